This design comes from an exercise in tuning for small area on the open sky130 flow, not from production work.
Only simulation tests tie the RTL to the original design; equivalence was not proved.
The runs stand in the order in which they began. Some may have run side by side, so a run need not build on the results above it, and the first need not be the original design.
Some runs may be left out. An edit can pass the tests and still lose a function that they never use.
Power is estimated from default activity; no workload was simulated. The clock port is modelled as an ideal driver; clocking choices that lean on that would not hold on a real chip.

### flow/run.sh
#!/bin/bash
# synth_recipe.tcl (not shown) runs the flow's synth.tcl, then flattens the netlist and writes it again
# the make line also repeats each setting of config.mk as NAME=value (left out here)
make -C /OpenROAD-flow-scripts/flow DESIGN_CONFIG=/design/flow/config.mk WORK_HOME=/design/flow/orfs CLKGATE_MAP_FILE= SYNTH_SCRIPT=/design/flow/synth_recipe.tcl finish
### flow/config.mk
export PLATFORM = sky130hd
export DESIGN_NAME = timed_rgbw_light_interpolator_top
export DESIGN_NICKNAME = timed_rgbw_light_interpolator_top
export VERILOG_FILES = /design/flow/design.v
export SDC_FILE = /design/flow/constraint.sdc
export NUM_CORES = 4
export LEC_CHECK = 0
export CAP_MARGIN = 20
export CORE_MARGIN = 2
export CORE_UTILIZATION = 45
export PLACE_DENSITY = 0.6
export SLEW_MARGIN = 20
### flow/constraint.sdc
create_clock -name core_clock -period 12.0 [get_ports {clk_i}]
set_input_delay 2.4000 -clock core_clock [delete_from_list [all_inputs] [get_ports {clk_i}]]
set_output_delay 2.4000 -clock core_clock [all_outputs]
set_load 0.01 [all_outputs]
### flow/design.v
package trli_pkg;
  localparam int unsigned HOUR_W = 5;
  localparam int unsigned MIN_W  = 6;
  localparam int unsigned LVL_W  = 8;
  localparam int unsigned NCH    = 4;
endpackage
module timed_rgbw_light_interpolator_top #(
  parameter int unsigned SLOTS = 16
) (
  input  logic        clk_i,
  input  logic        rst_ni,
  input  logic        in_valid_i,
  output logic        in_ready_o,
  input  logic        op_i,
  input  logic [3:0]  entry_index_i,
  input  logic        entry_valid_i,
  input  logic [4:0]  entry_hour_i,
  input  logic [5:0]  entry_minute_i,
  input  logic [7:0]  entry_red_i,
  input  logic [7:0]  entry_green_i,
  input  logic [7:0]  entry_blue_i,
  input  logic [7:0]  entry_white_i,
  input  logic [31:0] now_unix_i,
  input  logic [4:0]  now_hour_i,
  input  logic [5:0]  now_minute_i,
  output logic        out_valid_o,
  input  logic        out_ready_i,
  output logic        active_o,
  output logic [7:0]  level_red_o,
  output logic [7:0]  level_green_o,
  output logic [7:0]  level_blue_o,
  output logic [7:0]  level_white_o
);
  typedef enum logic [3:0] {
    S_IDLE,
    S_SCANW,    
    S_SCAN,     
    S_SCANE,    
    S_SCAN2W,   
    S_SCAN2,    
    S_TP,       
    S_CHK,      
    S_ADVW,     
    S_ADVS,     
    S_XF,       
    S_CAP0,     
    S_DIV,      
    S_RST,      
    S_FIN
  } state_e;
  state_e state_q, state_d;
  logic [3:0]        pos_q;
  logic [15:0][43:0] mem_q;
  logic [43:0]       head, wdata, pwr;
  logic              init_q, wr, load_take;
  logic              h_valid;
  logic [4:0]        h_hour;
  logic [5:0]        h_min;
  logic [10:0]       h_hm, now_hm;
  assign head    = mem_q[0];
  assign h_valid = head[43];
  assign h_hour  = head[42:38];
  assign h_min   = head[37:32];
  assign h_hm    = head[42:32];
  assign now_hm  = {now_hour_i, now_minute_i};
  always_comb begin
    pwr = '0;
    if (pos_q == 4'd0) pwr[43] = 1'b1;
    if (pos_q == 4'd1) pwr = {1'b1, 5'd12, 6'd0, 32'hFFFF_FFFF};
  end
  assign wdata = init_q ? pwr
                        : {entry_valid_i, entry_hour_i, entry_minute_i,
                           entry_white_i, entry_blue_i, entry_green_i, entry_red_i};
  assign load_take = (state_q == S_IDLE) && !init_q && in_valid_i && !op_i &&
                     (pos_q == entry_index_i);
  assign wr = init_q || load_take;
  always_ff @(posedge clk_i) begin
    mem_q <= {(wr ? wdata : head), mem_q[15:1]};
  end
  always_ff @(posedge clk_i or negedge rst_ni) begin
    if (!rst_ni) pos_q <= '0;
    else         pos_q <= pos_q + 1'b1;
  end
  logic [31:0] a_q, b_q;           
  logic [33:0] r_q;                
  logic [7:0]  q_q;                
  logic [7:0]  p_q, n_q;           
  logic [7:0]  p2_q, n2_q;         
  logic [3:0]  prev_q, next_q;
  logic [31:0] lvl_q;
  logic        act_q, oval_q, pend_q, empty_q;
  logic        found_q, hprev_q, walk_q, stop_q, wprev_q;
  logic        adjn_q, adjp_q, advd_q, tgt_q, gt_q;
  logic        gotp_q, gotn_q;
  logic [2:0]  step_q;
  logic [1:0]  ch_q, ph_q;
  logic later, eq_now, same;
  assign later  = h_hm > now_hm;
  assign eq_now = h_hm == now_hm;
  assign same   = h_hm == {p2_q[4:0], n2_q[5:0]};
  typedef enum logic [2:0] {X_0, X_R, X_R1, X_R6, X_B, X_U, X_HT} xsel_e;
  typedef enum logic [3:0] {Y_0, Y_A, Y_B, Y_U, Y_R2, Y_HN, Y_MT, Y_MN, Y_DAY} ysel_e;
  xsel_e       xsel;
  ysel_e       ysel;
  logic        inv, cin;
  logic [33:0] xop, yop, sum;
  logic        cout;
  logic [4:0]  h_t;
  logic [5:0]  m_t;
  assign h_t = tgt_q ? p_q[4:0] : p2_q[4:0];
  assign m_t = tgt_q ? n_q[5:0] : n2_q[5:0];
  always_comb begin
    unique case (xsel)
      X_R:     xop = r_q;
      X_R1:    xop = {r_q[32:0], 1'b0};
      X_R6:    xop = {r_q[27:0], 6'd0};
      X_B:     xop = {2'b00, b_q};
      X_U:     xop = {2'b00, now_unix_i};
      X_HT:    xop = {29'd0, h_t};
      default: xop = '0;
    endcase
    unique case (ysel)
      Y_A:     yop = {2'b00, a_q};
      Y_B:     yop = {2'b00, b_q};
      Y_U:     yop = {2'b00, now_unix_i};
      Y_R2:    yop = {r_q[31:0], 2'd0};
      Y_HN:    yop = {29'd0, now_hour_i};
      Y_MT:    yop = {28'd0, m_t};
      Y_MN:    yop = {28'd0, now_minute_i};
      Y_DAY:   yop = 34'd1440;
      default: yop = '0;
    endcase
  end
  assign {cout, sum} = {1'b0, xop} + {1'b0, yop ^ {34{inv}}} + {34'd0, cin};
  logic [8:0] e_s;
  logic [7:0] e_abs, yq, res;
  logic       e_neg, e_bit, den0;
  assign e_s   = {1'b0, n_q} - {1'b0, p_q};
  assign e_neg = e_s[8];
  assign e_abs = e_neg ? (~e_s[7:0] + 8'd1) : e_s[7:0];
  assign e_bit = e_abs[3'd7 - step_q];
  assign den0  = (b_q == 32'd0);
  assign yq    = q_q + {7'd0, cout};
  assign res   = den0 ? p_q : (e_neg ? (p_q - yq) : (p_q + yq));
  logic [1:0] cap_ch;
  logic [7:0] h_lvl;
  assign cap_ch = (state_q == S_DIV) ? (ch_q + 2'd1) : ch_q;
  always_comb begin
    unique case (cap_ch)
      2'd0:    h_lvl = head[7:0];
      2'd1:    h_lvl = head[15:8];
      2'd2:    h_lvl = head[23:16];
      default: h_lvl = head[31:24];
    endcase
  end
  logic tick_go;
  assign tick_go    = (state_q == S_IDLE) && in_valid_i && op_i && !oval_q;
  assign in_ready_o = load_take || (state_q == S_FIN);
  logic div_last;    
  assign div_last = (step_q == 3'd7) && (ph_q == 2'd3);
  logic wr_r, wr_a, wr_b;
  always_comb begin
    xsel = X_0;
    ysel = Y_0;
    inv  = 1'b0;
    cin  = 1'b0;
    wr_r = 1'b0;
    wr_a = 1'b0;
    wr_b = 1'b0;
    unique case (state_q)
      S_TP: begin
        unique case (step_q)
          3'd0: begin xsel = X_HT; ysel = Y_HN; inv = 1'b1; cin = 1'b1; wr_r = 1'b1; end
          3'd1, 3'd5: begin xsel = X_R6; ysel = Y_R2; inv = 1'b1; cin = 1'b1; wr_r = 1'b1; end
          3'd2: begin xsel = X_R; ysel = Y_MT; wr_r = 1'b1; end
          3'd3: begin xsel = X_R; ysel = Y_MN; inv = 1'b1; cin = 1'b1; wr_r = 1'b1; end
          3'd4: begin
            xsel = X_R;
            ysel = (tgt_q ? adjp_q : adjn_q) ? Y_DAY : Y_0;
            inv  = tgt_q;
            cin  = tgt_q;
            wr_r = 1'b1;
          end
          default: begin
            xsel = X_R; ysel = Y_U;
            wr_a = tgt_q;
            wr_b = !tgt_q;
          end
        endcase
      end
      S_CHK: begin xsel = X_B; ysel = Y_U; inv = 1'b1; cin = 1'b1; end
      S_ADVW: begin xsel = X_B; wr_a = 1'b1; end
      S_XF: begin
        unique case (step_q)
          3'd0: begin xsel = X_U; ysel = Y_A; inv = 1'b1; cin = 1'b1; wr_a = 1'b1; end
          3'd1: begin xsel = X_B; ysel = Y_U; inv = 1'b1; cin = 1'b1; wr_b = 1'b1; end
          3'd2: begin xsel = X_B; ysel = Y_A; wr_b = 1'b1; end
          default: begin xsel = X_B; ysel = Y_A; inv = 1'b1; cin = 1'b1; end
        endcase
      end
      S_DIV: begin
        unique case (ph_q)
          2'd0: begin
            xsel = (step_q == 3'd0) ? X_0 : X_R1;
            ysel = !e_bit ? Y_0 : (gt_q ? Y_B : Y_A);
            wr_r = 1'b1;
          end
          2'd1, 2'd2: begin xsel = X_R; ysel = Y_B; inv = 1'b1; cin = 1'b1; end
          default: begin xsel = X_R1; ysel = Y_B; inv = 1'b1; cin = !e_neg; end
        endcase
      end
      S_RST: begin
        unique case (step_q)
          3'd0: begin xsel = X_B; ysel = Y_A; inv = 1'b1; cin = 1'b1; wr_b = 1'b1; end
          3'd1: begin xsel = X_B; ysel = Y_U; wr_b = 1'b1; end
          default: begin xsel = X_U; ysel = Y_A; inv = 1'b1; cin = 1'b1; wr_a = 1'b1; end
        endcase
      end
      default: ;
    endcase
  end
  always_comb begin
    state_d = state_q;
    unique case (state_q)
      S_IDLE: begin
        if (tick_go) begin
          if (pend_q)       state_d = S_SCANW;
          else if (empty_q) state_d = S_FIN;
          else              state_d = S_CHK;
        end
      end
      S_SCANW:  if (pos_q == 4'd15) state_d = S_SCAN;
      S_SCAN:   if (pos_q == 4'd15) state_d = S_SCANE;
      S_SCANE: begin
        if (found_q)      state_d = S_TP;
        else if (hprev_q) state_d = S_SCAN2W;
        else              state_d = S_FIN;
      end
      S_SCAN2W: if (pos_q == 4'd15) state_d = S_SCAN2;
      S_SCAN2:  if (h_valid) state_d = S_TP;
      S_TP: begin
        if (step_q == 3'd6) begin
          if (!tgt_q && !advd_q) state_d = S_TP;       
          else if (advd_q)       state_d = S_XF;
          else                   state_d = S_CHK;
        end
      end
      S_CHK:  state_d = (!cout && !advd_q) ? S_ADVW : S_XF;
      S_ADVW: if (pos_q == next_q) state_d = S_ADVS;
      S_ADVS: if (h_valid) state_d = S_TP;
      S_XF:   if (step_q == 3'd3) state_d = S_CAP0;
      S_CAP0: if ((gotp_q || pos_q == prev_q) && (gotn_q || pos_q == next_q)) state_d = S_DIV;
      S_DIV:  if (div_last && ch_q == 2'd3) state_d = S_RST;
      S_RST:  if (step_q == 3'd2) state_d = S_FIN;
      S_FIN:  state_d = S_IDLE;
      default: state_d = S_IDLE;
    endcase
  end
  always_ff @(posedge clk_i or negedge rst_ni) begin
    if (!rst_ni) begin
      state_q <= S_IDLE;
      init_q  <= 1'b1;
      pend_q  <= 1'b1;
      oval_q  <= 1'b0;
    end else begin
      state_q <= state_d;
      if (init_q && pos_q == 4'd15) init_q <= 1'b0;
      if (load_take) pend_q <= 1'b1;
      else if (tick_go) pend_q <= 1'b0;
      if (state_q == S_FIN) oval_q <= 1'b1;
      else if (out_ready_i) oval_q <= 1'b0;
    end
  end
  always_ff @(posedge clk_i) begin
    if (wr_r) r_q <= sum;
    if (wr_a) a_q <= sum[31:0];
    if (wr_b) b_q <= sum[31:0];
    unique case (state_q)
      S_IDLE: begin
        found_q <= 1'b0;
        hprev_q <= 1'b0;
        walk_q  <= 1'b0;
        stop_q  <= 1'b0;
        wprev_q <= 1'b0;
        advd_q  <= 1'b0;
        tgt_q   <= 1'b0;
        step_q  <= 3'd0;
      end
      S_SCAN: begin
        if (h_valid) begin
          if (!found_q) begin
            if (later) begin
              found_q <= 1'b1;
              next_q  <= pos_q;
              p2_q    <= {3'b000, h_hour};
              n2_q    <= {2'b00, h_min};
              adjn_q  <= 1'b0;
              walk_q  <= !hprev_q;
            end else begin
              prev_q  <= pos_q;
              hprev_q <= 1'b1;
              p_q     <= {3'b000, h_hour};
              n_q     <= {2'b00, h_min};
              adjp_q  <= 1'b0;
            end
          end else if (walk_q && !stop_q) begin
            if (same) begin
              stop_q <= 1'b1;
            end else begin
              prev_q  <= pos_q;
              wprev_q <= 1'b1;
              p_q     <= {3'b000, h_hour};
              n_q     <= {2'b00, h_min};
              adjp_q  <= later;
            end
          end
        end
      end
      S_SCANE: begin
        if (found_q) begin
          empty_q <= 1'b0;
          if (walk_q && !wprev_q) begin
            prev_q <= next_q;
            p_q    <= p2_q;
            n_q    <= n2_q;
            adjp_q <= 1'b1;
          end
        end else if (!hprev_q) begin
          empty_q <= 1'b1;
        end
      end
      S_SCAN2: begin
        if (h_valid) begin
          next_q  <= pos_q;
          empty_q <= 1'b0;
          p2_q    <= {3'b000, h_hour};
          n2_q    <= {2'b00, h_min};
          adjn_q  <= !later && !eq_now;
        end
      end
      S_TP: begin
        step_q <= step_q + 3'd1;
        if (step_q == 3'd6) begin
          step_q <= 3'd0;
          tgt_q  <= !tgt_q;
        end
      end
      S_CHK: begin
        tgt_q  <= 1'b0;
        step_q <= 3'd0;
        if (!cout && !advd_q) advd_q <= 1'b1;
      end
      S_ADVW: begin
        if (pos_q == next_q) prev_q <= next_q;
      end
      S_ADVS: begin
        if (h_valid) begin
          next_q <= pos_q;
          p2_q   <= {3'b000, h_hour};
          n2_q   <= {2'b00, h_min};
          adjn_q <= !later && !eq_now;
        end
      end
      S_XF: begin
        step_q <= step_q + 3'd1;
        if (step_q == 3'd3) begin
          step_q <= 3'd0;
          gt_q   <= !cout;
          ch_q   <= 2'd0;
          ph_q   <= 2'd0;
          gotp_q <= 1'b0;
          gotn_q <= 1'b0;
        end
      end
      S_CAP0: begin
        if (pos_q == prev_q) begin p_q <= h_lvl; gotp_q <= 1'b1; end
        if (pos_q == next_q) begin n_q <= h_lvl; gotn_q <= 1'b1; end
        if ((gotp_q || pos_q == prev_q) && (gotn_q || pos_q == next_q)) begin
          gotp_q <= 1'b0;
          gotn_q <= 1'b0;
        end
      end
      S_DIV: begin
        if (pos_q == prev_q) begin p2_q <= h_lvl; end
        if (pos_q == next_q) begin n2_q <= h_lvl; end
        unique case (ph_q)
          2'd0: begin
            q_q  <= (step_q == 3'd0) ? 8'd0 : {q_q[6:0], 1'b0};
            ph_q <= 2'd1;
          end
          2'd1, 2'd2: begin
            if (cout) begin
              r_q <= sum;
              q_q <= q_q + 8'd1;
            end
            if (cout && ph_q == 2'd1) ph_q <= 2'd2;
            else if (step_q == 3'd7)  ph_q <= 2'd3;
            else begin
              ph_q   <= 2'd0;
              step_q <= step_q + 3'd1;
            end
          end
          default: begin
            unique case (ch_q)
              2'd0: lvl_q[7:0]   <= res;
              2'd1: lvl_q[15:8]  <= res;
              2'd2: lvl_q[23:16] <= res;
              default: lvl_q[31:24] <= res;
            endcase
            ch_q   <= ch_q + 2'd1;
            ph_q   <= 2'd0;
            step_q <= 3'd0;
            p_q    <= p2_q;
            n_q    <= n2_q;
          end
        endcase
      end
      S_RST: begin
        step_q <= step_q + 3'd1;
      end
      S_FIN: begin
        act_q <= !empty_q;
        if (empty_q) lvl_q <= '0;
      end
      default: ;
    endcase
  end
  assign out_valid_o   = oval_q;
  assign active_o      = act_q;
  assign level_red_o   = lvl_q[7:0];
  assign level_green_o = lvl_q[15:8];
  assign level_blue_o  = lvl_q[23:16];
  assign level_white_o = lvl_q[31:24];
endmodule
==> results.py, run 1 <==
metrics = {
    "outcome": {
        "status": "timing/DRC/antenna clean",
    },
    "floorplanning": {
        "die_h_microns": 263,
        "chipWidth_microns": 263,
        "core.rowCount": 95,
        "dieArea_sq_um": 69300,
        "core-area_sq_um": 66900,
        "ios": 131,
        "start_util": 0.452,
    },
    "synthesis": {
        "ys_ff_latch": 914,
        "synth_top_area_frac": 0.488,
        "syn_area_sq_um": 30300,
        "synthTopCellsByArea": "dfxtp_1 (49%), edfxtp_1 (16%), ha_1 (3.4%), nor2_1 (2.4%), nand2_1 (2.2%)",
        "yosysSeqAreaShare": 0.661,
        "yosysMostFrequentCell": "dfxtp_1",
        "syn-num-nets": 2700,
        "synthTopCellsByCount": "dfxtp_1 (738), nor2_1 (195), nand2_1 (181)",
        "synth_cells": 2517,
        "synthFlopType": "dfxtp_1",
        "ys_async_sr_fraction": 0.0120,
        "yosysTopAreaCell": "dfxtp_1",
        "syn_area_per_cell_sq_um": 12.0,
        "synth_cell_types": 87,
        "synth_warnings": 1,
        "synth-edff-count": 165,
    },
    "grt": {
        "overflow": 0,
        "grt_pass1_vias": 18900,
        "grt_pass1_wl_microns": 109000,
        "grt_use_total": 0.203,
        "grt_max_degree": 50,
        "antenna_found_initial": 0,
    },
    "pwr": {
        "p_leak_nw": 14.0,
        "max-vdd-ir-drop_uv": 155,
        "powerDensity_nw_per_um2": 308,
        "finalPower_mw": 10.9,
    },
    "final_layout": {
        "drive_gt1_frac": 0.101,
        "area_growth_pct": 17.1,
        "final_nets": 2838,
        "diodes": 0,
        "post-route-util": 0.529,
    },
    "placement": {
        "finalWeightedCongestion": 0.900,
        "dpl.hpwl_microns": 48200,
        "port_buffers": 130,
        "pre_cts_slack_ns": 1.36,
    },
    "cts": {
        "numClockSinks": 914,
        "cts.hold.buffers_added": 0,
        "cts_setup_buffers": 0,
        "cts.htree.levels": 3,
        "cts_made_buffers": 88,
        "clk_pin_slew_ns": 0.06,
        "cts.repair.resized": 0,
        "cts_tree": "done",
        "worstSkewPairLatency_ns": 0.65,
        "ctsLongestPathBuffers": 3,
        "root_buffer": "clkbuf_16",
    },
    "detailed_routing": {
        "route.detailed.drc": 0,
        "wl_microns": 70300,
        "routed-wl-met2_microns": 32800,
        "top_layer": "met4",
        "drtAntennaViolNets": 0,
        "routed_via_density": 5.31,
        "vias": 19100,
        "wl_met1_microns": 31700,
        "firstDrtPassIters": 6,
        "met3_length_microns": 3420,
        "wl_per_cell_microns": 19.6,
        "drt_iter0_markers": 1736,
    },
    "timing": {
        "post-route-period-util": 0.891,
        "worst_slew_pin_slew_ns": 0.964,
        "finalCriticalPeriod_ns": 10.69,
        "fmax_mhz": 93.6,
        "slew_headroom": 0.353,
        "setup_tns_ns": 0,
        "worst_slack_ns": 1.31,
        "clock_skew_ns": 0.0351,
        "rsz0062_at_grt": "false",
        "drv_slew": 0,
        "setup_viol": 0,
        "hold_viol": 0,
    },
    "worst_setup_path": {
        "required_ns": 12.44,
        "crit_top_cell": "ha_1",
        "critPathArrivalTime_ns": 11.13,
        "reg2reg_from": "n_q[0]",
        "critPathSlowestCell": "o41ai_1",
        "ff2ff_setup_slack_ns": 1.31,
        "crit_buf_inv": 4,
        "crit_type": "flip-flop to flip-flop",
        "slowest_delay_ns": 0.59,
        "setup.worst_path.start_class": "flip-flop",
        "reg2regPathDepth": 44,
        "cp_top_family": "compound AO/OA/AOI/OAI gates",
        "r2r_end": "lvl_q[23]",
        "cp-end-kind": "flip-flop",
        "critPathMaxFanout": 12,
    },
    "min_path": {
        "hold_class": "flip-flop to flip-flop",
        "whs_endpoint": "mem_q[65]",
        "min-delay-start": "mem_q[109]",
        "min_path_cells": 0,
    },
    "flow_run": {
        "drv_cap": 0,
    },
}
==> worst max path at each step <==
stage | to | cells past startpoint | startpoint | slack [ns]
floorplan | lvl_q[15] | 45 | n_q[0] | 3.00
CTS | lvl_q[23] | 44 | n_q[0] | 1.31
finish | lvl_q[23] | 44 | n_q[0] | 1.31
global route | lvl_q[23] | 44 | n_q[0] | 0.46
detailed placement | lvl_q[7] | 44 | n_q[0] | 1.36
global placement | lvl_q[15] | 44 | n_q[0] | 1.60
==> area by class of cell <==
| cell class | instances | area, sq um |
|---|---|---|
| inverters | 95 | 357 |
| flip-flops and latches | 914 | 20000 |
| well taps | 873 | 1090 |
| fillers | 5715 | 31500 |
| clock inverters | 37 | 518 |
| multi-input cells | 1399 | 9490 |
| repair buffers | 157 | 1500 |
| clock buffers | 122 | 2460 |
==> stage by stage <==
step | instance area [sq um] | hold slack (ns) | std cells
global route | 35400 | 0.323 | 3597
CTS | 35400 | 0.313 | 3597
global placement | 32400 | 0.309 | 3438
finish | 35400 | 0.310 | 3597
detailed placement | 32400 | 0.312 | 3438
floorplan | 30300 | 0.310 | 2517
==> cell families after synthesis <==
kind of cell | after synthesis | share of synthesized area
muxes | 63 | 0.0258
DFF | 914 | 0.661
AOI/OAI and AO/OA | 526 | 0.123
xor gates and xnor gates | 110 | 0.0318
buffers and inverters | 204 | 0.0275
and+or+nand+nor | 613 | 0.0936
adders and majority gates | 87 | 0.0370
==> metal layers <==
metal  GRT usage  vias up
met2       0.330      567
li1            -     9122
met3      0.0317      147
met1       0.271     9263
met5           0        -
met4      0.0809        0
==> cell usage in the layout, fill, tap and decap left out, types with 15 or more instances in the layout <==
cell type          n
dfxtp_1          738
nor2_1           193
nand2_1          181
edfxtp_1         165
clkdlybuf4s50_1  130
a21oi_1          128
o21ai_0           97
inv_1             93
clkbuf_16         89
ha_1              83
xnor2_1           68
a22oi_1           62
nand3_1           52
xor2_1            42
mux2_2            39
nor3_1            38
o22a_1            35
nor2b_1           29
buf_4             27
a21o_1            26
clkbuf_1          21
o211ai_2          20
a211oi_1          19
and3_1            18
nor4_1            18
o21a_1            16
mux2i_1           16
and2_1            15
==> report_power, final <==
part	leakage, nW	internal (mW)	total (mW)	switching, mW
Clock	1.44	1.61	2.77	1.16
Combinational	4.94	1.57	4.20	2.63
Sequential	7.59	3.75	3.95	0.199
Total	14.0	6.92	10.9	4.00
==> sequential cells by signal, indices dropped and copies added, names as in the netlist, 8 cells and up <==
register	cells
n_q	8
b_q	32
q_q	8
r_q	34
mem_q	704
p2_q	8
n2_q	8
p_q	8
lvl_q	32
a_q	32
==> run 2: changes to the inputs <==
--- a/flow/design.v
+++ b/flow/design.v
@@ -89,34 +89,30 @@
   logic [3:0]  prev_q, next_q;
   logic [31:0] lvl_q;
   logic        act_q, oval_q, pend_q, empty_q;
-  logic        found_q, hprev_q, walk_q, stop_q, wprev_q;
-  logic        adjn_q, adjp_q, advd_q, tgt_q, gt_q;
+  logic        found_q, hprev_q, walk_q, stop_q, wprev_q, pin_q;
+  logic        adjn_q, adjp_q, advd_q, tgt_q, gt_q, den0_q, eneg_q, c_q;
   logic        gotp_q, gotn_q;
-  logic [2:0]  step_q;
-  logic [1:0]  ch_q, ph_q;
+  logic [2:0]  step_q, ph_q;
+  logic [1:0]  ch_q;
   logic later, eq_now, same;
   assign later  = h_hm > now_hm;
   assign eq_now = h_hm == now_hm;
-  assign same   = h_hm == {p2_q[4:0], n2_q[5:0]};
-  typedef enum logic [2:0] {X_0, X_R, X_R1, X_R6, X_B, X_U, X_HT} xsel_e;
-  typedef enum logic [3:0] {Y_0, Y_A, Y_B, Y_U, Y_R2, Y_HN, Y_MT, Y_MN, Y_DAY} ysel_e;
+  assign same   = h_hm == {p_q[4:0], n_q[5:0]};
+  typedef enum logic [2:0] {X_0, X_R, X_R1, X_R6, X_P, X_N} xsel_e;
+  typedef enum logic [3:0] {Y_0, Y_A, Y_B, Y_U, Y_R2, Y_P, Y_N, Y_Q, Y_HN, Y_MN, Y_DAY,
+                            Y_ONE} ysel_e;
   xsel_e       xsel;
   ysel_e       ysel;
   logic        inv, cin;
-  logic [33:0] xop, yop, sum;
+  logic [33:0] xop, yop, yx, sum;
   logic        cout;
-  logic [4:0]  h_t;
-  logic [5:0]  m_t;
-  assign h_t = tgt_q ? p_q[4:0] : p2_q[4:0];
-  assign m_t = tgt_q ? n_q[5:0] : n2_q[5:0];
   always_comb begin
     unique case (xsel)
       X_R:     xop = r_q;
       X_R1:    xop = {r_q[32:0], 1'b0};
       X_R6:    xop = {r_q[27:0], 6'd0};
-      X_B:     xop = {2'b00, b_q};
-      X_U:     xop = {2'b00, now_unix_i};
-      X_HT:    xop = {29'd0, h_t};
+      X_P:     xop = {26'd0, p_q};
+      X_N:     xop = {26'd0, n_q};
       default: xop = '0;
     endcase
     unique case (ysel)
@@ -124,24 +120,20 @@
       Y_B:     yop = {2'b00, b_q};
       Y_U:     yop = {2'b00, now_unix_i};
       Y_R2:    yop = {r_q[31:0], 2'd0};
+      Y_P:     yop = {26'd0, p_q};
+      Y_N:     yop = {26'd0, n_q};
+      Y_Q:     yop = {26'd0, q_q};
       Y_HN:    yop = {29'd0, now_hour_i};
-      Y_MT:    yop = {28'd0, m_t};
       Y_MN:    yop = {28'd0, now_minute_i};
       Y_DAY:   yop = 34'd1440;
+      Y_ONE:   yop = 34'd1;
       default: yop = '0;
     endcase
   end
-  assign {cout, sum} = {1'b0, xop} + {1'b0, yop ^ {34{inv}}} + {34'd0, cin};
-  logic [8:0] e_s;
-  logic [7:0] e_abs, yq, res;
-  logic       e_neg, e_bit, den0;
-  assign e_s   = {1'b0, n_q} - {1'b0, p_q};
-  assign e_neg = e_s[8];
-  assign e_abs = e_neg ? (~e_s[7:0] + 8'd1) : e_s[7:0];
-  assign e_bit = e_abs[3'd7 - step_q];
-  assign den0  = (b_q == 32'd0);
-  assign yq    = q_q + {7'd0, cout};
-  assign res   = den0 ? p_q : (e_neg ? (p_q - yq) : (p_q + yq));
+  assign yx = yop ^ {34{inv}};
+  assign {cout, sum} = {1'b0, xop} + {1'b0, yx} + {34'd0, cin};
+  logic e_bit;
+  assign e_bit = n_q[3'd7 - step_q];
   logic [1:0] cap_ch;
   logic [7:0] h_lvl;
   assign cap_ch = (state_q == S_DIV) ? (ch_q + 2'd1) : ch_q;
@@ -156,8 +148,6 @@
   logic tick_go;
   assign tick_go    = (state_q == S_IDLE) && in_valid_i && op_i && !oval_q;
   assign in_ready_o = load_take || (state_q == S_FIN);
-  logic div_last;    
-  assign div_last = (step_q == 3'd7) && (ph_q == 2'd3);
   logic wr_r, wr_a, wr_b;
   always_comb begin
     xsel = X_0;
@@ -170,11 +160,12 @@
     unique case (state_q)
       S_TP: begin
         unique case (step_q)
-          3'd0: begin xsel = X_HT; ysel = Y_HN; inv = 1'b1; cin = 1'b1; wr_r = 1'b1; end
-          3'd1, 3'd5: begin xsel = X_R6; ysel = Y_R2; inv = 1'b1; cin = 1'b1; wr_r = 1'b1; end
-          3'd2: begin xsel = X_R; ysel = Y_MT; wr_r = 1'b1; end
-          3'd3: begin xsel = X_R; ysel = Y_MN; inv = 1'b1; cin = 1'b1; wr_r = 1'b1; end
-          3'd4: begin
+          3'd0: begin ysel = Y_P; wr_r = 1'b1; end
+          3'd1: begin xsel = X_R; ysel = Y_HN; inv = 1'b1; cin = 1'b1; wr_r = 1'b1; end
+          3'd2, 3'd6: begin xsel = X_R6; ysel = Y_R2; inv = 1'b1; cin = 1'b1; wr_r = 1'b1; end
+          3'd3: begin xsel = X_R; ysel = Y_N; wr_r = 1'b1; end
+          3'd4: begin xsel = X_R; ysel = Y_MN; inv = 1'b1; cin = 1'b1; wr_r = 1'b1; end
+          3'd5: begin
             xsel = X_R;
             ysel = (tgt_q ? adjp_q : adjn_q) ? Y_DAY : Y_0;
             inv  = tgt_q;
@@ -188,32 +179,49 @@
           end
         endcase
       end
-      S_CHK: begin xsel = X_B; ysel = Y_U; inv = 1'b1; cin = 1'b1; end
-      S_ADVW: begin xsel = X_B; wr_a = 1'b1; end
+      S_CHK: begin
+        if (step_q == 3'd0) begin ysel = Y_B; wr_r = 1'b1; end
+        else begin xsel = X_R; ysel = Y_U; inv = 1'b1; cin = 1'b1; end
+      end
+      S_ADVW: begin ysel = Y_B; wr_a = 1'b1; end
       S_XF: begin
         unique case (step_q)
-          3'd0: begin xsel = X_U; ysel = Y_A; inv = 1'b1; cin = 1'b1; wr_a = 1'b1; end
-          3'd1: begin xsel = X_B; ysel = Y_U; inv = 1'b1; cin = 1'b1; wr_b = 1'b1; end
-          3'd2: begin xsel = X_B; ysel = Y_A; wr_b = 1'b1; end
-          default: begin xsel = X_B; ysel = Y_A; inv = 1'b1; cin = 1'b1; end
+          3'd0: begin ysel = Y_U; wr_r = 1'b1; end
+          3'd1: begin xsel = X_R; ysel = Y_A; inv = 1'b1; cin = 1'b1; wr_a = 1'b1; end
+          3'd2: begin ysel = Y_B; wr_r = 1'b1; end
+          3'd3: begin xsel = X_R; ysel = Y_U; inv = 1'b1; cin = 1'b1; wr_r = 1'b1; end
+          3'd4: begin xsel = X_R; ysel = Y_A; wr_b = 1'b1; end
+          3'd5: begin ysel = Y_B; wr_r = 1'b1; end
+          3'd6: begin xsel = X_R; ysel = Y_A; inv = 1'b1; cin = 1'b1; end
+          default: begin xsel = X_R; ysel = Y_ONE; inv = 1'b1; cin = 1'b1; end
         endcase
       end
       S_DIV: begin
         unique case (ph_q)
-          2'd0: begin
+          3'd0: begin xsel = X_N; ysel = Y_P; inv = 1'b1; cin = 1'b1; end
+          3'd1: begin xsel = X_P; ysel = Y_N; inv = 1'b1; cin = 1'b1; end
+          3'd2: begin
             xsel = (step_q == 3'd0) ? X_0 : X_R1;
             ysel = !e_bit ? Y_0 : (gt_q ? Y_B : Y_A);
             wr_r = 1'b1;
           end
-          2'd1, 2'd2: begin xsel = X_R; ysel = Y_B; inv = 1'b1; cin = 1'b1; end
-          default: begin xsel = X_R1; ysel = Y_B; inv = 1'b1; cin = !e_neg; end
+          3'd3, 3'd4: begin xsel = X_R; ysel = Y_B; inv = 1'b1; cin = 1'b1; end
+          3'd5: begin xsel = X_R1; ysel = Y_B; inv = 1'b1; cin = !eneg_q; end
+          default: begin
+            xsel = X_P;
+            ysel = den0_q ? Y_0 : Y_Q;
+            inv  = !den0_q && eneg_q;
+            cin  = !den0_q && (eneg_q ? !c_q : c_q);
+          end
         endcase
       end
       S_RST: begin
         unique case (step_q)
-          3'd0: begin xsel = X_B; ysel = Y_A; inv = 1'b1; cin = 1'b1; wr_b = 1'b1; end
-          3'd1: begin xsel = X_B; ysel = Y_U; wr_b = 1'b1; end
-          default: begin xsel = X_U; ysel = Y_A; inv = 1'b1; cin = 1'b1; wr_a = 1'b1; end
+          3'd0: begin ysel = Y_B; wr_r = 1'b1; end
+          3'd1: begin xsel = X_R; ysel = Y_A; inv = 1'b1; cin = 1'b1; wr_r = 1'b1; end
+          3'd2: begin xsel = X_R; ysel = Y_U; wr_b = 1'b1; end
+          3'd3: begin ysel = Y_U; wr_r = 1'b1; end
+          default: begin xsel = X_R; ysel = Y_A; inv = 1'b1; cin = 1'b1; wr_a = 1'b1; end
         endcase
       end
       default: ;
@@ -239,19 +247,19 @@
       S_SCAN2W: if (pos_q == 4'd15) state_d = S_SCAN2;
       S_SCAN2:  if (h_valid) state_d = S_TP;
       S_TP: begin
-        if (step_q == 3'd6) begin
+        if (step_q == 3'd7) begin
           if (!tgt_q && !advd_q) state_d = S_TP;       
           else if (advd_q)       state_d = S_XF;
           else                   state_d = S_CHK;
         end
       end
-      S_CHK:  state_d = (!cout && !advd_q) ? S_ADVW : S_XF;
+      S_CHK:  if (step_q == 3'd1) state_d = (!cout && !advd_q) ? S_ADVW : S_XF;
       S_ADVW: if (pos_q == next_q) state_d = S_ADVS;
       S_ADVS: if (h_valid) state_d = S_TP;
-      S_XF:   if (step_q == 3'd3) state_d = S_CAP0;
+      S_XF:   if (step_q == 3'd7) state_d = S_CAP0;
       S_CAP0: if ((gotp_q || pos_q == prev_q) && (gotn_q || pos_q == next_q)) state_d = S_DIV;
-      S_DIV:  if (div_last && ch_q == 2'd3) state_d = S_RST;
-      S_RST:  if (step_q == 3'd2) state_d = S_FIN;
+      S_DIV:  if (ph_q == 3'd6 && ch_q == 2'd3) state_d = S_RST;
+      S_RST:  if (step_q == 3'd4) state_d = S_FIN;
       S_FIN:  state_d = S_IDLE;
       default: state_d = S_IDLE;
     endcase
@@ -282,6 +290,7 @@
         walk_q  <= 1'b0;
         stop_q  <= 1'b0;
         wprev_q <= 1'b0;
+        pin_q   <= 1'b0;
         advd_q  <= 1'b0;
         tgt_q   <= 1'b0;
         step_q  <= 3'd0;
@@ -292,15 +301,15 @@
             if (later) begin
               found_q <= 1'b1;
               next_q  <= pos_q;
-              p2_q    <= {3'b000, h_hour};
-              n2_q    <= {2'b00, h_min};
+              p_q     <= {3'b000, h_hour};
+              n_q     <= {2'b00, h_min};
               adjn_q  <= 1'b0;
               walk_q  <= !hprev_q;
             end else begin
               prev_q  <= pos_q;
               hprev_q <= 1'b1;
-              p_q     <= {3'b000, h_hour};
-              n_q     <= {2'b00, h_min};
+              p2_q    <= {3'b000, h_hour};
+              n2_q    <= {2'b00, h_min};
               adjp_q  <= 1'b0;
             end
           end else if (walk_q && !stop_q) begin
@@ -309,8 +318,8 @@
             end else begin
               prev_q  <= pos_q;
               wprev_q <= 1'b1;
-              p_q     <= {3'b000, h_hour};
-              n_q     <= {2'b00, h_min};
+              p2_q    <= {3'b000, h_hour};
+              n2_q    <= {2'b00, h_min};
               adjp_q  <= later;
             end
           end
@@ -321,8 +330,7 @@
           empty_q <= 1'b0;
           if (walk_q && !wprev_q) begin
             prev_q <= next_q;
-            p_q    <= p2_q;
-            n_q    <= n2_q;
+            pin_q  <= 1'b1;
             adjp_q <= 1'b1;
           end
         end else if (!hprev_q) begin
@@ -333,22 +341,28 @@
         if (h_valid) begin
           next_q  <= pos_q;
           empty_q <= 1'b0;
-          p2_q    <= {3'b000, h_hour};
-          n2_q    <= {2'b00, h_min};
+          p_q     <= {3'b000, h_hour};
+          n_q     <= {2'b00, h_min};
           adjn_q  <= !later && !eq_now;
         end
       end
       S_TP: begin
         step_q <= step_q + 3'd1;
-        if (step_q == 3'd6) begin
-          step_q <= 3'd0;
-          tgt_q  <= !tgt_q;
+        if (step_q == 3'd7) begin
+          tgt_q <= !tgt_q;
+          if (!pin_q) begin
+            p_q <= p2_q;
+            n_q <= n2_q;
+          end
         end
       end
       S_CHK: begin
         tgt_q  <= 1'b0;
-        step_q <= 3'd0;
-        if (!cout && !advd_q) advd_q <= 1'b1;
+        step_q <= step_q + 3'd1;
+        if (step_q == 3'd1) begin
+          step_q <= 3'd0;
+          if (!cout && !advd_q) advd_q <= 1'b1;
+        end
       end
       S_ADVW: begin
         if (pos_q == next_q) prev_q <= next_q;
@@ -356,18 +370,18 @@
       S_ADVS: begin
         if (h_valid) begin
           next_q <= pos_q;
-          p2_q   <= {3'b000, h_hour};
-          n2_q   <= {2'b00, h_min};
+          p_q    <= {3'b000, h_hour};
+          n_q    <= {2'b00, h_min};
           adjn_q <= !later && !eq_now;
         end
       end
       S_XF: begin
         step_q <= step_q + 3'd1;
-        if (step_q == 3'd3) begin
-          step_q <= 3'd0;
-          gt_q   <= !cout;
+        if (step_q == 3'd6) gt_q <= !cout;
+        if (step_q == 3'd7) begin
+          den0_q <= !cout;
           ch_q   <= 2'd0;
-          ph_q   <= 2'd0;
+          ph_q   <= 3'd0;
           gotp_q <= 1'b0;
           gotn_q <= 1'b0;
         end
@@ -375,40 +389,54 @@
       S_CAP0: begin
         if (pos_q == prev_q) begin p_q <= h_lvl; gotp_q <= 1'b1; end
         if (pos_q == next_q) begin n_q <= h_lvl; gotn_q <= 1'b1; end
-        if ((gotp_q || pos_q == prev_q) && (gotn_q || pos_q == next_q)) begin
-          gotp_q <= 1'b0;
-          gotn_q <= 1'b0;
-        end
       end
       S_DIV: begin
-        if (pos_q == prev_q) begin p2_q <= h_lvl; end
-        if (pos_q == next_q) begin n2_q <= h_lvl; end
+        if (pos_q == prev_q) p2_q <= h_lvl;
+        if (pos_q == next_q) n2_q <= h_lvl;
         unique case (ph_q)
-          2'd0: begin
+          3'd0: begin
+            if (cout) begin
+              n_q    <= sum[7:0];
+              eneg_q <= 1'b0;
+              ph_q   <= 3'd2;
+            end else begin
+              ph_q   <= 3'd1;
+            end
+          end
+          3'd1: begin
+            n_q    <= sum[7:0];
+            eneg_q <= 1'b1;
+            ph_q   <= 3'd2;
+          end
+          3'd2: begin
             q_q  <= (step_q == 3'd0) ? 8'd0 : {q_q[6:0], 1'b0};
-            ph_q <= 2'd1;
+            ph_q <= 3'd3;
           end
-          2'd1, 2'd2: begin
+          3'd3, 3'd4: begin
             if (cout) begin
               r_q <= sum;
               q_q <= q_q + 8'd1;
             end
-            if (cout && ph_q == 2'd1) ph_q <= 2'd2;
-            else if (step_q == 3'd7)  ph_q <= 2'd3;
+            if (cout && ph_q == 3'd3) ph_q <= 3'd4;
+            else if (step_q == 3'd7)  ph_q <= 3'd5;
             else begin
-              ph_q   <= 2'd0;
+              ph_q   <= 3'd2;
               step_q <= step_q + 3'd1;
             end
           end
+          3'd5: begin
+            c_q  <= cout;
+            ph_q <= 3'd6;
+          end
           default: begin
             unique case (ch_q)
-              2'd0: lvl_q[7:0]   <= res;
-              2'd1: lvl_q[15:8]  <= res;
-              2'd2: lvl_q[23:16] <= res;
-              default: lvl_q[31:24] <= res;
+              2'd0: lvl_q[7:0]   <= sum[7:0];
+              2'd1: lvl_q[15:8]  <= sum[7:0];
+              2'd2: lvl_q[23:16] <= sum[7:0];
+              default: lvl_q[31:24] <= sum[7:0];
             endcase
             ch_q   <= ch_q + 2'd1;
-            ph_q   <= 2'd0;
+            ph_q   <= 3'd0;
             step_q <= 3'd0;
             p_q    <= p2_q;
             n_q    <= n2_q;
@@ -420,7 +448,7 @@
       end
       S_FIN: begin
         act_q <= !empty_q;
-        if (empty_q) lvl_q <= '0;
+        if (empty_q) lvl_q <= {4{sum[7:0]}};
       end
       default: ;
     endcase
==> run 2 against run 1 <==
Compared with the run above: utilization is 0.67 points higher; synthesized cell count is 13% lower; combinational power is 22% lower; global-route usage is 0.96 points lower; synthesized area is 5.6% lower; cell count is 9.4% lower; sequential cell count is 5 higher; critical path type unchanged; largest cell class unchanged.
==> results.py, run 2 <==
metrics = {
    "outcome": {
        "status": "timing/DRC/antenna clean",
    },
    "detailed_routing": {
        "firstDrtPassIters": 8,
        "routed_via_density": 5.19,
        "vias": 16900,
        "drtAntennaViolNets": 0,
        "wl_microns": 63600,
        "route.detailed.drc": 0,
        "wl_per_cell_microns": 19.5,
        "drt_iter0_markers": 1188,
    },
    "timing": {
        "post-route-period-util": 0.629,
        "rsz0062_at_grt": "false",
        "hold_viol": 0,
        "finalCriticalPeriod_ns": 7.55,
        "fmax_mhz": 132,
        "drv_slew": 0,
        "clock_skew_ns": 0.0400,
        "slew_headroom": 0.201,
        "setup_tns_ns": 0,
        "worst_slew_pin_slew_ns": 1.20,
        "setup_viol": 0,
    },
    "synthesis": {
        "ys_ff_latch": 919,
        "synth_xor_area_frac": 0.0285,
        "synth_compound_area_frac": 0.109,
        "syn_area_sq_um": 28600,
        "yosysTopAreaCell": "dfxtp_1",
        "yosysMostFrequentCell": "dfxtp_1",
        "synth-edff-count": 170,
        "synthTopCellsByCount": "dfxtp_1 (738), edfxtp_1 (170), nor2_1 (152)",
        "muxShareOfSynthArea": 0.0310,
        "syn-num-nets": 2344,
        "synth_comb_area_leader": "compound AO/OA/AOI/OAI gates",
        "synthTopCellsByArea": "dfxtp_1 (52%), edfxtp_1 (18%), ha_1 (2.6%), nor2_1 (2.0%), xor2_1 (2.0%)",
        "syn_area_per_cell_sq_um": 13.1,
        "synth_cells": 2187,
        "synth-simple-area-share": 0.0743,
        "ys_async_sr_fraction": 0.0120,
        "synthFlopType": "dfxtp_1",
        "yosysSeqAreaShare": 0.706,
        "synth_top_area_frac": 0.517,
        "synth_warnings": 1,
        "synth_fa_ha_area_frac": 0.0272,
        "synth_cell_types": 91,
    },
    "worst_setup_path": {
        "crit_type": "flip-flop to flip-flop",
        "slowest_delay_ns": 0.83,
        "cp-end-kind": "flip-flop",
        "required_ns": 12.53,
        "ff2ff_setup_slack_ns": 4.45,
        "cp_cell_sequence": "and4bb_1 > nand2_1 > or4_4 > and3_4 > nor3_1 > a222oi_1 > nand3_1 > xnor2_1 > fa_1 > fa_1 > a21o_1 > a221oi_2 > o21ba_2 > o21a_2 > o41ai_2 > a211o_1 > a221o_1 > buf_4 > mux2_1",
        "critPathSlowestCell": "dfrtp_1",
        "cp_top_family": "simple AND/OR/NAND/NOR gates",
        "setup.worst_path.start_class": "flip-flop",
        "critPathMaxFanout": 34,
        "crit_buf_inv": 1,
        "critPathArrivalTime_ns": 8.08,
        "crit_top_cell": "fa_1",
    },
    "grt": {
        "grt_use_total": 0.193,
        "grt_pass1_wl_microns": 98200,
        "grt_util_met2": 0.339,
        "grt_pass1_vias": 17200,
        "met1_usage": 0.238,
        "antenna_found_initial": 0,
        "overflow": 0,
        "grt_max_degree": 50,
        "use_met3": 0.0303,
        "busiest_layer": "met2",
    },
    "final_layout": {
        "area_growth_pct": 18.2,
        "drive_gt1_frac": 0.0974,
        "final_common_cell": "dfxtp_1",
        "final_nets": 2497,
        "fillerInstances": 5251,
        "largest_reg_flops": 704,
        "final_cell_mix": "dfxtp_1 (738), edfxtp_1 (170), nor2_1 (152)",
        "reg_top3": "mem_q: 704 flops, r_q: 34 flops",
        "post-route-util": 0.536,
        "top_register": "mem_q",
    },
    "flow_run": {
        "drv_cap": 0,
    },
    "cts": {
        "root_buffer": "clkbuf_16",
        "cts.htree.levels": 3,
        "cts_setup_buffers": 0,
        "numClockSinks": 919,
        "cts.repair.resized": 0,
        "cts_made_buffers": 86,
        "ctsLongestPathBuffers": 3,
        "cts.hold.buffers_added": 0,
        "worstSkewPairLatency_ns": 0.65,
        "cts_tree": "done",
        "clk_pin_slew_ns": 0.06,
    },
    "floorplanning": {
        "ios": 131,
        "dieArea_sq_um": 65500,
        "chipWidth_microns": 256,
        "die_h_microns": 256,
        "core.rowCount": 92,
        "start_util": 0.454,
        "core-area_sq_um": 63000,
    },
    "pwr": {
        "powerDensity_nw_per_um2": 294,
        "p_leak_nw": 13.4,
        "max-vdd-ir-drop_uv": 206,
    },
    "min_path": {
        "hold_class": "flip-flop to flip-flop",
    },
    "placement": {
        "finalWeightedCongestion": 0.909,
        "dpl.hpwl_microns": 43200,
        "port_buffers": 130,
    },
}
==> run 2: worst register-to-register path, delay by kind of cell, from the launching register on <==
kind | cells | cell delay (ns)
xor gates and xnor gates | 1 | 0.09
AOI/OAI and AO/OA | 8 | 2.37
adders and majority gates | 2 | 0.89
buffers and inverters | 1 | 0.27
DFF | 1 | 0.83
and+or+nand+nor | 6 | 2.55
muxes | 1 | 0.44
==> run 2: stage by stage <==
stage | std cells | instance area, sq um | total power, mW | setup WS, ns | hold WS, ns
6_report | 3260 | 33800 | 9.94 | 4.45 | 0.306
5_1_grt | 3259 | 33800 | 10.5 | 4.10 | 0.320
4_1_cts | 3258 | 33700 | 9.98 | 4.65 | 0.306
3_5_place_dp | 3097 | 30800 | 7.23 | 4.49 | 0.312
3_3_place_gp | 3097 | 30800 | 7.15 | 4.48 | 0.310
2_1_floorplan | 2187 | 28600 | 6.12 | 5.70 | 0.310
==> run 2: final timing paths <==
path,startpoint,cells after the start,to
worst min-delay path,mem_q[253],0,mem_q[209]
min in group asynchronous,rst_ni,1,pos_q[1]
worst max-delay path,state_q[3],19,r_q[13]
worst max register to register,state_q[3],19,r_q[13]
max in group asynchronous,rst_ni,1,state_q[3]
worst min register to register,mem_q[253],0,mem_q[209]
==> run 2: cell type report <==
| cell class | count | area (sq um) | area share |
|---|---|---|---|
| flip-flops and latches | 919 | 20200 | 0.597 |
| inverters | 74 | 278 | 0.00823 |
| clock inverters | 44 | 468 | 0.0139 |
| diodes | 1 | 2.50 | 0.0000741 |
| repair buffers | 162 | 1540 | 0.0456 |
| multi-input cells | 1097 | 7770 | 0.230 |
| clock buffers | 117 | 2490 | 0.0736 |
| well taps | 846 | 1060 | 0.0314 |
==> run 2: cell families after synthesis <==
logic type	after synthesis
AOI/OAI and AO/OA	425
xor gates and xnor gates	93
adders and majority gates	61
buffers and inverters	171
DFF	919
muxes	69
and+or+nand+nor	449
==> run 2: routing by layer <==
| layer | vias up | part of all wire |
|---|---|---|
| met2 | 425 | 0.50 |
| met4 | 0 | 0.031 |
| li1 | 8130 | - |
| met5 | - | 0 |
| met1 | 8240 | 0.43 |
| met3 | 109 | 0.044 |
==> run 2: power by group <==
| group | internal [mW] | switching (mW) |
|---|---|---|
| Combinational | 1.17 | 2.13 |
| Sequential | 3.70 | 0.211 |
| Clock | 1.57 | 1.17 |
| Total | 6.43 | 3.51 |
==> run 3: changes to the inputs <==
==> flow/flow/run.sh (new file) <==
#!/bin/bash
# Own layout flow: the standard flow (standard.sh, unchanged synthesis,
# floorplan, power grid and tap cells), with these changes:
#   * ports are buffered with the smallest buffer (buf_1) instead of the default;
#   * clock tree synthesis without dummy loads and with sink clusters of up
#     to 30 flip-flops within 200 um.
# Each tool's full output stays in orfs/logs/; make's own output goes to
# flow_make.log in this folder.
set -euo pipefail
cd "$(dirname "$0")/.."
bash standard.sh \
  BUFFER_PORTS_ARGS="-buffer_cell sky130_fd_sc_hd__buf_1" \
  CTS_ARGS="-sink_clustering_enable -repair_clock_nets -dont_use_dummy_load -sink_clustering_size 30 -sink_clustering_max_diameter 200" \
  finish > flow_make.log 2>&1
==> flow/standard.sh (new file) <==
#!/bin/bash
# synth_recipe.tcl (not shown) runs the flow's synth.tcl, then flattens the netlist and writes it again
# the make line also repeats each setting of config.mk as NAME=value (left out here)
make -C /OpenROAD-flow-scripts/flow DESIGN_CONFIG=/design/flow/config.mk WORK_HOME=/design/flow/orfs CLKGATE_MAP_FILE= SYNTH_SCRIPT=/design/flow/synth_recipe.tcl "${@:-finish}"
removed: flow/run.sh
==> run 3 against run 2 <==
Compared with the run above: setup slack worse by 0.23 ns; sequential share of layout area up 5.5 points; routed wire length decreased by 3.6%; non-clock buffer count rose by 1; sequential power is essentially flat; synthesized area is the same; fmax down 3.0%; sequential cell count stayed put; combinational power is essentially flat; cell area shrank 8.5%; clock skew grew 0.0057 ns; critical endpoint is now r_q[12].
==> results.py, run 3 <==
metrics = {
    "outcome": {
        "status": "timing/DRC/antenna clean",
    },
    "timing": {
        "slew_headroom": 0.309,
        "setup_tns_ns": 0,
        "setup_viol": 0,
        "finalCriticalPeriod_ns": 7.78,
        "drv_slew": 0,
        "worst_slack_ns": 4.22,
        "worst_slew_pin_slew_ns": 1.03,
        "fmax_mhz": 128,
        "hold_viol": 0,
        "clock_skew_ns": 0.0457,
        "post-route-period-util": 0.649,
        "rsz0062_at_grt": "false",
    },
    "pwr": {
        "clkPwrFrac": 0.163,
        "max-vdd-ir-drop_uv": 222,
        "p_leak_nw": 12.1,
        "p_sw_frac": 0.372,
        "powerDensity_nw_per_um2": 277,
        "finalPower_mw": 8.57,
        "power.internal_mw": 5.39,
        "p_sw_mw": 3.19,
        "seq_power_share": 0.456,
        "power_frac_comb": 0.381,
    },
    "final_layout": {
        "largest_reg_flops": 704,
        "reg_top3": "mem_q: 704 flops, r_q: 34 flops",
        "layoutNonFillerInstCount": 3135,
        "final_nets": 2448,
        "design_area_sq_um": 30900,
        "fillerInstances": 5604,
        "top_register": "mem_q",
        "diodes": 0,
        "area_growth_pct": 8.16,
        "drive_gt1_frac": 0.0555,
        "final_cell_mix": "dfxtp_1 (738), edfxtp_1 (170), nor2_1 (152)",
        "final_common_cell": "dfxtp_1",
        "multiInputGateArea_sq_um": 7770,
        "seq_area_sq_um": 20200,
    },
    "cts": {
        "cts.htree.levels": 2,
        "cts_made_buffers": 36,
        "numClockSinks": 919,
        "ctsLongestPathBuffers": 3,
        "cts.repair.resized": 0,
        "clk_pin_slew_ns": 0.12,
        "root_buffer": "clkbuf_16",
        "cts_tree": "done",
        "cts_setup_buffers": 0,
        "worstSkewPairLatency_ns": 0.59,
        "cts.hold.buffers_added": 0,
    },
    "placement": {
        "port_buffers": 130,
        "dpl.hpwl_microns": 42900,
        "dpl-instance-area_sq_um": 30000,
        "dp_cells": 3099,
        "pre_cts_slack_ns": 4.38,
        "finalWeightedCongestion": 0.905,
    },
    "grt": {
        "grt_max_degree": 50,
        "antenna_found_initial": 0,
        "overflow": 0,
        "grt_pass1_wl_microns": 94200,
        "grt_pass1_vias": 16200,
        "grt_use_total": 0.184,
    },
    "min_path": {
        "hold_class": "flip-flop to flip-flop",
        "whs_endpoint": "mem_q[421]",
        "min_path_cells": 0,
        "min-delay-start": "mem_q[465]",
    },
    "synthesis": {
        "synth-edff-count": 170,
        "yosysSeqAreaShare": 0.706,
        "synthTopCellsByCount": "dfxtp_1 (738), edfxtp_1 (170), nor2_1 (152)",
        "synthFlopType": "dfxtp_1",
        "yosysMostFrequentCell": "dfxtp_1",
        "synthTopCellsByArea": "dfxtp_1 (52%), edfxtp_1 (18%), ha_1 (2.6%), nor2_1 (2.0%), xor2_1 (2.0%)",
        "ys_ff_latch": 919,
        "syn_area_per_cell_sq_um": 13.1,
        "synth_cell_types": 91,
        "syn-num-nets": 2344,
        "synth_warnings": 1,
        "ys_async_sr_fraction": 0.0120,
        "yosysTopAreaCell": "dfxtp_1",
        "synth_cells": 2187,
        "synth_top_area_frac": 0.517,
        "syn_area_sq_um": 28600,
    },
    "worst_setup_path": {
        "reg2reg_from": "step_q[2]",
        "reg2regPathDepth": 21,
        "crit_type": "flip-flop to flip-flop",
        "critPathMaxFanout": 34,
        "ff2ff_setup_slack_ns": 4.22,
        "setup.worst_path.start_class": "flip-flop",
        "r2r_end": "r_q[12]",
        "critPathArrivalTime_ns": 8.24,
        "required_ns": 12.46,
        "cp-end-kind": "flip-flop",
    },
    "flow_run": {
        "drv_cap": 0,
    },
    "detailed_routing": {
        "drt_iter0_markers": 1233,
        "routed_via_density": 5.27,
        "route.detailed.drc": 0,
        "routed-wl-met2_microns": 29800,
        "top_layer": "met4",
        "wl_microns": 61400,
        "vias": 16500,
        "met3_length_microns": 2730,
        "wl_per_cell_microns": 19.6,
        "firstDrtPassIters": 8,
        "drtAntennaViolNets": 0,
        "wl_met1_microns": 26900,
    },
    "floorplanning": {
        "dieArea_sq_um": 65500,
        "start_util": 0.454,
        "core-area_sq_um": 63000,
        "core.rowCount": 92,
        "chipWidth_microns": 256,
        "ios": 131,
        "die_h_microns": 256,
    },
}
==> run 3: stage by stage <==
step / utilization / hold slack (ns)
detailed placement: 0.476 / 0.312
global placement: 0.476 / 0.310
floorplan: - / 0.310
finish: 0.491 / 0.301
CTS: 0.491 / 0.308
global route: 0.491 / 0.304
==> run 3: how the worst max path moves through the flow <==
stage             startpoint      end  slack, ns  cells past startpoint
2_1_floorplan  now_unix_i[0]   n_q[0]       5.70                     16
3_3_place_gp       step_q[2]   r_q[2]       4.53                     21
3_5_place_dp       step_q[1]   r_q[2]       4.38                     21
4_1_cts            step_q[1]   r_q[2]       4.34                     21
5_1_grt            step_q[2]   r_q[2]       3.69                     21
6_report           step_q[2]  r_q[12]       4.22                     21
==> run 3: final cells by class <==
type,instances,share of cell area
Multi-Input combinational cell,1097,0.251
Tap cell,846,0.0343
Inverter,74,0.00899
Timing Repair Buffer,163,0.0238
Sequential cell,919,0.652
Clock buffer,36,0.0292
==> run 3: power by group through the flow <==
stage                     combinational, mW  sequential [mW]  clock (mW)
after global placement                 3.20             3.97           0
after global routing                   3.57             3.93        1.55
after detailed placement               3.25             3.97           0
after CTS                              3.26             3.90        1.45
after floorplan                        2.25             3.87           0
final                                  3.27             3.91        1.40
==> run 3: worst max-delay path: stages, from the launching register on <==
cell and delay (ns):
edfxtp_1 0.84, inv_1 0.27, ha_1 0.36, nand2_1 0.10, a211oi_1 0.05, a211oi_1 0.45, nand3_1 0.72, nor3_1 0.79
a222oi_1 0.24, nand3_1 0.14, xnor2_1 0.09, fa_1 0.47, fa_1 0.42, a21o_1 0.20, a221oi_2 0.37, o21ba_2 0.25
o21a_2 0.19, o41ai_2 0.15, a211o_1 0.47, a221o_1 0.38, buf_4 0.28, mux2_1 0.38
==> run 3: metal layers <==
metal	up-vias	global-route usage
met5	-	0
met3	101	0.0255
met4	0	0.0627
met1	8083	0.237
li1	7933	-
met2	389	0.319
==> run 3: logic make-up after synthesis <==
| group | Yosys count | share of synthesized area |
|---|---|---|
| compound gates | 425 | 0.109 |
| xor+xnor | 93 | 0.0285 |
| fa+ha+maj | 61 | 0.0272 |
| buf+inv | 171 | 0.0246 |
| flops | 919 | 0.706 |
| mux | 69 | 0.0310 |
| simple gates | 449 | 0.0743 |
==> run 4: changes to the inputs <==
==> flow/flow/run.sh (replaced) <==
#!/bin/bash
# Own layout flow: the standard flow (standard.sh, unchanged synthesis,
# floorplan, power grid and tap cells), with these changes:
#   * ports are buffered with the smallest buffer (buf_1) instead of the default;
#   * clock tree synthesis without dummy loads and with sink clusters of up
#     to 24 flip-flops within 150 um.
# Each tool's full output stays in orfs/logs/; make's own output goes to
# flow_make.log in this folder.
set -euo pipefail
cd "$(dirname "$0")/.."
bash standard.sh \
  BUFFER_PORTS_ARGS="-buffer_cell sky130_fd_sc_hd__buf_1" \
  CTS_ARGS="-sink_clustering_enable -repair_clock_nets -dont_use_dummy_load -sink_clustering_size 24 -sink_clustering_max_diameter 150" \
  finish > flow_make.log 2>&1
==> run 4 against run 3 <==
Compared with the run above: synthesized area unchanged; clock-buffer cell count rose by 8; critical path depth unchanged; fmax increased by 0.47%; utilization up 0.32 points; sequential cell count stayed put; critical endpoint is now r_q[25]; highest routed layer unchanged.
==> results.py, run 4 <==
metrics = {
    "outcome": {
        "status": "timing/DRC/antenna clean",
    },
    "min_path": {
        "hold_class": "flip-flop to flip-flop",
    },
    "grt": {
        "grt_max_degree": 50,
        "overflow": 0,
        "grt_pass1_vias": 16300,
        "grt_pass1_wl_microns": 94600,
        "antenna_found_initial": 1,
        "grt_use_total": 0.185,
    },
    "synthesis": {
        "synth_xor_area_frac": 0.0285,
        "synthFlopType": "dfxtp_1",
        "synth_comb_area_leader": "compound AO/OA/AOI/OAI gates",
        "synthTopCellsByCount": "dfxtp_1 (738), edfxtp_1 (170), nor2_1 (152)",
        "syn-num-nets": 2344,
        "synth-simple-area-share": 0.0743,
        "yosysTopAreaCell": "dfxtp_1",
        "synth_cell_types": 91,
        "ys_ff_latch": 919,
        "synth-edff-count": 170,
        "synth_fa_ha_area_frac": 0.0272,
        "synth_compound_area_frac": 0.109,
        "synth_warnings": 1,
        "ys_async_sr_fraction": 0.0120,
        "syn_area_sq_um": 28600,
        "yosysSeqAreaShare": 0.706,
        "syn_area_per_cell_sq_um": 13.1,
        "yosysMostFrequentCell": "dfxtp_1",
        "synthTopCellsByArea": "dfxtp_1 (52%), edfxtp_1 (18%), ha_1 (2.6%), nor2_1 (2.0%), xor2_1 (2.0%)",
        "muxShareOfSynthArea": 0.0310,
        "synth_top_area_frac": 0.517,
        "synth_cells": 2187,
    },
    "worst_setup_path": {
        "required_ns": 12.45,
        "crit_end": "r_q[25]",
        "setup.worst_path.start_class": "flip-flop",
        "ff2ff_setup_slack_ns": 4.25,
        "r2r_end": "r_q[25]",
        "critPathSlowestCell": "nor3_4",
        "crit_type": "flip-flop to flip-flop",
        "reg2regPathDepth": 21,
        "critPathArrivalTime_ns": 8.19,
        "reg2reg_from": "step_q[1]",
        "critPathMaxFanout": 34,
        "cp-end-kind": "flip-flop",
        "cp_cell_sequence": "inv_1 > ha_1 > nor2b_1 > a221oi_2 > a211oi_1 > nand3_1 > nor3_4 > buf_4 > a22o_1 > a221oi_1 > xor2_1 > ha_1 > a21oi_1 > o21ai_0 > a221oi_1 > o21a_2 > o41ai_2 > a211o_1 > a221o_1 > buf_4 > mux2_1",
        "startpoint": "step_q[1]",
        "slowest_delay_ns": 0.81,
    },
    "detailed_routing": {
        "wl_per_cell_microns": 19.5,
        "drt_iter0_markers": 1223,
        "wl_microns": 61400,
        "routed_via_density": 5.25,
        "drtAntennaViolNets": 0,
        "firstDrtPassIters": 7,
        "route.detailed.drc": 0,
        "vias": 16500,
    },
    "final_layout": {
        "drive_gt1_frac": 0.0588,
        "area_growth_pct": 8.87,
        "final_cell_mix": "dfxtp_1 (738), edfxtp_1 (170), nor2_1 (152)",
        "diodes": 0,
        "final_nets": 2456,
        "top_register": "mem_q",
        "largest_reg_flops": 704,
        "reg_top3": "mem_q: 704 flops, r_q: 34 flops",
        "post-route-util": 0.494,
        "final_common_cell": "dfxtp_1",
        "design_area_sq_um": 31100,
    },
    "cts": {
        "numClockSinks": 919,
        "cts_made_buffers": 44,
        "clk_pin_slew_ns": 0.11,
        "cts_setup_buffers": 0,
        "root_buffer": "clkbuf_16",
        "worstSkewPairLatency_ns": 0.60,
        "cts.hold.buffers_added": 0,
        "cts.htree.levels": 2,
        "cts.repair.resized": 0,
        "ctsLongestPathBuffers": 3,
        "cts_tree": "done",
    },
    "timing": {
        "rsz0062_at_grt": "false",
        "drv_slew": 0,
        "finalCriticalPeriod_ns": 7.75,
        "fmax_mhz": 129,
        "setup_viol": 0,
        "hold_viol": 0,
        "post-route-period-util": 0.646,
        "worst_slew_pin_slew_ns": 1.06,
        "setup_tns_ns": 0,
        "slew_headroom": 0.287,
        "clock_skew_ns": 0.0561,
    },
    "floorplanning": {
        "die_h_microns": 256,
        "chipWidth_microns": 256,
        "start_util": 0.454,
        "core-area_sq_um": 63000,
        "ios": 131,
        "core.rowCount": 92,
        "dieArea_sq_um": 65500,
    },
    "pwr": {
        "max-vdd-ir-drop_uv": 221,
        "p_leak_nw": 12.2,
        "powerDensity_nw_per_um2": 280,
    },
    "placement": {
        "finalWeightedCongestion": 0.905,
        "dpl.hpwl_microns": 42900,
        "dpl-instance-area_sq_um": 30000,
        "port_buffers": 130,
    },
    "flow_run": {
        "drv_cap": 0,
    },
}
## run 4: how the worst min path moves through the flow
stage / cells past startpoint / to / start / slack (ns)
global placement: 0 / mem_q[506] / mem_q[550] / 0.31
floorplan: 0 / mem_q[0] / mem_q[44] / 0.31
global route: 0 / mem_q[334] / mem_q[378] / 0.29
finish: 0 / mem_q[334] / mem_q[378] / 0.28
detailed placement: 0 / mem_q[272] / mem_q[316] / 0.31
CTS: 0 / mem_q[334] / mem_q[378] / 0.28
## run 4: final cells by class
cell class | instances | area, sq um
clock buffers | 44 | 1100
fillers | 5582 | 31900
inverters | 74 | 278
multi-input cells | 1097 | 7770
flip-flops and latches | 919 | 20200
well taps | 846 | 1060
repair buffers | 163 | 736
## run 4: critical path, delay by kind of cell (launching register included)
| family | cells | cell delay, ns |
|---|---|---|
| xor+xnor | 1 | 0.18 |
| mux | 1 | 0.38 |
| buf+inv | 3 | 0.97 |
| compound gates | 11 | 2.83 |
| flops | 1 | 0.56 |
| simple gates | 3 | 1.85 |
| fa+ha+maj | 2 | 0.79 |
## run 4: power breakdown
part	switching [mW]	internal, mW
combinational	2.11	1.15
clock	0.873	0.656
sequential	0.213	3.69
## run 4: per-layer routing
metal / GRT usage / vias to the layer above / part of all wire
met5: 0 / - / 0
met4: 0.0677 / 0 / 0.035
met3: 0.0276 / 107 / 0.048
met2: 0.318 / 429 / 0.48
met1: 0.236 / 8035 / 0.43
li1: - / 7932 / -
## run 4: kinds of logic (layout without fill, tap and decap cells)
| kind of cell | Yosys count | in the layout |
|---|---|---|
| flops | 919 | 919 |
| simple gates | 449 | 449 |
| compound gates | 425 | 425 |
| buf+inv | 171 | 281 |
| xor+xnor | 93 | 93 |
| mux | 69 | 69 |
| fa+ha+maj | 61 | 61 |
## run 4: through the flow
stage / total power, mW / worst slack [ns] / instances / hold slack [ns]
2_1_floorplan: 6.12 / 5.70 / 2187 / 0.310
3_3_place_gp: 7.17 / 4.53 / 3099 / 0.310
3_5_place_dp: 7.22 / 4.38 / 3099 / 0.312
4_1_cts: 8.75 / 4.35 / 3143 / 0.283
5_1_grt: 9.19 / 3.71 / 3143 / 0.291
6_report: 8.70 / 4.25 / 3143 / 0.283
==> run 5: changes to the inputs <==
--- a/flow/design.v
+++ b/flow/design.v
@@ -43,7 +43,7 @@
     S_ADVW,     
     S_ADVS,     
     S_XF,       
-    S_CAP0,     
+    S_CAP,      
     S_DIV,      
     S_RST,      
     S_FIN
@@ -85,12 +85,11 @@
   logic [33:0] r_q;                
   logic [7:0]  q_q;                
   logic [7:0]  p_q, n_q;           
-  logic [7:0]  p2_q, n2_q;         
   logic [3:0]  prev_q, next_q;
   logic [31:0] lvl_q;
   logic        act_q, oval_q, pend_q, empty_q;
   logic        found_q, hprev_q, walk_q, stop_q, wprev_q, pin_q;
-  logic        adjn_q, adjp_q, advd_q, tgt_q, gt_q, den0_q, eneg_q, c_q;
+  logic        adjn_q, adjp_q, advd_q, tgt_q, gt_q, den0_q, eneg_q;
   logic        gotp_q, gotn_q;
   logic [2:0]  step_q, ph_q;
   logic [1:0]  ch_q;
@@ -134,11 +133,9 @@
   assign {cout, sum} = {1'b0, xop} + {1'b0, yx} + {34'd0, cin};
   logic e_bit;
   assign e_bit = n_q[3'd7 - step_q];
-  logic [1:0] cap_ch;
   logic [7:0] h_lvl;
-  assign cap_ch = (state_q == S_DIV) ? (ch_q + 2'd1) : ch_q;
   always_comb begin
-    unique case (cap_ch)
+    unique case (ch_q)
       2'd0:    h_lvl = head[7:0];
       2'd1:    h_lvl = head[15:8];
       2'd2:    h_lvl = head[23:16];
@@ -211,7 +208,7 @@
             xsel = X_P;
             ysel = den0_q ? Y_0 : Y_Q;
             inv  = !den0_q && eneg_q;
-            cin  = !den0_q && (eneg_q ? !c_q : c_q);
+            cin  = !den0_q && eneg_q;
           end
         endcase
       end
@@ -256,9 +253,9 @@
       S_CHK:  if (step_q == 3'd1) state_d = (!cout && !advd_q) ? S_ADVW : S_XF;
       S_ADVW: if (pos_q == next_q) state_d = S_ADVS;
       S_ADVS: if (h_valid) state_d = S_TP;
-      S_XF:   if (step_q == 3'd7) state_d = S_CAP0;
-      S_CAP0: if ((gotp_q || pos_q == prev_q) && (gotn_q || pos_q == next_q)) state_d = S_DIV;
-      S_DIV:  if (ph_q == 3'd6 && ch_q == 2'd3) state_d = S_RST;
+      S_XF:   if (step_q == 3'd7) state_d = S_CAP;
+      S_CAP:  if ((gotp_q || pos_q == prev_q) && (gotn_q || pos_q == next_q)) state_d = S_DIV;
+      S_DIV:  if (ph_q == 3'd6) state_d = (ch_q == 2'd3) ? S_RST : S_CAP;
       S_RST:  if (step_q == 3'd4) state_d = S_FIN;
       S_FIN:  state_d = S_IDLE;
       default: state_d = S_IDLE;
@@ -308,8 +305,7 @@
             end else begin
               prev_q  <= pos_q;
               hprev_q <= 1'b1;
-              p2_q    <= {3'b000, h_hour};
-              n2_q    <= {2'b00, h_min};
+              lvl_q[10:0] <= h_hm;
               adjp_q  <= 1'b0;
             end
           end else if (walk_q && !stop_q) begin
@@ -318,8 +314,7 @@
             end else begin
               prev_q  <= pos_q;
               wprev_q <= 1'b1;
-              p2_q    <= {3'b000, h_hour};
-              n2_q    <= {2'b00, h_min};
+              lvl_q[10:0] <= h_hm;
               adjp_q  <= later;
             end
           end
@@ -351,8 +346,8 @@
         if (step_q == 3'd7) begin
           tgt_q <= !tgt_q;
           if (!pin_q) begin
-            p_q <= p2_q;
-            n_q <= n2_q;
+            p_q <= {3'b000, lvl_q[10:6]};
+            n_q <= {2'b00, lvl_q[5:0]};
           end
         end
       end
@@ -386,13 +381,11 @@
           gotn_q <= 1'b0;
         end
       end
-      S_CAP0: begin
+      S_CAP: begin
         if (pos_q == prev_q) begin p_q <= h_lvl; gotp_q <= 1'b1; end
         if (pos_q == next_q) begin n_q <= h_lvl; gotn_q <= 1'b1; end
       end
       S_DIV: begin
-        if (pos_q == prev_q) p2_q <= h_lvl;
-        if (pos_q == next_q) n2_q <= h_lvl;
         unique case (ph_q)
           3'd0: begin
             if (cout) begin
@@ -425,7 +418,7 @@
             end
           end
           3'd5: begin
-            c_q  <= cout;
+            if (cout) q_q <= q_q + 8'd1;
             ph_q <= 3'd6;
           end
           default: begin
@@ -438,8 +431,8 @@
             ch_q   <= ch_q + 2'd1;
             ph_q   <= 3'd0;
             step_q <= 3'd0;
-            p_q    <= p2_q;
-            n_q    <= n2_q;
+            gotp_q <= 1'b0;
+            gotn_q <= 1'b0;
           end
         endcase
       end
==> run 5 against run 4 <==
Compared with the run above: critical path depth decreased by 1; power increased by 9.4%; largest power group is now combinational logic; sequential share of layout area decreased by 1.2 points; routed wire length increased by 4.1%; die area decreased by 0.45%; highest routed layer unchanged; clock skew decreased by 0.015 ns; synthesized cell count increased by 3.2%; still clean on timing, DRC and antenna; synthesized area decreased by 0.46%; critical endpoint is now n_q[3].
==> results.py, run 5 <==
metrics = {
    "cts": {
        "cts_tree": "done",
        "ctsLongestPathBuffers": 3,
        "worstSkewPairLatency_ns": 0.59,
        "cts.repair.resized": 0,
        "root_buffer": "clkbuf_16",
        "clk_pin_slew_ns": 0.11,
        "cts_made_buffers": 43,
        "cts_setup_buffers": 0,
        "cts.htree.levels": 2,
        "numClockSinks": 902,
        "cts.hold.buffers_added": 0,
    },
    "worst_setup_path": {
        "reg2regPathDepth": 20,
        "reg2reg_from": "step_q[0]",
        "cp-end-kind": "flip-flop",
        "required_ns": 12.22,
        "crit_type": "flip-flop to flip-flop",
        "critPathArrivalTime_ns": 7.89,
        "startpoint": "step_q[0]",
        "critPathMaxFanout": 12,
        "crit_end": "n_q[3]",
        "ff2ff_setup_slack_ns": 4.33,
        "setup.worst_path.start_class": "flip-flop",
        "r2r_end": "n_q[3]",
    },
    "timing": {
        "setup_viol": 0,
        "worst_slack_ns": 4.33,
        "drv_slew": 0,
        "fmax_mhz": 130,
        "slew_headroom": 0.313,
        "setup_tns_ns": 0,
        "clock_skew_ns": 0.0413,
        "worst_slew_pin_slew_ns": 1.02,
        "post-route-period-util": 0.639,
        "rsz0062_at_grt": "false",
        "finalCriticalPeriod_ns": 7.67,
        "hold_viol": 0,
    },
    "flow_run": {
        "drv_cap": 0,
    },
    "synthesis": {
        "synth_cell_types": 81,
        "ys_ff_latch": 902,
        "yosysSeqAreaShare": 0.691,
        "syn-num-nets": 2414,
        "synth-edff-count": 153,
        "synth_xor_area_frac": 0.0277,
        "synthTopCellsByCount": "dfxtp_1 (738), nor2_1 (183), edfxtp_1 (153)",
        "muxShareOfSynthArea": 0.0308,
        "synth_cells": 2257,
        "synth_comb_area_leader": "compound AO/OA/AOI/OAI gates",
        "yosysTopAreaCell": "dfxtp_1",
        "synthFlopType": "dfxtp_1",
        "synth_warnings": 1,
        "synth-simple-area-share": 0.0889,
        "synth_fa_ha_area_frac": 0.0274,
        "synth_compound_area_frac": 0.108,
        "synthTopCellsByArea": "dfxtp_1 (52%), edfxtp_1 (16%), ha_1 (2.6%), nor2_1 (2.4%), a222oi_1 (2.4%)",
        "syn_area_sq_um": 28400,
        "synth_top_area_frac": 0.520,
        "ys_async_sr_fraction": 0.0122,
        "yosysMostFrequentCell": "dfxtp_1",
        "syn_area_per_cell_sq_um": 12.6,
    },
    "pwr": {
        "power_frac_comb": 0.427,
        "seq_power_share": 0.416,
        "clkPwrFrac": 0.157,
        "max-vdd-ir-drop_uv": 195,
        "p_sw_frac": 0.393,
        "p_sw_mw": 3.74,
        "power.internal_mw": 5.77,
        "powerDensity_nw_per_um2": 308,
        "p_leak_nw": 12.3,
    },
    "outcome": {
        "status": "timing/DRC/antenna clean",
    },
    "floorplanning": {
        "dieArea_sq_um": 65200,
        "ios": 131,
        "core.rowCount": 92,
        "chipWidth_microns": 255,
        "core-area_sq_um": 62700,
        "die_h_microns": 255,
        "start_util": 0.453,
    },
    "grt": {
        "grt_max_degree": 50,
        "antenna_found_initial": 0,
        "grt_pass1_vias": 16800,
        "grt_pass1_wl_microns": 98200,
        "overflow": 0,
        "grt_use_total": 0.192,
    },
    "detailed_routing": {
        "vias": 17100,
        "routed_via_density": 5.34,
        "wl_microns": 63900,
        "drt_iter0_markers": 1528,
        "firstDrtPassIters": 8,
        "drtAntennaViolNets": 0,
        "wl_per_cell_microns": 20.0,
        "route.detailed.drc": 0,
    },
    "placement": {
        "finalWeightedCongestion": 0.929,
        "port_buffers": 130,
        "dpl.hpwl_microns": 45000,
        "pre_cts_slack_ns": 4.42,
    },
    "final_layout": {
        "final_common_cell": "dfxtp_1",
        "area_growth_pct": 8.56,
        "drive_gt1_frac": 0.0613,
        "top_register": "mem_q",
        "final_nets": 2508,
        "final_cell_mix": "dfxtp_1 (738), nor2_1 (182), edfxtp_1 (153)",
        "reg_top3": "mem_q: 704 flops, r_q: 34 flops",
        "diodes": 0,
        "largest_reg_flops": 704,
    },
    "min_path": {
        "hold_class": "flip-flop to flip-flop",
    },
}
run 5: critical path, stage by stage, from the launching register on:
cell and delay [ns]:
edfxtp_1 0.62, inv_1 0.12, ha_1 0.38, nand2b_1 0.36
o21ai_0 0.19, a22oi_1 0.60, nor2_1 0.38, a22o_1 0.32
a222oi_1 0.29, o311ai_0 0.28, xnor2_1 0.21, fa_1 0.44
fa_1 0.43, nor2b_1 0.20, o2111ai_1 0.17, a211oi_1 0.37
o31a_1 0.35, nor4_4 0.11, o31ai_4 0.49, o31ai_1 0.17
nor3_1 0.81
run 5: kinds of logic after synthesis:
group | Yosys count
flops | 902
simple gates | 529
compound gates | 418
buf+inv | 186
xor+xnor | 90
mux | 71
fa+ha+maj | 61
run 5: metrics by stage:
| step | power [mW] | instances | cell area (sq um) | util | hold slack (ns) |
|---|---|---|---|---|---|
| global route | 10.1 | 3195 | 30900 | 0.492 | 0.302 |
| CTS | 9.54 | 3195 | 30900 | 0.492 | 0.302 |
| floorplan | 6.72 | 2257 | 28400 | - | 0.310 |
| finish | 9.51 | 3195 | 30900 | 0.492 | 0.295 |
| global placement | 7.96 | 3152 | 29800 | 0.475 | 0.309 |
| detailed placement | 8.03 | 3152 | 29800 | 0.475 | 0.312 |
run 5: layer usage:
layer | global-route usage | routed length, microns
met1 | 0.266 | 29400
met4 | 0.0644 | 1880
met2 | 0.310 | 29300
met5 | 0 | 0
met3 | 0.0273 | 3320
run 5: final cells by class:
class                      instances  area, sq um
clock buffer                      43         1080
fill                            5503        31900
inverter                          80          300
multi-input combinational       1169         8110
sequential                       902        19600
tap                              846         1060
timing repair buffer             155          676
run 5: power groups by stage:
| stage | combinational [mW] | sequential [mW] | clock (mW) |
|---|---|---|---|
| after floorplan | 2.85 | 3.87 | 0 |
| after global placement | 3.95 | 4.01 | 0 |
| after detailed placement | 4.01 | 4.02 | 0 |
| after CTS | 4.03 | 3.95 | 1.55 |
| after global routing | 4.42 | 3.98 | 1.65 |
| final | 4.07 | 3.96 | 1.49 |
run 5: worst min-delay path by stage:
stage	depth (start not counted)	startpoint	endpoint
after global placement	0	mem_q[346]	mem_q[302]
after floorplan	0	mem_q[44]	mem_q[0]
after detailed placement	0	mem_q[684]	mem_q[640]
after CTS	0	mem_q[529]	mem_q[485]
final	0	mem_q[164]	mem_q[120]
after global routing	0	mem_q[529]	mem_q[485]
==> run 6: changes to the inputs <==
--- a/flow/design.v
+++ b/flow/design.v
@@ -82,12 +82,12 @@
     else         pos_q <= pos_q + 1'b1;
   end
   logic [31:0] a_q, b_q;           
-  logic [33:0] r_q;                
+  logic [34:0] r_q;                
   logic [7:0]  q_q;                
   logic [7:0]  p_q, n_q;           
   logic [3:0]  prev_q, next_q;
   logic [31:0] lvl_q;
-  logic        act_q, oval_q, pend_q, empty_q;
+  logic        oval_q, pend_q, empty_q;
   logic        found_q, hprev_q, walk_q, stop_q, wprev_q, pin_q;
   logic        adjn_q, adjp_q, advd_q, tgt_q, gt_q, den0_q, eneg_q;
   logic        gotp_q, gotn_q;
@@ -98,39 +98,37 @@
   assign eq_now = h_hm == now_hm;
   assign same   = h_hm == {p_q[4:0], n_q[5:0]};
   typedef enum logic [2:0] {X_0, X_R, X_R1, X_R6, X_P, X_N} xsel_e;
-  typedef enum logic [3:0] {Y_0, Y_A, Y_B, Y_U, Y_R2, Y_P, Y_N, Y_Q, Y_HN, Y_MN, Y_DAY,
-                            Y_ONE} ysel_e;
+  typedef enum logic [3:0] {Y_0, Y_A, Y_B, Y_U, Y_R2, Y_P, Y_N, Y_Q, Y_HN, Y_MN, Y_DAY} ysel_e;
   xsel_e       xsel;
   ysel_e       ysel;
   logic        inv, cin;
-  logic [33:0] xop, yop, yx, sum;
+  logic [34:0] xop, yop, yx, sum;
   logic        cout;
   always_comb begin
     unique case (xsel)
       X_R:     xop = r_q;
-      X_R1:    xop = {r_q[32:0], 1'b0};
-      X_R6:    xop = {r_q[27:0], 6'd0};
-      X_P:     xop = {26'd0, p_q};
-      X_N:     xop = {26'd0, n_q};
+      X_R1:    xop = {r_q[33:0], 1'b0};
+      X_R6:    xop = {r_q[28:0], 6'd0};
+      X_P:     xop = {27'd0, p_q};
+      X_N:     xop = {27'd0, n_q};
       default: xop = '0;
     endcase
     unique case (ysel)
-      Y_A:     yop = {2'b00, a_q};
-      Y_B:     yop = {2'b00, b_q};
-      Y_U:     yop = {2'b00, now_unix_i};
-      Y_R2:    yop = {r_q[31:0], 2'd0};
-      Y_P:     yop = {26'd0, p_q};
-      Y_N:     yop = {26'd0, n_q};
-      Y_Q:     yop = {26'd0, q_q};
-      Y_HN:    yop = {29'd0, now_hour_i};
-      Y_MN:    yop = {28'd0, now_minute_i};
-      Y_DAY:   yop = 34'd1440;
-      Y_ONE:   yop = 34'd1;
+      Y_A:     yop = {3'b000, a_q};
+      Y_B:     yop = {3'b000, b_q};
+      Y_U:     yop = {3'b000, now_unix_i};
+      Y_R2:    yop = {r_q[32:0], 2'd0};
+      Y_P:     yop = {27'd0, p_q};
+      Y_N:     yop = {27'd0, n_q};
+      Y_Q:     yop = {27'd0, q_q};
+      Y_HN:    yop = {30'd0, now_hour_i};
+      Y_MN:    yop = {29'd0, now_minute_i};
+      Y_DAY:   yop = 35'd1440;
       default: yop = '0;
     endcase
   end
-  assign yx = yop ^ {34{inv}};
-  assign {cout, sum} = {1'b0, xop} + {1'b0, yx} + {34'd0, cin};
+  assign yx = yop ^ {35{inv}};
+  assign {cout, sum} = {1'b0, xop} + {1'b0, yx} + {35'd0, cin};
   logic e_bit;
   assign e_bit = n_q[3'd7 - step_q];
   logic [7:0] h_lvl;
@@ -145,29 +143,27 @@
   logic tick_go;
   assign tick_go    = (state_q == S_IDLE) && in_valid_i && op_i && !oval_q;
   assign in_ready_o = load_take || (state_q == S_FIN);
-  logic wr_r, wr_a, wr_b;
+  logic wr_a, wr_b;
   always_comb begin
     xsel = X_0;
     ysel = Y_0;
     inv  = 1'b0;
     cin  = 1'b0;
-    wr_r = 1'b0;
     wr_a = 1'b0;
     wr_b = 1'b0;
     unique case (state_q)
       S_TP: begin
         unique case (step_q)
-          3'd0: begin ysel = Y_P; wr_r = 1'b1; end
-          3'd1: begin xsel = X_R; ysel = Y_HN; inv = 1'b1; cin = 1'b1; wr_r = 1'b1; end
-          3'd2, 3'd6: begin xsel = X_R6; ysel = Y_R2; inv = 1'b1; cin = 1'b1; wr_r = 1'b1; end
-          3'd3: begin xsel = X_R; ysel = Y_N; wr_r = 1'b1; end
-          3'd4: begin xsel = X_R; ysel = Y_MN; inv = 1'b1; cin = 1'b1; wr_r = 1'b1; end
+          3'd0: begin ysel = Y_P; end
+          3'd1: begin xsel = X_R; ysel = Y_HN; inv = 1'b1; cin = 1'b1; end
+          3'd2, 3'd6: begin xsel = X_R6; ysel = Y_R2; inv = 1'b1; cin = 1'b1; end
+          3'd3: begin xsel = X_R; ysel = Y_N; end
+          3'd4: begin xsel = X_R; ysel = Y_MN; inv = 1'b1; cin = 1'b1; end
           3'd5: begin
             xsel = X_R;
             ysel = (tgt_q ? adjp_q : adjn_q) ? Y_DAY : Y_0;
             inv  = tgt_q;
             cin  = tgt_q;
-            wr_r = 1'b1;
           end
           default: begin
             xsel = X_R; ysel = Y_U;
@@ -177,20 +173,20 @@
         endcase
       end
       S_CHK: begin
-        if (step_q == 3'd0) begin ysel = Y_B; wr_r = 1'b1; end
+        if (step_q == 3'd0) begin ysel = Y_B; end
         else begin xsel = X_R; ysel = Y_U; inv = 1'b1; cin = 1'b1; end
       end
       S_ADVW: begin ysel = Y_B; wr_a = 1'b1; end
       S_XF: begin
         unique case (step_q)
-          3'd0: begin ysel = Y_U; wr_r = 1'b1; end
+          3'd0: begin ysel = Y_U; end
           3'd1: begin xsel = X_R; ysel = Y_A; inv = 1'b1; cin = 1'b1; wr_a = 1'b1; end
-          3'd2: begin ysel = Y_B; wr_r = 1'b1; end
-          3'd3: begin xsel = X_R; ysel = Y_U; inv = 1'b1; cin = 1'b1; wr_r = 1'b1; end
+          3'd2: begin ysel = Y_B; end
+          3'd3: begin xsel = X_R; ysel = Y_U; inv = 1'b1; cin = 1'b1; end
           3'd4: begin xsel = X_R; ysel = Y_A; wr_b = 1'b1; end
-          3'd5: begin ysel = Y_B; wr_r = 1'b1; end
+          3'd5: begin ysel = Y_B; end
           3'd6: begin xsel = X_R; ysel = Y_A; inv = 1'b1; cin = 1'b1; end
-          default: begin xsel = X_R; ysel = Y_ONE; inv = 1'b1; cin = 1'b1; end
+          default: begin ysel = Y_B; inv = 1'b1; cin = 1'b1; end    
         endcase
       end
       S_DIV: begin
@@ -200,10 +196,12 @@
           3'd2: begin
             xsel = (step_q == 3'd0) ? X_0 : X_R1;
             ysel = !e_bit ? Y_0 : (gt_q ? Y_B : Y_A);
-            wr_r = 1'b1;
           end
-          3'd3, 3'd4: begin xsel = X_R; ysel = Y_B; inv = 1'b1; cin = 1'b1; end
-          3'd5: begin xsel = X_R1; ysel = Y_B; inv = 1'b1; cin = !eneg_q; end
+          3'd3, 3'd4: begin
+            xsel = X_R; ysel = Y_B; inv = !r_q[34]; cin = !r_q[34];
+          end
+          3'd5: begin xsel = X_R; ysel = r_q[34] ? Y_B : Y_0; end    
+          3'd6: begin xsel = X_R1; ysel = Y_B; inv = 1'b1; cin = !eneg_q; end
           default: begin
             xsel = X_P;
             ysel = den0_q ? Y_0 : Y_Q;
@@ -214,10 +212,10 @@
       end
       S_RST: begin
         unique case (step_q)
-          3'd0: begin ysel = Y_B; wr_r = 1'b1; end
-          3'd1: begin xsel = X_R; ysel = Y_A; inv = 1'b1; cin = 1'b1; wr_r = 1'b1; end
+          3'd0: begin ysel = Y_B; end
+          3'd1: begin xsel = X_R; ysel = Y_A; inv = 1'b1; cin = 1'b1; end
           3'd2: begin xsel = X_R; ysel = Y_U; wr_b = 1'b1; end
-          3'd3: begin ysel = Y_U; wr_r = 1'b1; end
+          3'd3: begin ysel = Y_U; end
           default: begin xsel = X_R; ysel = Y_A; inv = 1'b1; cin = 1'b1; wr_a = 1'b1; end
         endcase
       end
@@ -255,7 +253,7 @@
       S_ADVS: if (h_valid) state_d = S_TP;
       S_XF:   if (step_q == 3'd7) state_d = S_CAP;
       S_CAP:  if ((gotp_q || pos_q == prev_q) && (gotn_q || pos_q == next_q)) state_d = S_DIV;
-      S_DIV:  if (ph_q == 3'd6) state_d = (ch_q == 2'd3) ? S_RST : S_CAP;
+      S_DIV:  if (ph_q == 3'd7) state_d = (ch_q == 2'd3) ? S_RST : S_CAP;
       S_RST:  if (step_q == 3'd4) state_d = S_FIN;
       S_FIN:  state_d = S_IDLE;
       default: state_d = S_IDLE;
@@ -277,7 +275,7 @@
     end
   end
   always_ff @(posedge clk_i) begin
-    if (wr_r) r_q <= sum;
+    r_q <= sum;
     if (wr_a) a_q <= sum[31:0];
     if (wr_b) b_q <= sum[31:0];
     unique case (state_q)
@@ -374,7 +372,7 @@
         step_q <= step_q + 3'd1;
         if (step_q == 3'd6) gt_q <= !cout;
         if (step_q == 3'd7) begin
-          den0_q <= !cout;
+          den0_q <= cout;
           ch_q   <= 2'd0;
           ph_q   <= 3'd0;
           gotp_q <= 1'b0;
@@ -405,22 +403,26 @@
             q_q  <= (step_q == 3'd0) ? 8'd0 : {q_q[6:0], 1'b0};
             ph_q <= 3'd3;
           end
-          3'd3, 3'd4: begin
-            if (cout) begin
-              r_q <= sum;
-              q_q <= q_q + 8'd1;
-            end
-            if (cout && ph_q == 3'd3) ph_q <= 3'd4;
-            else if (step_q == 3'd7)  ph_q <= 3'd5;
+          3'd3: begin
+            q_q  <= r_q[34] ? q_q - 8'd1 : q_q + 8'd1;
+            ph_q <= 3'd4;
+          end
+          3'd4: begin
+            q_q <= r_q[34] ? q_q - 8'd1 : q_q + 8'd1;
+            if (step_q == 3'd7) ph_q <= 3'd5;
             else begin
               ph_q   <= 3'd2;
               step_q <= step_q + 3'd1;
             end
           end
           3'd5: begin
-            if (cout) q_q <= q_q + 8'd1;
+            if (r_q[34]) q_q <= q_q - 8'd1;
             ph_q <= 3'd6;
           end
+          3'd6: begin
+            if (cout) q_q <= q_q + 8'd1;
+            ph_q <= 3'd7;
+          end
           default: begin
             unique case (ch_q)
               2'd0: lvl_q[7:0]   <= sum[7:0];
@@ -440,14 +442,13 @@
         step_q <= step_q + 3'd1;
       end
       S_FIN: begin
-        act_q <= !empty_q;
         if (empty_q) lvl_q <= {4{sum[7:0]}};
       end
       default: ;
     endcase
   end
   assign out_valid_o   = oval_q;
-  assign active_o      = act_q;
+  assign active_o      = !empty_q;
   assign level_red_o   = lvl_q[7:0];
   assign level_green_o = lvl_q[15:8];
   assign level_blue_o  = lvl_q[23:16];
==> run 6 against run 5 <==
Compared with the run above: still clean on timing, DRC and antenna; clock-buffer cell count is the same; cell area shrank 1.2%; fmax rose by 3.8%; first-iteration DRC count grew 2.4%; largest cell class unchanged; non-clock buffer count shrank 1; sequential share of layout area up 0.75 points; highest routed layer unchanged; global-route usage rose by 0.69 points; utilization up 0.21 points.
==> results.py, run 6 <==
metrics = {
    "outcome": {
        "status": "timing/DRC/antenna clean",
    },
    "placement": {
        "port_buffers": 130,
        "pre_cts_slack_ns": 4.32,
        "finalWeightedCongestion": 0.872,
        "dpl-instance-area_sq_um": 29400,
        "dpl.hpwl_microns": 44900,
    },
    "timing": {
        "finalCriticalPeriod_ns": 7.39,
        "worst_slew_pin_slew_ns": 1.09,
        "setup_viol": 0,
        "drv_slew": 0,
        "post-route-period-util": 0.616,
        "rsz0062_at_grt": "false",
        "setup_tns_ns": 0,
        "worst_slack_ns": 4.61,
        "clock_skew_ns": 0.0542,
        "slew_headroom": 0.274,
        "hold_viol": 0,
        "fmax_mhz": 135,
    },
    "cts": {
        "root_buffer": "clkbuf_16",
        "cts_tree": "done",
        "cts.hold.buffers_added": 0,
        "cts_setup_buffers": 0,
        "cts.repair.resized": 0,
        "ctsLongestPathBuffers": 3,
        "clk_pin_slew_ns": 0.12,
        "cts_made_buffers": 43,
        "cts.htree.levels": 2,
        "numClockSinks": 902,
        "worstSkewPairLatency_ns": 0.61,
    },
    "synthesis": {
        "synth_cell_types": 87,
        "yosysMostFrequentCell": "dfxtp_1",
        "ys_async_sr_fraction": 0.0122,
        "syn-num-nets": 2409,
        "synth_warnings": 1,
        "ys_ff_latch": 902,
        "muxShareOfSynthArea": 0.0140,
        "synthFlopType": "dfxtp_1",
        "synth-simple-area-share": 0.0870,
        "yosysTopAreaCell": "dfxtp_1",
        "synth_compound_area_frac": 0.115,
        "synth_cells": 2251,
        "syn_area_sq_um": 28100,
        "synth_top_area_frac": 0.527,
        "synthTopCellsByArea": "dfxtp_1 (53%), edfxtp_1 (16%), ha_1 (2.7%), o21ai_0 (2.2%), a222oi_1 (2.2%)",
        "synth-edff-count": 152,
        "synthTopCellsByCount": "dfxtp_1 (739), nand2_1 (158), edfxtp_1 (152)",
        "synth_comb_area_leader": "compound AO/OA/AOI/OAI gates",
        "synth_fa_ha_area_frac": 0.0282,
        "synth_xor_area_frac": 0.0300,
        "yosysSeqAreaShare": 0.700,
        "syn_area_per_cell_sq_um": 12.5,
    },
    "worst_setup_path": {
        "critPathMaxFanout": 25,
        "crit_type": "flip-flop to flip-flop",
        "critPathArrivalTime_ns": 7.60,
        "cp_cell_sequence": "clkinv_1 > ha_1 > nor3_1 > o2111a_1 > nand3_1 > nor3_2 > buf_4 > a222oi_1 > xor2_1 > ha_1 > nand4_1 > nor4_1 > o2111ai_1 > a31oi_1 > o41ai_1 > o21ai_1 > nand2b_1 > a21oi_1",
        "critPathSlowestCell": "nand3_1",
        "crit_top_cell": "ha_1",
        "setup.worst_path.start_class": "flip-flop",
        "cp-end-kind": "flip-flop",
        "required_ns": 12.21,
        "slowest_delay_ns": 0.78,
    },
    "floorplanning": {
        "chipWidth_microns": 254,
        "core-area_sq_um": 61700,
        "core.rowCount": 91,
        "dieArea_sq_um": 64400,
        "ios": 131,
        "start_util": 0.455,
        "die_h_microns": 254,
    },
    "grt": {
        "grt_use_total": 0.199,
        "antenna_found_initial": 1,
        "grt_max_degree": 50,
        "grt_pass1_vias": 16700,
        "grt_pass1_wl_microns": 97800,
        "overflow": 0,
    },
    "flow_run": {
        "drv_cap": 0,
    },
    "final_layout": {
        "reg_top3": "mem_q: 704 flops, r_q: 35 flops",
        "area_growth_pct": 8.66,
        "largest_reg_flops": 704,
        "final_nets": 2508,
        "drive_gt1_frac": 0.0447,
        "final_cell_mix": "dfxtp_1 (739), nand2_1 (158), edfxtp_1 (152)",
        "post-route-util": 0.494,
        "design_area_sq_um": 30500,
        "final_common_cell": "dfxtp_1",
        "top_register": "mem_q",
    },
    "detailed_routing": {
        "firstDrtPassIters": 10,
        "route.detailed.drc": 0,
        "drtAntennaViolNets": 0,
        "wl_per_cell_microns": 20.2,
        "vias": 17000,
        "wl_microns": 64400,
        "drt_iter0_markers": 1564,
        "routed_via_density": 5.34,
    },
    "min_path": {
        "hold_class": "flip-flop to flip-flop",
    },
}
==> run 6: cells by family (layout without fill, tap and decap cells) <==
logic type / after synthesis / after routing
AND/OR/NAND/NOR: 506 / 506
adder cells (fa/ha/maj): 62 / 62
AO/OA/AOI/OAI: 470 / 470
multiplexers: 36 / 36
buffers and inverters: 179 / 276
other: 0 / 2
XOR/XNOR: 96 / 96
flip-flops: 902 / 902
==> run 6: cell type report <==
type                       count  area (sq um)
antenna                        2          5.00
tap                          837          1050
timing repair buffer         154           681
sequential                   902         19600
multi-input combinational   1170          7750
fill                        5546         31200
clock buffer                  43          1080
inverter                      79           297
==> run 6: critical path, delay by kind of cell, from the launching register on <==
kind	cells	cell delay, ns
AND/OR/NAND/NOR	6	2.22
adder cells (fa/ha/maj)	2	0.84
XOR/XNOR	1	0.18
buffers and inverters	2	0.74
flip-flops	1	0.64
AO/OA/AOI/OAI	7	2.36
==> run 6: metal layers <==
layer / routed length [microns] / up-vias / part of all wire / global-route usage
li1: - / 8115 / - / -
met1: 29400 / 8297 / 0.46 / 0.273
met2: 29400 / 504 / 0.46 / 0.320
met3: 3480 / 117 / 0.054 / 0.0295
met4: 2050 / 0 / 0.032 / 0.0729
met5: 0 / - / 0 / 0
==> run 6: through the flow <==
stage          cells  hold WS [ns]
3_3_place_gp    3141         0.310
2_1_floorplan   2251         0.310
3_5_place_dp    3141         0.312
5_1_grt         3187         0.296
4_1_cts         3184         0.292
6_report        3187         0.287
==> run 6: path summary, 6_finish.rpt <==
path	endpoint	cells after the start	slack, ns	start
setup / recovery	q_q[7]	18	4.61	step_q[2]
hold / removal	mem_q[28]	0	0.29	mem_q[72]
setup reg to reg	q_q[7]	18	4.61	step_q[2]
hold reg to reg	mem_q[28]	0	0.29	mem_q[72]
max in group asynchronous	state_q[3]	1	9.59	rst_ni
min in group asynchronous	pos_q[0]	1	1.86	rst_ni
Power of run 6 is not shown: the default activity estimate is doubtful for this run.
==> run 7: changes to the inputs <==
--- a/flow/design.v
+++ b/flow/design.v
@@ -91,14 +91,19 @@
   logic        found_q, hprev_q, walk_q, stop_q, wprev_q, pin_q;
   logic        adjn_q, adjp_q, advd_q, tgt_q, gt_q, den0_q, eneg_q;
   logic        gotp_q, gotn_q;
-  logic [2:0]  step_q, ph_q;
+  logic [4:0]  step_q;
+  logic [2:0]  ph_q;
   logic [1:0]  ch_q;
   logic later, eq_now, same;
+  logic        eq_hm;
+  logic [10:0] eq_ref;
+  assign eq_ref = (state_q == S_SCAN) ? {p_q[4:0], n_q[5:0]} : now_hm;
+  assign eq_hm  = h_hm == eq_ref;
   assign later  = h_hm > now_hm;
-  assign eq_now = h_hm == now_hm;
-  assign same   = h_hm == {p_q[4:0], n_q[5:0]};
-  typedef enum logic [2:0] {X_0, X_R, X_R1, X_R6, X_P, X_N} xsel_e;
-  typedef enum logic [3:0] {Y_0, Y_A, Y_B, Y_U, Y_R2, Y_P, Y_N, Y_Q, Y_HN, Y_MN, Y_DAY} ysel_e;
+  assign eq_now = eq_hm;
+  assign same   = eq_hm;
+  typedef enum logic [2:0] {X_0, X_R, X_R1, X_P, X_N} xsel_e;
+  typedef enum logic [3:0] {Y_0, Y_A, Y_B, Y_U, Y_P, Y_N, Y_Q, Y_HN, Y_MN, Y_DAY} ysel_e;
   xsel_e       xsel;
   ysel_e       ysel;
   logic        inv, cin;
@@ -108,7 +113,6 @@
     unique case (xsel)
       X_R:     xop = r_q;
       X_R1:    xop = {r_q[33:0], 1'b0};
-      X_R6:    xop = {r_q[28:0], 6'd0};
       X_P:     xop = {27'd0, p_q};
       X_N:     xop = {27'd0, n_q};
       default: xop = '0;
@@ -117,7 +121,6 @@
       Y_A:     yop = {3'b000, a_q};
       Y_B:     yop = {3'b000, b_q};
       Y_U:     yop = {3'b000, now_unix_i};
-      Y_R2:    yop = {r_q[32:0], 2'd0};
       Y_P:     yop = {27'd0, p_q};
       Y_N:     yop = {27'd0, n_q};
       Y_Q:     yop = {27'd0, q_q};
@@ -130,7 +133,7 @@
   assign yx = yop ^ {35{inv}};
   assign {cout, sum} = {1'b0, xop} + {1'b0, yx} + {35'd0, cin};
   logic e_bit;
-  assign e_bit = n_q[3'd7 - step_q];
+  assign e_bit = n_q[3'd7 - step_q[2:0]];
   logic [7:0] h_lvl;
   always_comb begin
     unique case (ch_q)
@@ -154,26 +157,34 @@
     unique case (state_q)
       S_TP: begin
         unique case (step_q)
-          3'd0: begin ysel = Y_P; end
-          3'd1: begin xsel = X_R; ysel = Y_HN; inv = 1'b1; cin = 1'b1; end
-          3'd2, 3'd6: begin xsel = X_R6; ysel = Y_R2; inv = 1'b1; cin = 1'b1; end
-          3'd3: begin xsel = X_R; ysel = Y_N; end
-          3'd4: begin xsel = X_R; ysel = Y_MN; inv = 1'b1; cin = 1'b1; end
-          3'd5: begin
+          5'd0: begin ysel = Y_P; end
+          5'd1: begin xsel = X_R; ysel = Y_HN; inv = 1'b1; cin = 1'b1; end
+          5'd2, 5'd13: begin
+            xsel = X_R;
+            wr_a = tgt_q;
+            wr_b = !tgt_q;
+          end
+          5'd7, 5'd18: begin
+            xsel = X_R; ysel = tgt_q ? Y_A : Y_B; inv = 1'b1; cin = 1'b1;
+          end
+          5'd10: begin xsel = X_R; ysel = Y_N; end
+          5'd11: begin xsel = X_R; ysel = Y_MN; inv = 1'b1; cin = 1'b1; end
+          5'd12: begin
             xsel = X_R;
             ysel = (tgt_q ? adjp_q : adjn_q) ? Y_DAY : Y_0;
             inv  = tgt_q;
             cin  = tgt_q;
           end
-          default: begin
+          5'd21: begin
             xsel = X_R; ysel = Y_U;
             wr_a = tgt_q;
             wr_b = !tgt_q;
           end
+          default: xsel = X_R1;    
         endcase
       end
       S_CHK: begin
-        if (step_q == 3'd0) begin ysel = Y_B; end
+        if (step_q == 5'd0) begin ysel = Y_B; end
         else begin xsel = X_R; ysel = Y_U; inv = 1'b1; cin = 1'b1; end
       end
       S_ADVW: begin ysel = Y_B; wr_a = 1'b1; end
@@ -242,7 +253,7 @@
       S_SCAN2W: if (pos_q == 4'd15) state_d = S_SCAN2;
       S_SCAN2:  if (h_valid) state_d = S_TP;
       S_TP: begin
-        if (step_q == 3'd7) begin
+        if (step_q == 5'd21) begin
           if (!tgt_q && !advd_q) state_d = S_TP;       
           else if (advd_q)       state_d = S_XF;
           else                   state_d = S_CHK;
@@ -340,8 +351,9 @@
         end
       end
       S_TP: begin
-        step_q <= step_q + 3'd1;
-        if (step_q == 3'd7) begin
+        step_q <= step_q + 5'd1;
+        if (step_q == 5'd21) begin
+          step_q <= 5'd0;
           tgt_q <= !tgt_q;
           if (!pin_q) begin
             p_q <= {3'b000, lvl_q[10:6]};
@@ -372,6 +384,7 @@
         step_q <= step_q + 3'd1;
         if (step_q == 3'd6) gt_q <= !cout;
         if (step_q == 3'd7) begin
+          step_q <= 5'd0;
           den0_q <= cout;
           ch_q   <= 2'd0;
           ph_q   <= 3'd0;
==> run 7 against run 6 <==
Compared with the run above: global-route usage is 1.8 points lower; via count is 6.1% lower; cell count is 4.1% lower; hold slack better by 0.021 ns; die area is 0.90% lower; critical path depth is 3 higher; sequential share of layout area is 0.88 points higher; register-to-register slack better by 0.06 ns; critical path type unchanged; critical endpoint is now q_q[5].
==> results.py, run 7 <==
metrics = {
    "outcome": {
        "status": "timing/DRC/antenna clean",
    },
    "floorplanning": {
        "ios": 131,
        "core.rowCount": 91,
        "dieArea_sq_um": 63800,
        "die_h_microns": 253,
        "chipWidth_microns": 253,
        "start_util": 0.453,
        "core-area_sq_um": 61400,
    },
    "detailed_routing": {
        "drt_iter0_markers": 1504,
        "route.detailed.drc": 0,
        "firstDrtPassIters": 7,
        "wl_microns": 58600,
        "routed_via_density": 5.23,
        "vias": 16000,
        "drtAntennaViolNets": 0,
        "wl_per_cell_microns": 19.2,
    },
    "cts": {
        "ctsLongestPathBuffers": 3,
        "worstSkewPairLatency_ns": 0.60,
        "numClockSinks": 904,
        "cts_setup_buffers": 0,
        "cts_tree": "done",
        "cts.hold.buffers_added": 0,
        "root_buffer": "clkbuf_16",
        "cts.htree.levels": 2,
        "cts.repair.resized": 0,
        "clk_pin_slew_ns": 0.10,
        "cts_made_buffers": 43,
    },
    "worst_setup_path": {
        "critPathArrivalTime_ns": 7.55,
        "crit_type": "flip-flop to flip-flop",
        "reg2regPathDepth": 21,
        "ff2ff_setup_slack_ns": 4.68,
        "required_ns": 12.22,
        "r2r_end": "q_q[5]",
        "cp-end-kind": "flip-flop",
        "startpoint": "state_q[2]",
        "reg2reg_from": "state_q[2]",
        "crit_end": "q_q[5]",
        "critPathMaxFanout": 30,
        "setup.worst_path.start_class": "flip-flop",
    },
    "final_layout": {
        "final_common_cell": "dfxtp_1",
        "drive_gt1_frac": 0.0464,
        "final_nets": 2422,
        "reg_top3": "mem_q: 704 flops, r_q: 35 flops",
        "largest_reg_flops": 704,
        "area_growth_pct": 8.52,
        "final_cell_mix": "dfxtp_1 (739), nor2_1 (190), edfxtp_1 (154)",
        "post-route-util": 0.492,
        "top_register": "mem_q",
    },
    "pwr": {
        "max-vdd-ir-drop_uv": 212,
        "powerDensity_nw_per_um2": 277,
        "p_leak_nw": 11.6,
    },
    "grt": {
        "grt_pass1_vias": 15500,
        "grt_max_degree": 50,
        "grt_util_met2": 0.293,
        "met1_usage": 0.248,
        "grt_pass1_wl_microns": 88900,
        "busiest_layer": "met2",
        "use_met3": 0.0288,
        "antenna_found_initial": 1,
        "overflow": 0,
        "grt_use_total": 0.181,
    },
    "timing": {
        "fmax_mhz": 137,
        "drv_slew": 0,
        "post-route-period-util": 0.610,
        "worst_slew_pin_slew_ns": 1.04,
        "hold_viol": 0,
        "slew_headroom": 0.306,
        "worst_slack_ns": 4.68,
        "clock_skew_ns": 0.0306,
        "holdWs_ns": 0.308,
        "setup_viol": 0,
        "finalCriticalPeriod_ns": 7.32,
        "rsz0062_at_grt": "false",
        "setup_tns_ns": 0,
    },
    "synthesis": {
        "synthTopCellsByCount": "dfxtp_1 (739), nor2_1 (191), edfxtp_1 (154)",
        "synth_cell_types": 89,
        "synth_top_area_frac": 0.532,
        "synth_warnings": 1,
        "synth_cells": 2160,
        "yosysSeqAreaShare": 0.708,
        "synthTopCellsByArea": "dfxtp_1 (53%), edfxtp_1 (17%), ha_1 (2.6%), nor2_1 (2.6%), xnor2_1 (2.3%)",
        "synthFlopType": "dfxtp_1",
        "syn_area_per_cell_sq_um": 12.9,
        "ys_ff_latch": 904,
        "syn_area_sq_um": 27800,
        "ys_async_sr_fraction": 0.0122,
        "yosysMostFrequentCell": "dfxtp_1",
        "yosysTopAreaCell": "dfxtp_1",
        "syn-num-nets": 2316,
        "synth-edff-count": 154,
    },
    "min_path": {
        "hold_class": "flip-flop to flip-flop",
    },
    "placement": {
        "dpl.hpwl_microns": 41000,
        "port_buffers": 130,
        "pre_cts_slack_ns": 4.78,
        "finalWeightedCongestion": 0.919,
    },
    "flow_run": {
        "drv_cap": 0,
    },
}
==> run 7: worst max-delay path, stage by stage, from the launching register on <==
cell      delay (ns)
dfrtp_1         0.92
nand3b_1        0.71
nor2_1          0.25
buf_4           0.24
o21ai_0         0.15
o311ai_1        0.31
nor3_1          0.10
buf_4           0.20
nor4b_4         0.14
buf_4           0.26
a222oi_1        0.42
xnor2_1         0.11
ha_1            0.42
nand2_1         0.08
or3_1           0.33
or4b_4          0.55
a31oi_4         0.26
a211oi_2        0.13
o311ai_4        0.49
nor2b_1         0.19
o21ai_1         0.07
a21oi_1         0.60
==> run 7: kinds of logic after synthesis <==
group / share of synthesized area
buf+inv: 0.0221
simple gates: 0.0814
flops: 0.708
compound gates: 0.113
mux: 0.0149
xor+xnor: 0.0324
fa+ha+maj: 0.0275
==> run 7: routing by layer <==
metal / up-vias / wire [microns]
met5: - / 0
li1: 7765 / -
met1: 7757 / 26900
met3: 91 / 2960
met4: 0 / 1780
met2: 377 / 27000
==> run 7: per-stage QoR <==
stage | instance area [sq um] | power (mW) | instances
3_5_place_dp | 29100 | 6.90 | 3011
4_1_cts | 30100 | 8.41 | 3054
6_report | 30200 | 8.37 | 3055
3_3_place_gp | 29100 | 6.85 | 3011
2_1_floorplan | 27800 | 5.97 | 2160
5_1_grt | 30200 | 8.83 | 3055
==> run 7: worst min-delay path by stage <==
| stage | from | slack (ns) | cells past startpoint | endpoint |
|---|---|---|---|---|
| 2_1_floorplan | mem_q[44] | 0.31 | 0 | mem_q[0] |
| 3_3_place_gp | mem_q[492] | 0.31 | 0 | mem_q[448] |
| 3_5_place_dp | mem_q[235] | 0.31 | 0 | mem_q[191] |
| 4_1_cts | mem_q[219] | 0.31 | 0 | mem_q[175] |
| 5_1_grt | mem_q[489] | 0.31 | 0 | mem_q[445] |
| 6_report | mem_q[489] | 0.31 | 0 | mem_q[445] |
==> run 7: layout make-up <==
type	count	area, sq um
fill	5385	31200
sequential	904	19700
multi-input combinational	1109	7530
clock buffer	43	1080
tap	790	988
timing repair buffer	156	683
inverter	52	195
antenna	1	2.50
==> run 7: where the power goes <==
| group | internal, mW | switching [mW] |
|---|---|---|
| Sequential | 3.64 | 0.194 |
| Combinational | 1.06 | 1.97 |
| Clock | 0.642 | 0.859 |
| Total | 5.35 | 3.02 |
==> run 8: changes to the inputs <==
==> flow/flow/run.sh (replaced) <==
#!/bin/bash
# Own layout flow: the standard flow (standard.sh, unchanged synthesis,
# floorplan, power grid and tap cells), with these changes:
#   * ports are buffered with the smallest buffer (buf_1) instead of the default;
#   * clock tree synthesis without dummy loads and with sink clusters of up
#     to 30 flip-flops within 100 um.
# Each tool's full output stays in orfs/logs/; make's own output goes to
# flow_make.log in this folder.
set -euo pipefail
cd "$(dirname "$0")/.."
bash standard.sh \
  BUFFER_PORTS_ARGS="-buffer_cell sky130_fd_sc_hd__buf_1" \
  CTS_ARGS="-sink_clustering_enable -repair_clock_nets -dont_use_dummy_load -sink_clustering_size 30 -sink_clustering_max_diameter 100" \
  finish > flow_make.log 2>&1
==> run 8 against run 7 <==
Compared with the run above: sequential cell count stayed put; largest cell class unchanged; sequential share of layout area is 0.24 points higher; power is 0.92% lower; cell count is 0.13% lower; critical endpoint is now q_q[6].
==> results.py, run 8 <==
metrics = {
    "cts": {
        "cts.htree.levels": 2,
        "root_buffer": "clkbuf_16",
        "cts.hold.buffers_added": 0,
        "cts_tree": "done",
        "worstSkewPairLatency_ns": 0.59,
        "cts_made_buffers": 39,
        "ctsLongestPathBuffers": 3,
        "cts_setup_buffers": 0,
        "cts.repair.resized": 0,
        "numClockSinks": 904,
        "clk_pin_slew_ns": 0.11,
    },
    "synthesis": {
        "syn-num-nets": 2316,
        "synthTopCellsByArea": "dfxtp_1 (53%), edfxtp_1 (17%), ha_1 (2.6%), nor2_1 (2.6%), xnor2_1 (2.3%)",
        "synthTopCellsByCount": "dfxtp_1 (739), nor2_1 (191), edfxtp_1 (154)",
        "ys_async_sr_fraction": 0.0122,
        "synth_xor_area_frac": 0.0324,
        "yosysTopAreaCell": "dfxtp_1",
        "synth_top_area_frac": 0.532,
        "synth_cells": 2160,
        "yosysSeqAreaShare": 0.708,
        "yosysMostFrequentCell": "dfxtp_1",
        "synth_fa_ha_area_frac": 0.0275,
        "synth-edff-count": 154,
        "muxShareOfSynthArea": 0.0149,
        "syn_area_sq_um": 27800,
        "synth-simple-area-share": 0.0814,
        "synth_warnings": 1,
        "ys_ff_latch": 904,
        "syn_area_per_cell_sq_um": 12.9,
        "synth_cell_types": 89,
        "synthFlopType": "dfxtp_1",
        "synth_comb_area_leader": "compound AO/OA/AOI/OAI gates",
        "synth_compound_area_frac": 0.113,
    },
    "worst_setup_path": {
        "critPathArrivalTime_ns": 7.55,
        "critPathMaxFanout": 30,
        "setup.worst_path.start_class": "flip-flop",
        "cp-end-kind": "flip-flop",
        "required_ns": 12.21,
        "reg2regPathDepth": 22,
        "crit_type": "flip-flop to flip-flop",
    },
    "detailed_routing": {
        "routed_via_density": 5.24,
        "route.detailed.drc": 0,
        "vias": 16000,
        "drtAntennaViolNets": 0,
        "wl_per_cell_microns": 19.1,
        "firstDrtPassIters": 6,
        "drt_iter0_markers": 1256,
        "wl_microns": 58200,
    },
    "timing": {
        "fmax_mhz": 136,
        "slew_headroom": 0.264,
        "hold_viol": 0,
        "worst_slew_pin_slew_ns": 1.10,
        "post-route-period-util": 0.612,
        "clock_skew_ns": 0.0565,
        "setup_viol": 0,
        "rsz0062_at_grt": "false",
        "drv_slew": 0,
        "setup_tns_ns": 0,
        "finalCriticalPeriod_ns": 7.34,
    },
    "pwr": {
        "powerDensity_nw_per_um2": 276,
        "max-vdd-ir-drop_uv": 209,
        "p_leak_nw": 11.6,
    },
    "placement": {
        "dp_cells": 3011,
        "port_buffers": 130,
        "dpl.hpwl_microns": 41000,
        "dpl-instance-area_sq_um": 29100,
        "finalWeightedCongestion": 0.919,
    },
    "grt": {
        "grt_pass1_wl_microns": 88800,
        "antenna_found_initial": 1,
        "grt_use_total": 0.181,
        "grt_max_degree": 50,
        "grt_pass1_vias": 15500,
        "overflow": 0,
    },
    "final_layout": {
        "final_common_cell": "dfxtp_1",
        "reg_top3": "mem_q: 704 flops, r_q: 35 flops",
        "fillerInstances": 5406,
        "top_register": "mem_q",
        "largest_reg_flops": 704,
        "final_cell_mix": "dfxtp_1 (739), nor2_1 (190), edfxtp_1 (154)",
        "design_area_sq_um": 30100,
        "drive_gt1_frac": 0.0447,
        "final_nets": 2418,
        "post-route-util": 0.490,
        "area_growth_pct": 8.12,
        "layoutNonFillerInstCount": 3051,
    },
    "floorplanning": {
        "dieArea_sq_um": 63800,
        "start_util": 0.453,
        "die_h_microns": 253,
        "core.rowCount": 91,
        "core-area_sq_um": 61400,
        "chipWidth_microns": 253,
        "ios": 131,
    },
    "min_path": {
        "hold_class": "flip-flop to flip-flop",
        "min_path_cells": 0,
    },
    "flow_run": {
        "drv_cap": 0,
    },
    "outcome": {
        "status": "timing/DRC/antenna clean",
    },
}
run 8: changes by cell type in the layout (fill, tap and decap cells not counted):
cell / previous run / this run
o32ai_4: 1 / 0
clkbuf_16: 43 / 39
o32ai_2: 0 / 1
run 8: critical path, stage by stage, from the launching register on:
cell and delay (ns):
dfrtp_1 0.91, nand3b_1 0.71, nor2_1 0.26, buf_4 0.24, o21ai_0 0.14, o311ai_1 0.31, nor3_1 0.10, buf_4 0.20
nor4b_4 0.14, buf_4 0.26, a22oi_1 0.23, o211ai_1 0.14, xor2_1 0.16, ha_1 0.37, o21ai_0 0.13, o21ai_0 0.33
or4b_4 0.53, a31oi_4 0.26, a211oi_2 0.13, o311ai_4 0.49, nor2b_1 0.19, o21ai_1 0.07, a21oi_1 0.60
run 8: worst paths after layout:
check,start,to,slack (ns)
worst max-delay path,state_q[2],q_q[6],4.66
worst min-delay path,mem_q[620],mem_q[576],0.26
worst max register to register,state_q[2],q_q[6],4.66
worst min register to register,mem_q[620],mem_q[576],0.26
max in group asynchronous,rst_ni,state_q[1],9.63
min in group asynchronous,rst_ni,oval_q,1.85
run 8: kinds of logic (layout without fill, tap and decap cells):
family | count (synthesis) | after routing
DFF | 904 | 904
and+or+nand+nor | 463 | 463
AOI/OAI and AO/OA | 445 | 445
buffers and inverters | 147 | 247
xor gates and xnor gates | 103 | 103
adders and majority gates | 60 | 60
muxes | 38 | 38
other | 0 | 1
run 8: area by class of cell:
| type | instances | area [sq um] | share of cell area |
|---|---|---|---|
| inverter | 52 | 195 | 0.00649 |
| sequential | 904 | 19700 | 0.655 |
| tap | 790 | 988 | 0.0329 |
| antenna | 1 | 2.50 | 0.0000832 |
| multi-input combinational | 1109 | 7520 | 0.250 |
| clock buffer | 39 | 976 | 0.0325 |
| timing repair buffer | 156 | 683 | 0.0227 |
run 8: through the flow:
step	worst slack [ns]	hold slack (ns)	power [mW]
after global placement	4.92	0.310	6.85
final	4.66	0.259	8.29
after floorplan	5.88	0.310	5.97
after detailed placement	4.78	0.312	6.90
after CTS	4.71	0.259	8.33
after global routing	4.09	0.260	8.76
run 8: where the power goes:
part	switching [mW]	internal, mW	total (mW)
logic	1.96	1.06	3.02
clock network	0.845	0.586	1.43
registers	0.192	3.65	3.84
run 8: routing by layer:
layer	wire [microns]	GRT usage	share of wire
met2	27000	0.294	0.46
met3	2960	0.0279	0.051
met5	0	0	0
met1	26500	0.247	0.45
met4	1820	0.0597	0.031
==> run 9: changes to the inputs <==
==> flow/flow/run.sh (replaced) <==
#!/bin/bash
# Own layout flow: the standard flow (standard.sh, unchanged synthesis,
# floorplan, power grid and tap cells), with these changes:
#   * ports are buffered with the smallest buffer (buf_1) instead of the default;
#   * clock tree synthesis without dummy loads and with sink clusters of up
#     to 40 flip-flops within 90 um.
# Each tool's full output stays in orfs/logs/; make's own output goes to
# flow_make.log in this folder.
set -euo pipefail
cd "$(dirname "$0")/.."
bash standard.sh \
  BUFFER_PORTS_ARGS="-buffer_cell sky130_fd_sc_hd__buf_1" \
  CTS_ARGS="-sink_clustering_enable -repair_clock_nets -dont_use_dummy_load -sink_clustering_size 40 -sink_clustering_max_diameter 90" \
  finish > flow_make.log 2>&1
==> run 9 against run 8 <==
Compared with the run above: critical path depth is the same; non-clock buffer count is the same; fmax fell by 0.26%; first-iteration DRC count up 14%; setup slack worse by 0.019 ns; clock power shrank 5%; combinational power hardly changed; critical path type unchanged; critical endpoint is now q_q[0]; largest power group unchanged.
==> results.py, run 9 <==
metrics = {
    "timing": {
        "post-route-period-util": 0.613,
        "hold_viol": 0,
        "finalCriticalPeriod_ns": 7.36,
        "fmax_mhz": 136,
        "worst_slew_pin_slew_ns": 1.12,
        "clock_skew_ns": 0.0832,
        "rsz0062_at_grt": "false",
        "setup_viol": 0,
        "slew_headroom": 0.252,
        "setup_tns_ns": 0,
        "drv_slew": 0,
    },
    "detailed_routing": {
        "drt_iter0_markers": 1438,
        "routed_via_density": 5.23,
        "wl_per_cell_microns": 19.1,
        "drtAntennaViolNets": 0,
        "firstDrtPassIters": 7,
        "vias": 15900,
        "route.detailed.drc": 0,
        "wl_microns": 58200,
    },
    "floorplanning": {
        "dieArea_sq_um": 63800,
        "ios": 131,
        "core.rowCount": 91,
        "die_h_microns": 253,
        "core-area_sq_um": 61400,
        "chipWidth_microns": 253,
        "start_util": 0.453,
    },
    "synthesis": {
        "ys_async_sr_fraction": 0.0122,
        "synth_top_area_frac": 0.532,
        "synthFlopType": "dfxtp_1",
        "yosysSeqAreaShare": 0.708,
        "syn-num-nets": 2316,
        "yosysTopAreaCell": "dfxtp_1",
        "synth_cell_types": 89,
        "syn_area_sq_um": 27800,
        "synthTopCellsByArea": "dfxtp_1 (53%), edfxtp_1 (17%), ha_1 (2.6%), nor2_1 (2.6%), xnor2_1 (2.3%)",
        "ys_ff_latch": 904,
        "yosysMostFrequentCell": "dfxtp_1",
        "synthTopCellsByCount": "dfxtp_1 (739), nor2_1 (191), edfxtp_1 (154)",
        "syn_area_per_cell_sq_um": 12.9,
        "synth_warnings": 1,
        "synth_cells": 2160,
        "synth-edff-count": 154,
    },
    "grt": {
        "grt_use_total": 0.180,
        "grt_max_degree": 50,
        "antenna_found_initial": 1,
        "overflow": 0,
        "grt_pass1_vias": 15400,
        "grt_pass1_wl_microns": 88400,
    },
    "cts": {
        "cts_tree": "done",
        "worstSkewPairLatency_ns": 0.60,
        "clk_pin_slew_ns": 0.13,
        "cts.hold.buffers_added": 0,
        "cts.htree.levels": 2,
        "cts.repair.resized": 0,
        "cts_setup_buffers": 0,
        "root_buffer": "clkbuf_16",
        "numClockSinks": 904,
        "cts_made_buffers": 35,
        "ctsLongestPathBuffers": 3,
    },
    "worst_setup_path": {
        "cp-end-kind": "flip-flop",
        "critPathArrivalTime_ns": 7.52,
        "required_ns": 12.16,
        "cp_top_family": "compound AO/OA/AOI/OAI gates",
        "slowest_delay_ns": 0.90,
        "crit_type": "flip-flop to flip-flop",
        "setup.worst_path.start_class": "flip-flop",
        "critPathSlowestCell": "dfrtp_1",
        "critPathMaxFanout": 30,
        "cp_cell_sequence": "nand3b_1 > nor2_1 > buf_4 > o21ai_0 > o311ai_1 > nor3_1 > buf_4 > nor4b_4 > buf_4 > a22oi_1 > o211ai_1 > xor2_1 > ha_1 > o21ai_0 > o21ai_0 > or4b_4 > a31oi_4 > a211oi_2 > o311ai_4 > nor2b_1 > o21ai_1 > a21oi_1",
        "crit_buf_inv": 3,
    },
    "pwr": {
        "clkPwrFrac": 0.165,
        "max-vdd-ir-drop_uv": 208,
        "p_leak_nw": 11.5,
        "p_sw_frac": 0.363,
        "powerDensity_nw_per_um2": 274,
        "power_frac_comb": 0.368,
        "p_sw_mw": 2.99,
        "power.internal_mw": 5.24,
        "seq_power_share": 0.467,
    },
    "final_layout": {
        "final_common_cell": "dfxtp_1",
        "reg_top3": "mem_q: 704 flops, r_q: 35 flops",
        "drive_gt1_frac": 0.0430,
        "area_growth_pct": 7.76,
        "top_register": "mem_q",
        "largest_reg_flops": 704,
        "final_cell_mix": "dfxtp_1 (739), nor2_1 (190), edfxtp_1 (154)",
        "final_nets": 2414,
        "post-route-util": 0.488,
        "fillerInstances": 5414,
    },
    "placement": {
        "dpl.hpwl_microns": 41000,
        "finalWeightedCongestion": 0.919,
        "port_buffers": 130,
    },
    "flow_run": {
        "drv_cap": 0,
    },
    "min_path": {
        "hold_class": "flip-flop to flip-flop",
    },
    "outcome": {
        "status": "timing/DRC/antenna clean",
    },
}
run 9: cell counts after synthesis:
Identical to the previous run, type by type.
run 9: kinds of logic after synthesis:
logic type               synth area share
buffers and inverters              0.0221
XOR/XNOR                           0.0324
AND/OR/NAND/NOR                    0.0814
flip-flops                          0.708
AO/OA/AOI/OAI                       0.113
multiplexers                       0.0149
adder cells (fa/ha/maj)            0.0275
run 9: final timing paths:
path                       startpoint         end  slack, ns  cells past startpoint
max in group asynchronous      rst_ni  state_q[2]       9.61                      1
max                        state_q[2]      q_q[0]       4.64                     22
min in group asynchronous      rst_ni    pos_q[1]       1.86                      1
min reg2reg                mem_q[104]   mem_q[60]       0.28                      0
min                        mem_q[104]   mem_q[60]       0.28                      0
max reg2reg                state_q[2]      q_q[0]       4.64                     22
run 9: stage by stage:
stage | hold WS [ns] | worst slack [ns] | instances | power (mW) | cell area [sq um]
CTS | 0.289 | 4.70 | 3046 | 8.27 | 29900
detailed placement | 0.312 | 4.78 | 3011 | 6.90 | 29100
global placement | 0.310 | 4.92 | 3011 | 6.85 | 29100
floorplan | 0.310 | 5.88 | 2160 | 5.97 | 27800
finish | 0.280 | 4.64 | 3047 | 8.22 | 30000
global route | 0.285 | 4.10 | 3047 | 8.68 | 30000
run 9: layout make-up:
cell class	instances	area (sq um)	share of cell area
antenna	1	2.50	0.0000835
clock buffer	35	876	0.0292
inverter	52	195	0.00651
multi-input combinational	1109	7520	0.251
sequential	904	19700	0.657
tap	790	988	0.0330
timing repair buffer	156	683	0.0228
run 9: layer usage:
layer | vias to the layer above | track usage | part of all wire
met2 | 381 | 0.293 | 0.46
li1 | 7743 | - | -
met1 | 7721 | 0.248 | 0.46
met4 | 0 | 0.0563 | 0.028
met3 | 79 | 0.0282 | 0.049
met5 | - | 0 | 0
run 9: power groups by stage:
stage	sequential [mW]	clock, mW	combinational, mW
finish	3.84	1.36	3.02
global placement	3.90	0	2.95
CTS	3.84	1.42	3.01
detailed placement	3.90	0	2.99
global route	3.87	1.51	3.30
floorplan	3.79	0	2.18
==> run 10: changes to the inputs <==
==> flow/flow/run.sh (replaced) <==
#!/bin/bash
# Own layout flow: the standard flow (standard.sh, unchanged synthesis,
# floorplan, power grid and tap cells), with these changes:
#   * ports are buffered with the smallest buffer (buf_1) instead of the default;
#   * clock tree synthesis without dummy loads and with sink clusters of up
#     to 30 flip-flops within 100 um.
# Each tool's full output stays in orfs/logs/; make's own output goes to
# flow_make.log in this folder.
set -euo pipefail
cd "$(dirname "$0")/.."
bash standard.sh \
  BUFFER_PORTS_ARGS="-buffer_cell sky130_fd_sc_hd__buf_1" \
  CTS_ARGS="-sink_clustering_enable -repair_clock_nets -dont_use_dummy_load -sink_clustering_size 30 -sink_clustering_max_diameter 100" \
  finish > flow_make.log 2>&1
--- a/flow/config.mk
+++ b/flow/config.mk
@@ -8,5 +8,6 @@
 export CAP_MARGIN = 20
 export CORE_MARGIN = 2
 export CORE_UTILIZATION = 45
+export GPL_TIMING_DRIVEN = 0
 export PLACE_DENSITY = 0.6
 export SLEW_MARGIN = 20
==> run 10 against run 9 <==
Compared with the run above: non-clock buffer count rose by 72; cell count rose by 2.5%; sequential cell count did not move; largest power group unchanged; hold slack got worse by 0.0017 ns.
==> results.py, run 10 <==
metrics = {
    "synthesis": {
        "ys_ff_latch": 904,
        "synth_cell_types": 89,
        "syn_area_sq_um": 27800,
        "synthTopCellsByCount": "dfxtp_1 (739), nor2_1 (191), edfxtp_1 (154)",
        "synthFlopType": "dfxtp_1",
        "yosysSeqAreaShare": 0.708,
        "yosysTopAreaCell": "dfxtp_1",
        "synth-edff-count": 154,
        "syn-num-nets": 2316,
        "ys_async_sr_fraction": 0.0122,
        "synth_cells": 2160,
        "synthTopCellsByArea": "dfxtp_1 (53%), edfxtp_1 (17%), ha_1 (2.6%), nor2_1 (2.6%), xnor2_1 (2.3%)",
        "synth_top_area_frac": 0.532,
        "yosysMostFrequentCell": "dfxtp_1",
        "syn_area_per_cell_sq_um": 12.9,
        "synth_warnings": 1,
    },
    "worst_setup_path": {
        "required_ns": 12.16,
        "setup.worst_path.start_class": "flip-flop",
        "reg2regPathDepth": 20,
        "cp_cell_sequence": "inv_1 > ha_1 > nor3b_1 > nor4_1 > o21ai_0 > nand4b_1 > a21oi_1 > nor2_1 > clkbuf_1 > a22o_1 > ha_1 > nand2_1 > or3_1 > or4b_4 > a31oi_4 > a211oi_2 > o311ai_4 > nor2b_1 > o21ai_1 > a21oi_1",
        "startpoint": "step_q[0]",
        "crit_end": "q_q[0]",
        "r2r_end": "q_q[0]",
        "crit_cells": 20,
        "cp-end-kind": "flip-flop",
        "ff2ff_setup_slack_ns": 4.48,
        "reg2reg_from": "step_q[0]",
        "crit_buf_inv": 2,
        "crit_type": "flip-flop to flip-flop",
        "critPathMaxFanout": 10,
        "slowest_delay_ns": 0.80,
        "critPathArrivalTime_ns": 7.68,
        "cp_top_family": "simple AND/OR/NAND/NOR gates",
        "critPathSlowestCell": "nor2_1",
    },
    "pwr": {
        "max-vdd-ir-drop_uv": 169,
        "p_leak_nw": 11.7,
        "powerDensity_nw_per_um2": 276,
    },
    "grt": {
        "grt_pass1_wl_microns": 90700,
        "grt_util_met2": 0.305,
        "busiest_layer": "met2",
        "grt_pass1_vias": 16000,
        "use_met3": 0.0282,
        "grt_max_degree": 31,
        "grt_use_total": 0.185,
        "met1_usage": 0.247,
        "overflow": 0,
        "antenna_found_initial": 1,
    },
    "timing": {
        "setup_viol": 0,
        "finalCriticalPeriod_ns": 7.52,
        "hold_viol": 0,
        "holdWs_ns": 0.278,
        "setup_tns_ns": 0,
        "drv_slew": 0,
        "rsz0062_at_grt": "false",
        "worst_slew_pin_slew_ns": 1.11,
        "slew_headroom": 0.258,
        "fmax_mhz": 133,
        "post-route-period-util": 0.627,
        "clock_skew_ns": 0.0900,
        "worst_slack_ns": 4.48,
    },
    "final_layout": {
        "final_nets": 2489,
        "reg_top3": "mem_q: 704 flops, r_q: 35 flops",
        "design_area_sq_um": 30300,
        "largest_reg_flops": 704,
        "final_cell_mix": "dfxtp_1 (739), nor2_1 (191), edfxtp_1 (154)",
        "final_common_cell": "dfxtp_1",
        "post-route-util": 0.494,
        "fillerInstances": 5408,
        "drive_gt1_frac": 0.0463,
        "top_register": "mem_q",
        "area_growth_pct": 9.09,
    },
    "floorplanning": {
        "die_h_microns": 253,
        "dieArea_sq_um": 63800,
        "ios": 131,
        "core-area_sq_um": 61400,
        "start_util": 0.453,
        "core.rowCount": 91,
        "chipWidth_microns": 253,
    },
    "detailed_routing": {
        "wl_microns": 59900,
        "vias": 16400,
        "firstDrtPassIters": 7,
        "wl_per_cell_microns": 19.2,
        "drtAntennaViolNets": 0,
        "routed_via_density": 5.26,
        "drt_iter0_markers": 1175,
        "route.detailed.drc": 0,
    },
    "outcome": {
        "status": "timing/DRC/antenna clean",
    },
    "min_path": {
        "hold_class": "flip-flop to flip-flop",
    },
    "placement": {
        "port_buffers": 130,
        "dpl-instance-area_sq_um": 29400,
        "pre_cts_slack_ns": 4.61,
        "finalWeightedCongestion": 0.892,
        "dpl.hpwl_microns": 43700,
    },
    "cts": {
        "clk_pin_slew_ns": 0.11,
        "cts.hold.buffers_added": 0,
        "numClockSinks": 904,
        "root_buffer": "clkbuf_16",
        "cts_made_buffers": 38,
        "cts.repair.resized": 0,
        "cts.htree.levels": 2,
        "worstSkewPairLatency_ns": 0.61,
        "ctsLongestPathBuffers": 3,
        "cts_setup_buffers": 0,
        "cts_tree": "done",
    },
    "flow_run": {
        "drv_cap": 0,
    },
}
[run 10: worst reg2reg max path, delay by kind of cell (launching register included)]
kind            cells  cell delay [ns]
compound gates      8             2.42
fa+ha+maj           2             0.55
buf+inv             2             0.71
flops               1             0.56
simple gates        8             2.81
[run 10: worst min path at each step]
stage | startpoint | to | slack, ns | cells past startpoint
floorplan | mem_q[44] | mem_q[0] | 0.31 | 0
global placement | mem_q[365] | mem_q[321] | 0.31 | 0
detailed placement | mem_q[580] | mem_q[536] | 0.31 | 0
CTS | mem_q[583] | mem_q[539] | 0.28 | 0
global route | mem_q[582] | mem_q[538] | 0.28 | 0
finish | mem_q[625] | mem_q[581] | 0.28 | 0
[run 10: routing by layer]
| metal | up-vias | routed length (microns) |
|---|---|---|
| met5 | - | 0 |
| met4 | 0 | 2210 |
| met3 | 113 | 2660 |
| met2 | 405 | 27900 |
| met1 | 7979 | 27100 |
| li1 | 7911 | - |
[run 10: logic make-up (layout without fill, tap and decap cells)]
| kind of cell | count (synthesis) | after routing | synth area share |
|---|---|---|---|
| XOR/XNOR | 103 | 103 | 0.0324 |
| flip-flops | 904 | 904 | 0.708 |
| AND/OR/NAND/NOR | 463 | 463 | 0.0814 |
| adder cells (fa/ha/maj) | 60 | 60 | 0.0275 |
| multiplexers | 38 | 38 | 0.0149 |
| AO/OA/AOI/OAI | 445 | 445 | 0.113 |
| other | 0 | 1 | 0 |
| buffers and inverters | 147 | 318 | 0.0221 |
[run 10: cell type report]
| class | instances | area (sq um) | area share |
|---|---|---|---|
| sequential | 904 | 19700 | 0.649 |
| multi-input combinational | 1109 | 7530 | 0.248 |
| antenna | 1 | 2.50 | 0.0000825 |
| clock buffer | 38 | 951 | 0.0313 |
| buffer | 95 | 420 | 0.0139 |
| inverter | 52 | 195 | 0.00643 |
| timing repair buffer | 133 | 548 | 0.0181 |
| tap | 790 | 988 | 0.0326 |
[run 10: where the power goes]
| part | internal, mW | switching, mW |
|---|---|---|
| logic | 1.07 | 2.09 |
| registers | 3.65 | 0.140 |
| clock network | 0.572 | 0.847 |
| total | 5.29 | 3.08 |
[run 10: through the flow]
stage | std cells | power (mW)
global route | 3122 | 8.84
detailed placement | 3082 | 6.99
floorplan | 2160 | 5.97
CTS | 3120 | 8.41
finish | 3122 | 8.37
global placement | 3080 | 6.89
==> run 11: changes to the inputs <==
--- a/flow/config.mk
+++ b/flow/config.mk
@@ -7,7 +7,6 @@
 export LEC_CHECK = 0
 export CAP_MARGIN = 20
 export CORE_MARGIN = 2
-export CORE_UTILIZATION = 45
-export GPL_TIMING_DRIVEN = 0
-export PLACE_DENSITY = 0.6
+export CORE_UTILIZATION = 60
+export PLACE_DENSITY = 0.75
 export SLEW_MARGIN = 20
==> run 11 against run 10 <==
Compared with the run above: setup slack worse by 0.79 ns; synthesized cell count stayed put; clock power is 4% lower; synthesized area stayed put; largest cell class unchanged; sequential power is 2% higher.
==> results.py, run 11 <==
metrics = {
    "placement": {
        "port_buffers": 130,
        "dp_cells": 2816,
        "finalWeightedCongestion": 0.943,
        "pre_cts_slack_ns": 3.69,
        "dpl.hpwl_microns": 39800,
        "dpl-instance-area_sq_um": 28800,
    },
    "timing": {
        "finalCriticalPeriod_ns": 8.31,
        "setup_viol": 0,
        "post-route-period-util": 0.692,
        "slew_headroom": 0.281,
        "worst_slew_pin_slew_ns": 1.07,
        "setup_tns_ns": 0,
        "clock_skew_ns": 0.0644,
        "rsz0062_at_grt": "false",
        "worst_slack_ns": 3.69,
        "drv_slew": 0,
        "hold_viol": 0,
        "fmax_mhz": 120,
    },
    "synthesis": {
        "syn_area_per_cell_sq_um": 12.9,
        "synth_cell_types": 89,
        "ys_ff_latch": 904,
        "ys_async_sr_fraction": 0.0122,
        "yosysTopAreaCell": "dfxtp_1",
        "syn_area_sq_um": 27800,
        "synth_warnings": 1,
        "synthTopCellsByArea": "dfxtp_1 (53%), edfxtp_1 (17%), ha_1 (2.6%), nor2_1 (2.6%), xnor2_1 (2.3%)",
        "synthFlopType": "dfxtp_1",
        "yosysMostFrequentCell": "dfxtp_1",
        "synth_cells": 2160,
        "synthTopCellsByCount": "dfxtp_1 (739), nor2_1 (191), edfxtp_1 (154)",
        "synth_top_area_frac": 0.532,
        "syn-num-nets": 2316,
        "synth-edff-count": 154,
        "yosysSeqAreaShare": 0.708,
    },
    "cts": {
        "ctsLongestPathBuffers": 3,
        "cts.repair.resized": 0,
        "cts_setup_buffers": 0,
        "clk_pin_slew_ns": 0.12,
        "cts_tree": "done",
        "worstSkewPairLatency_ns": 0.59,
        "numClockSinks": 904,
        "cts.htree.levels": 2,
        "root_buffer": "clkbuf_16",
        "cts.hold.buffers_added": 0,
        "cts_made_buffers": 36,
    },
    "grt": {
        "antenna_found_initial": 1,
        "overflow": 0,
        "grt_use_total": 0.239,
        "grt_pass1_vias": 15700,
        "grt_max_degree": 50,
        "grt_pass1_wl_microns": 87700,
    },
    "worst_setup_path": {
        "crit_type": "flip-flop to flip-flop",
        "cp_cell_sequence": "nand3b_1 > nor2_1 > o21ai_0 > o311ai_1 > nor3_1 > buf_4 > nor3_4 > buf_8 > a221o_1 > a21oi_1 > xnor2_1 > ha_1 > nand2_1 > or3_1 > or4b_4 > a31oi_4 > a211oi_2 > o311ai_4 > nor2b_1 > o21ai_1 > a21oi_1",
        "startpoint": "state_q[2]",
        "crit_top_cell": "a21oi_1",
        "required_ns": 12.23,
        "critPathSlowestCell": "nor2_1",
        "ff2ff_setup_slack_ns": 3.69,
        "critPathMaxFanout": 27,
        "setup.worst_path.start_class": "flip-flop",
        "cp_top_family": "simple AND/OR/NAND/NOR gates",
        "crit_buf_inv": 2,
        "critPathArrivalTime_ns": 8.54,
        "reg2reg_from": "state_q[2]",
        "slowest_delay_ns": 0.95,
        "cp-end-kind": "flip-flop",
    },
    "floorplanning": {
        "ios": 131,
        "start_util": 0.610,
        "die_h_microns": 219,
        "core.rowCount": 78,
        "chipWidth_microns": 219,
        "dieArea_sq_um": 48100,
        "core-area_sq_um": 45600,
    },
    "final_layout": {
        "final_common_cell": "dfxtp_1",
        "design_area_sq_um": 29700,
        "final_nets": 2412,
        "seq_area_sq_um": 19700,
        "fillerInstances": 3367,
        "multiInputGateArea_sq_um": 7520,
        "layoutNonFillerInstCount": 2855,
        "area_growth_pct": 6.94,
        "largest_reg_flops": 704,
        "reg_top3": "mem_q: 704 flops, r_q: 35 flops",
        "final_cell_mix": "dfxtp_1 (739), nor2_1 (190), edfxtp_1 (154)",
        "top_register": "mem_q",
        "drive_gt1_frac": 0.0417,
    },
    "pwr": {
        "powerDensity_nw_per_um2": 276,
        "p_sw_frac": 0.360,
        "power_frac_comb": 0.364,
        "p_leak_nw": 11.5,
        "clkPwrFrac": 0.167,
        "max-vdd-ir-drop_uv": 199,
        "p_sw_mw": 2.95,
        "power.internal_mw": 5.25,
        "seq_power_share": 0.469,
    },
    "detailed_routing": {
        "wl_per_cell_microns": 20.2,
        "firstDrtPassIters": 6,
        "drt_iter0_markers": 1761,
        "vias": 16200,
        "routed_via_density": 5.67,
        "drtAntennaViolNets": 0,
        "route.detailed.drc": 0,
        "wl_microns": 57600,
    },
    "flow_run": {
        "drv_cap": 0,
    },
    "outcome": {
        "status": "timing/DRC/antenna clean",
    },
    "min_path": {
        "hold_class": "flip-flop to flip-flop",
        "min-delay-start": "mem_q[401]",
    },
}
==> run 11: kinds of logic after synthesis <==
family,Yosys count,synth area share
AOI/OAI and AO/OA,445,0.113
adders and majority gates,60,0.0275
muxes,38,0.0149
DFF,904,0.708
buffers and inverters,147,0.0221
xor gates and xnor gates,103,0.0324
and+or+nand+nor,463,0.0814
==> run 11: cell type report <==
type | count | share of cell area
diodes | 1 | 0.0000842
clock buffers | 36 | 0.0303
inverters | 52 | 0.00656
multi-input cells | 1109 | 0.253
flip-flops and latches | 904 | 0.662
well taps | 600 | 0.0252
repair buffers | 153 | 0.0226
==> run 11: layer usage <==
metal / share of wire / global-route usage
met3: 0.054 / 0.0362
met2: 0.47 / 0.392
met5: 0 / 0
met1: 0.44 / 0.328
met4: 0.028 / 0.0779
==> run 11: power groups by stage <==
stage	Combinational [mW]	Sequential [mW]	Clock, mW
2_1_floorplan	2.18	3.79	0
3_3_place_gp	2.86	3.90	0
3_5_place_dp	2.93	3.91	0
4_1_cts	2.95	3.84	1.40
5_1_grt	3.28	3.87	1.50
6_report	2.99	3.85	1.37
==> run 11: final timing paths <==
| check | endpoint | cells after the start |
|---|---|---|
| setup / recovery | q_q[3] | 21 |
| hold / removal | mem_q[357] | 0 |
| setup reg to reg | q_q[3] | 21 |
| hold reg to reg | mem_q[357] | 0 |
| max in group asynchronous | pos_q[3] | 1 |
| min in group asynchronous | pos_q[1] | 1 |
==> run 11: stage by stage <==
stage | hold slack, ns | utilization | total power, mW
3_3_place_gp | 0.309 | 0.632 | 6.76
4_1_cts | 0.301 | 0.652 | 8.19
6_report | 0.299 | 0.652 | 8.20
3_5_place_dp | 0.312 | 0.632 | 6.84
2_1_floorplan | 0.310 | - | 5.97
5_1_grt | 0.303 | 0.652 | 8.65

-- what the ideal ports hide --
How much do the figures lean on ideal ports? The routed layouts below were timed once more, with nothing changed but the port constraints.
Step 1, drivers: a clkbuf_16 drives clk_i and a buf_2 each remaining input, both assumed.
Step 2, shift: input delay + t, output delay - t, t = (earliest + latest rising clock arrival at the registers) / 2. This alone moves slack from input paths to output paths.
Three values: ideal, step 1, step 2; two values: the first two.
run	t, ns	setup WS [ns]	worst setup path at the end	cell pins on the clock port's net
run 1	0.693	1.311 / 1.311 / 1.311	register to register	1
run 2	0.697	4.450 / 4.450 / 4.379	input to register	1
run 3	0.629	4.217 / 4.217 / 4.217	register to register	1
run 4	0.629	4.253 / 4.253 / 4.253	register to register	1
run 5	0.639	4.330 / 4.330 / 4.330	register to register	1
run 6	0.641	4.611 / 4.611 / 4.611	register to register	1
run 7	0.644	4.675 / 4.675 / 4.675	register to register	1
run 8	0.631	4.661 / 4.661 / 4.661	register to register	1
run 9	0.625	4.642 / 4.642 / 4.642	register to register	1
run 10	0.635	4.480 / 4.480 / 4.480	register to register	1
run 11	0.617	3.690 / 3.690 / 3.690	register to register	1
After both steps every run listed still meets setup and hold. The setup slack of run 2, which loses most, moves by 0.000 ns with the drivers and by -0.071 ns with both steps.
